This is an optimization exercise on Yosys and OpenROAD, whose aim is small area, not a production implementation.
The RTL was checked by simulation tests, not by an equivalence proof against the original design.
The runs stand in the order in which they began. Some may have run side by side, so a run need not build on the results above it, and the first need not be the original design.
Some runs may be left out. An edit can pass the tests and still lose a function that they never use.

==> flow/design.v <==
`default_nettype none
package menu_pkg;
    typedef logic [7:0]  glyph_t;        
    typedef logic [8:0]  coord_t;        
    typedef logic [15:0] color_t;        
endpackage
`default_nettype wire
`default_nettype none
function automatic logic [2:0] rom_note(input logic [1:0] s, input logic [6:0] j);
    case ({s, j})
        9'd1: rom_note = 3'd5;
        9'd2: rom_note = 3'd5;
        9'd3: rom_note = 3'd3;
        9'd4: rom_note = 3'd2;
        9'd5: rom_note = 3'd3;
        9'd6: rom_note = 3'd1;
        9'd7: rom_note = 3'd2;
        9'd8: rom_note = 3'd3;
        9'd9: rom_note = 3'd5;
        9'd10: rom_note = 3'd3;
        9'd11: rom_note = 3'd2;
        9'd12: rom_note = 3'd5;
        9'd13: rom_note = 3'd5;
        9'd14: rom_note = 3'd3;
        9'd15: rom_note = 3'd2;
        9'd16: rom_note = 3'd3;
        9'd17: rom_note = 3'd1;
        9'd18: rom_note = 3'd2;
        9'd19: rom_note = 3'd3;
        9'd20: rom_note = 3'd5;
        9'd21: rom_note = 3'd2;
        9'd22: rom_note = 3'd1;
        9'd23: rom_note = 3'd1;
        9'd24: rom_note = 3'd2;
        9'd25: rom_note = 3'd3;
        9'd26: rom_note = 3'd5;
        9'd27: rom_note = 3'd6;
        9'd28: rom_note = 3'd5;
        9'd29: rom_note = 3'd3;
        9'd30: rom_note = 3'd5;
        9'd31: rom_note = 3'd3;
        9'd32: rom_note = 3'd3;
        9'd33: rom_note = 3'd2;
        9'd34: rom_note = 3'd2;
        9'd35: rom_note = 3'd1;
        9'd36: rom_note = 3'd2;
        9'd37: rom_note = 3'd1;
        9'd38: rom_note = 3'd5;
        9'd39: rom_note = 3'd5;
        9'd40: rom_note = 3'd3;
        9'd41: rom_note = 3'd2;
        9'd42: rom_note = 3'd3;
        9'd43: rom_note = 3'd1;
        9'd44: rom_note = 3'd2;
        9'd45: rom_note = 3'd3;
        9'd46: rom_note = 3'd5;
        9'd47: rom_note = 3'd3;
        9'd48: rom_note = 3'd2;
        9'd49: rom_note = 3'd5;
        9'd50: rom_note = 3'd5;
        9'd51: rom_note = 3'd3;
        9'd52: rom_note = 3'd2;
        9'd53: rom_note = 3'd3;
        9'd54: rom_note = 3'd1;
        9'd55: rom_note = 3'd2;
        9'd56: rom_note = 3'd3;
        9'd57: rom_note = 3'd5;
        9'd58: rom_note = 3'd2;
        9'd59: rom_note = 3'd1;
        9'd60: rom_note = 3'd1;
        9'd61: rom_note = 3'd2;
        9'd62: rom_note = 3'd3;
        9'd63: rom_note = 3'd5;
        9'd64: rom_note = 3'd6;
        9'd65: rom_note = 3'd5;
        9'd66: rom_note = 3'd3;
        9'd67: rom_note = 3'd5;
        9'd68: rom_note = 3'd3;
        9'd69: rom_note = 3'd3;
        9'd70: rom_note = 3'd2;
        9'd71: rom_note = 3'd2;
        9'd72: rom_note = 3'd1;
        9'd73: rom_note = 3'd2;
        9'd74: rom_note = 3'd1;
        9'd75: rom_note = 3'd2;
        9'd76: rom_note = 3'd1;
        9'd77: rom_note = 3'd2;
        9'd78: rom_note = 3'd3;
        9'd79: rom_note = 3'd5;
        9'd80: rom_note = 3'd3;
        9'd81: rom_note = 3'd2;
        9'd82: rom_note = 3'd1;
        9'd83: rom_note = 3'd2;
        9'd84: rom_note = 3'd3;
        9'd85: rom_note = 3'd5;
        9'd86: rom_note = 3'd3;
        9'd129: rom_note = 3'd1;
        9'd130: rom_note = 3'd3;
        9'd131: rom_note = 3'd1;
        9'd132: rom_note = 3'd2;
        9'd133: rom_note = 3'd3;
        9'd134: rom_note = 3'd2;
        9'd135: rom_note = 3'd1;
        9'd136: rom_note = 3'd5;
        9'd137: rom_note = 3'd4;
        9'd138: rom_note = 3'd6;
        9'd139: rom_note = 3'd3;
        9'd140: rom_note = 3'd5;
        9'd141: rom_note = 3'd3;
        9'd142: rom_note = 3'd1;
        9'd143: rom_note = 3'd1;
        9'd144: rom_note = 3'd1;
        9'd145: rom_note = 3'd3;
        9'd146: rom_note = 3'd1;
        9'd147: rom_note = 3'd2;
        9'd148: rom_note = 3'd3;
        9'd149: rom_note = 3'd2;
        9'd150: rom_note = 3'd1;
        9'd151: rom_note = 3'd5;
        9'd152: rom_note = 3'd4;
        9'd153: rom_note = 3'd6;
        9'd154: rom_note = 3'd3;
        9'd155: rom_note = 3'd5;
        9'd156: rom_note = 3'd3;
        9'd157: rom_note = 3'd1;
        9'd158: rom_note = 3'd1;
        9'd159: rom_note = 3'd7;
        9'd160: rom_note = 3'd1;
        9'd161: rom_note = 3'd6;
        9'd162: rom_note = 3'd5;
        9'd163: rom_note = 3'd6;
        9'd164: rom_note = 3'd7;
        9'd165: rom_note = 3'd2;
        9'd166: rom_note = 3'd3;
        9'd167: rom_note = 3'd3;
        9'd168: rom_note = 3'd6;
        9'd169: rom_note = 3'd6;
        9'd170: rom_note = 3'd3;
        9'd171: rom_note = 3'd5;
        9'd172: rom_note = 3'd6;
        9'd173: rom_note = 3'd6;
        9'd174: rom_note = 3'd4;
        9'd175: rom_note = 3'd1;
        9'd176: rom_note = 3'd2;
        9'd177: rom_note = 3'd2;
        9'd178: rom_note = 3'd6;
        9'd179: rom_note = 3'd6;
        9'd180: rom_note = 3'd4;
        9'd181: rom_note = 3'd1;
        9'd182: rom_note = 3'd2;
        9'd183: rom_note = 3'd2;
        9'd184: rom_note = 3'd1;
        9'd185: rom_note = 3'd1;
        9'd186: rom_note = 3'd3;
        9'd187: rom_note = 3'd1;
        9'd188: rom_note = 3'd2;
        9'd189: rom_note = 3'd3;
        9'd190: rom_note = 3'd2;
        9'd191: rom_note = 3'd1;
        9'd192: rom_note = 3'd5;
        9'd193: rom_note = 3'd4;
        9'd194: rom_note = 3'd6;
        9'd195: rom_note = 3'd3;
        9'd196: rom_note = 3'd5;
        9'd197: rom_note = 3'd3;
        9'd198: rom_note = 3'd1;
        9'd199: rom_note = 3'd1;
        9'd200: rom_note = 3'd1;
        9'd201: rom_note = 3'd3;
        9'd202: rom_note = 3'd1;
        9'd203: rom_note = 3'd2;
        9'd204: rom_note = 3'd3;
        9'd205: rom_note = 3'd2;
        9'd206: rom_note = 3'd1;
        9'd207: rom_note = 3'd5;
        9'd208: rom_note = 3'd4;
        9'd209: rom_note = 3'd6;
        9'd210: rom_note = 3'd3;
        9'd211: rom_note = 3'd5;
        9'd212: rom_note = 3'd3;
        9'd213: rom_note = 3'd1;
        9'd214: rom_note = 3'd1;
        9'd215: rom_note = 3'd6;
        9'd216: rom_note = 3'd6;
        9'd217: rom_note = 3'd4;
        9'd218: rom_note = 3'd1;
        9'd219: rom_note = 3'd2;
        9'd220: rom_note = 3'd2;
        9'd221: rom_note = 3'd6;
        9'd222: rom_note = 3'd6;
        9'd223: rom_note = 3'd4;
        9'd224: rom_note = 3'd1;
        9'd225: rom_note = 3'd2;
        9'd226: rom_note = 3'd2;
        9'd227: rom_note = 3'd1;
        9'd228: rom_note = 3'd6;
        9'd229: rom_note = 3'd2;
        9'd230: rom_note = 3'd4;
        9'd231: rom_note = 3'd6;
        9'd232: rom_note = 3'd1;
        9'd233: rom_note = 3'd6;
        9'd234: rom_note = 3'd4;
        9'd235: rom_note = 3'd2;
        9'd236: rom_note = 3'd6;
        9'd237: rom_note = 3'd2;
        9'd238: rom_note = 3'd4;
        9'd239: rom_note = 3'd6;
        9'd240: rom_note = 3'd1;
        9'd257: rom_note = 3'd3;
        9'd258: rom_note = 3'd6;
        9'd259: rom_note = 3'd5;
        9'd260: rom_note = 3'd6;
        9'd261: rom_note = 3'd3;
        9'd262: rom_note = 3'd5;
        9'd263: rom_note = 3'd3;
        9'd264: rom_note = 3'd3;
        9'd265: rom_note = 3'd6;
        9'd266: rom_note = 3'd5;
        9'd267: rom_note = 3'd6;
        9'd268: rom_note = 3'd3;
        9'd269: rom_note = 3'd3;
        9'd270: rom_note = 3'd6;
        9'd271: rom_note = 3'd5;
        9'd272: rom_note = 3'd6;
        9'd273: rom_note = 3'd2;
        9'd274: rom_note = 3'd2;
        9'd275: rom_note = 3'd3;
        9'd276: rom_note = 3'd3;
        9'd277: rom_note = 3'd3;
        9'd278: rom_note = 3'd2;
        9'd279: rom_note = 3'd1;
        9'd280: rom_note = 3'd6;
        9'd281: rom_note = 3'd2;
        9'd282: rom_note = 3'd1;
        9'd283: rom_note = 3'd7;
        9'd284: rom_note = 3'd6;
        9'd285: rom_note = 3'd3;
        9'd286: rom_note = 3'd6;
        9'd287: rom_note = 3'd5;
        9'd288: rom_note = 3'd6;
        9'd289: rom_note = 3'd3;
        9'd290: rom_note = 3'd5;
        9'd291: rom_note = 3'd3;
        9'd292: rom_note = 3'd3;
        9'd293: rom_note = 3'd6;
        9'd294: rom_note = 3'd5;
        9'd295: rom_note = 3'd6;
        9'd296: rom_note = 3'd3;
        9'd297: rom_note = 3'd3;
        9'd298: rom_note = 3'd6;
        9'd299: rom_note = 3'd5;
        9'd300: rom_note = 3'd6;
        9'd301: rom_note = 3'd2;
        9'd302: rom_note = 3'd2;
        9'd303: rom_note = 3'd3;
        9'd304: rom_note = 3'd3;
        9'd305: rom_note = 3'd3;
        9'd306: rom_note = 3'd1;
        9'd307: rom_note = 3'd7;
        9'd308: rom_note = 3'd5;
        9'd309: rom_note = 3'd3;
        9'd310: rom_note = 3'd2;
        9'd311: rom_note = 3'd3;
        9'd312: rom_note = 3'd3;
        9'd313: rom_note = 3'd2;
        9'd314: rom_note = 3'd3;
        9'd315: rom_note = 3'd6;
        9'd316: rom_note = 3'd3;
        9'd317: rom_note = 3'd2;
        9'd318: rom_note = 3'd3;
        9'd319: rom_note = 3'd3;
        9'd320: rom_note = 3'd2;
        9'd321: rom_note = 3'd5;
        9'd322: rom_note = 3'd3;
        9'd323: rom_note = 3'd2;
        9'd324: rom_note = 3'd2;
        9'd325: rom_note = 3'd3;
        9'd326: rom_note = 3'd2;
        9'd327: rom_note = 3'd1;
        9'd328: rom_note = 3'd6;
        9'd329: rom_note = 3'd5;
        9'd385: rom_note = 3'd2;
        9'd386: rom_note = 3'd2;
        9'd387: rom_note = 3'd1;
        9'd388: rom_note = 3'd2;
        9'd389: rom_note = 3'd4;
        9'd390: rom_note = 3'd4;
        9'd391: rom_note = 3'd5;
        9'd392: rom_note = 3'd2;
        9'd393: rom_note = 3'd2;
        9'd394: rom_note = 3'd1;
        9'd395: rom_note = 3'd2;
        9'd396: rom_note = 3'd1;
        9'd397: rom_note = 3'd6;
        9'd398: rom_note = 3'd1;
        9'd399: rom_note = 3'd2;
        9'd400: rom_note = 3'd2;
        9'd401: rom_note = 3'd1;
        9'd402: rom_note = 3'd2;
        9'd403: rom_note = 3'd4;
        9'd404: rom_note = 3'd5;
        9'd405: rom_note = 3'd6;
        9'd406: rom_note = 3'd6;
        9'd407: rom_note = 3'd5;
        9'd408: rom_note = 3'd6;
        9'd409: rom_note = 3'd5;
        9'd410: rom_note = 3'd4;
        9'd411: rom_note = 3'd2;
        9'd412: rom_note = 3'd2;
        9'd413: rom_note = 3'd2;
        9'd414: rom_note = 3'd2;
        9'd415: rom_note = 3'd1;
        9'd416: rom_note = 3'd4;
        9'd417: rom_note = 3'd4;
        9'd418: rom_note = 3'd5;
        9'd419: rom_note = 3'd2;
        9'd420: rom_note = 3'd2;
        9'd421: rom_note = 3'd2;
        9'd422: rom_note = 3'd1;
        9'd423: rom_note = 3'd2;
        9'd424: rom_note = 3'd1;
        9'd425: rom_note = 3'd1;
        9'd426: rom_note = 3'd6;
        9'd427: rom_note = 3'd2;
        9'd428: rom_note = 3'd2;
        9'd429: rom_note = 3'd2;
        9'd430: rom_note = 3'd1;
        9'd431: rom_note = 3'd2;
        9'd432: rom_note = 3'd4;
        9'd433: rom_note = 3'd4;
        9'd434: rom_note = 3'd5;
        9'd435: rom_note = 3'd6;
        9'd436: rom_note = 3'd5;
        9'd437: rom_note = 3'd6;
        9'd438: rom_note = 3'd5;
        9'd439: rom_note = 3'd4;
        9'd440: rom_note = 3'd2;
        9'd441: rom_note = 3'd4;
        9'd442: rom_note = 3'd3;
        9'd443: rom_note = 3'd2;
        9'd444: rom_note = 3'd1;
        9'd445: rom_note = 3'd1;
        9'd446: rom_note = 3'd2;
        9'd447: rom_note = 3'd6;
        9'd448: rom_note = 3'd5;
        9'd449: rom_note = 3'd6;
        9'd450: rom_note = 3'd6;
        9'd451: rom_note = 3'd1;
        9'd452: rom_note = 3'd2;
        9'd453: rom_note = 3'd5;
        9'd454: rom_note = 3'd3;
        9'd455: rom_note = 3'd4;
        9'd456: rom_note = 3'd4;
        9'd457: rom_note = 3'd3;
        9'd458: rom_note = 3'd1;
        9'd459: rom_note = 3'd2;
        9'd460: rom_note = 3'd1;
        9'd461: rom_note = 3'd2;
        9'd462: rom_note = 3'd3;
        9'd463: rom_note = 3'd4;
        9'd464: rom_note = 3'd3;
        9'd465: rom_note = 3'd2;
        9'd466: rom_note = 3'd1;
        9'd467: rom_note = 3'd1;
        9'd468: rom_note = 3'd2;
        9'd469: rom_note = 3'd6;
        9'd470: rom_note = 3'd5;
        9'd471: rom_note = 3'd6;
        9'd472: rom_note = 3'd6;
        9'd473: rom_note = 3'd1;
        9'd474: rom_note = 3'd2;
        9'd475: rom_note = 3'd2;
        9'd476: rom_note = 3'd2;
        9'd477: rom_note = 3'd4;
        9'd478: rom_note = 3'd5;
        9'd479: rom_note = 3'd3;
        9'd480: rom_note = 3'd3;
        9'd481: rom_note = 3'd3;
        default: rom_note = 3'd0;
    endcase
endfunction
function automatic logic [6:0] name_glyph(input logic [1:0] s, input logic [2:0] c);
    case ({s, c})
        5'd0: name_glyph = 7'd0;
        5'd1: name_glyph = 7'd0;
        5'd2: name_glyph = 7'd49;
        5'd3: name_glyph = 7'd40;
        5'd4: name_glyph = 7'd35;
        5'd5: name_glyph = 7'd0;
        5'd6: name_glyph = 7'd0;
        5'd7: name_glyph = 7'd0;
        5'd8: name_glyph = 7'd0;
        5'd9: name_glyph = 7'd0;
        5'd10: name_glyph = 7'd35;
        5'd11: name_glyph = 7'd20;
        5'd12: name_glyph = 7'd17;
        5'd13: name_glyph = 7'd24;
        5'd14: name_glyph = 7'd0;
        5'd15: name_glyph = 7'd0;
        5'd16: name_glyph = 7'd0;
        5'd17: name_glyph = 7'd0;
        5'd18: name_glyph = 7'd0;
        5'd19: name_glyph = 7'd58;
        5'd20: name_glyph = 7'd40;
        5'd21: name_glyph = 7'd0;
        5'd22: name_glyph = 7'd0;
        5'd23: name_glyph = 7'd0;
        5'd24: name_glyph = 7'd0;
        5'd25: name_glyph = 7'd0;
        5'd26: name_glyph = 7'd49;
        5'd27: name_glyph = 7'd34;
        5'd28: name_glyph = 7'd57;
        5'd29: name_glyph = 7'd0;
        5'd30: name_glyph = 7'd0;
        5'd31: name_glyph = 7'd0;
        default: name_glyph = 7'd0;
    endcase
endfunction
module menu_show_top (
    input  wire         sys_clk,
    input  wire         sys_rst_n,
    input  wire         init_done,
    input  wire         show_char_done,
    input  wire         is_pressed,
    input  wire   [3:0] keyboard_data,
    input  wire   [1:0] scale,
    output wire         show_char_flag,
    output wire menu_pkg::glyph_t ascii_num,
    output wire menu_pkg::coord_t start_x,
    output wire menu_pkg::coord_t start_y,
    output wire menu_pkg::color_t background_color,
    output wire menu_pkg::color_t front_color
);
    logic [1:0] dly_cnt;
    logic       init_q;
    logic       step_q;
    logic [2:0] prev_r;      
    logic [4:0] prev_c;      
    logic [2:0] cur_r;       
    logic [4:0] cur_c;
    logic [2:0] aux_q;
    always_ff @(posedge sys_clk or negedge sys_rst_n) begin
        if (!sys_rst_n) begin
            dly_cnt <= 2'd0;
            init_q  <= 1'b0;
            step_q  <= 1'b0;
            prev_r  <= 3'd0;
            prev_c  <= 5'd6;
        end else begin
            dly_cnt <= init_done ? dly_cnt + 2'd1 : 2'd0;
            init_q  <= init_done;
            step_q  <= init_done & show_char_done;
            prev_r  <= cur_r;
            prev_c  <= cur_c;
        end
    end
    assign show_char_flag = init_q & (dly_cnt == 2'd0);
    always_comb begin
        cur_r = prev_r;
        cur_c = prev_c;
        if (step_q) begin
            if (prev_r == 3'd0 ? prev_c == 5'd6 + 5'd7 : prev_c == 5'd19) begin
                case (prev_r)
                    3'd0: cur_r = 3'd2;
                    3'd2:   cur_r = 3'd3;
                    3'd3:   cur_r = 3'd4;
                    3'd4:   cur_r = 3'd6;
                    3'd6: cur_r = 3'd7;
                    default:    cur_r = 3'd0;
                endcase
                cur_c = (prev_r == 3'd7) ? 5'd6 : 5'd0;
            end else begin
                cur_c = prev_c + 5'd1;
            end
        end
    end
    localparam logic [3:0] ST_IDLE     = 4'd0;
    localparam logic [3:0] ST_PRESSED  = 4'd1;
    localparam logic [3:0] ST_J_ADV    = 4'd2;    
    localparam logic [3:0] ST_J_HOLD   = 4'd3;    
    localparam logic [3:0] ST_J_PREV   = 4'd4;    
    localparam logic [3:0] ST_J_NEXT   = 4'd5;    
    localparam logic [3:0] ST_ADVANCE  = 4'd6;
    localparam logic [3:0] ST_HOLD     = 4'd7;
    localparam logic [3:0] ST_S_PREV   = 4'd8;    
    localparam logic [3:0] ST_S_NEXT   = 4'd9;
    localparam logic [3:0] ST_L_PREV   = 4'd10;   
    localparam logic [3:0] ST_L_NEXT   = 4'd11;
    logic [3:0] state;
    logic [1:0] song;        
    logic [6:0] pos;         
    logic [6:0] pos_inc;
    logic [2:0] expected;
    logic [6:0] song_last;
    assign pos_inc  = pos + 7'd1;
    assign expected = rom_note(song, pos_inc);
    always_comb begin
        case (song)
            2'd0:    song_last = 7'd86 - 7'd1;
            2'd1:    song_last = 7'd112 - 7'd1;
            2'd2:    song_last = 7'd73 - 7'd1;
            default: song_last = 7'd97 - 7'd1;
        endcase
    end
    always_ff @(posedge sys_clk or negedge sys_rst_n) begin
        if (!sys_rst_n) begin
            state <= ST_IDLE;
            song  <= 2'd0;
            pos   <= 7'd0;
        end else if (init_done) begin
            case (state)
                ST_IDLE:    state <= is_pressed ? ST_PRESSED : ST_IDLE;
                ST_PRESSED: begin
                    if (keyboard_data == {1'b0, expected}) state <= ST_J_ADV;
                    else if (keyboard_data == 4'hF) state <= ST_J_PREV;
                    else if (keyboard_data == 4'hE) state <= ST_J_NEXT;
                    else state <= ST_J_HOLD;
                end
                ST_J_ADV:   state <= ST_ADVANCE;
                ST_J_PREV:  state <= ST_S_PREV;
                ST_J_NEXT:  state <= ST_S_NEXT;
                ST_S_PREV:  state <= ST_L_PREV;
                ST_S_NEXT:  state <= ST_L_NEXT;
                ST_ADVANCE: begin
                    pos   <= (pos == song_last) ? 7'd0 : pos_inc;
                    state <= ST_HOLD;
                end
                ST_L_PREV: begin
                    song  <= song - 2'd1;
                    pos   <= 7'd0;
                    state <= ST_HOLD;
                end
                ST_L_NEXT: begin
                    song  <= song + 2'd1;
                    pos   <= 7'd0;
                    state <= ST_HOLD;
                end
                ST_J_HOLD:  state <= ST_HOLD;
                default:    state <= is_pressed ? ST_HOLD : ST_IDLE;
            endcase
        end
    end
    logic [1:0] row_idx;
    logic       key_hit;
    always_comb begin
        row_idx = (cur_r == 3'd2) ? 2'd0 : (cur_r == 3'd3) ? 2'd1 : 2'd2;
        key_hit = is_pressed && keyboard_data >= 4'd1 && keyboard_data <= 4'd7 &&
                  cur_c >= 5'd4 && cur_c <= 5'd17 &&
                  {1'b0, cur_c[4:1]} - 5'd1 == {1'b0, keyboard_data};
    end
    always_ff @(posedge sys_clk) begin
        case (cur_r)
            3'd6: aux_q <= {1'b0, (cur_c == 5'd9) ? scale : song};
            3'd7:  aux_q <= rom_note(song, pos + {3'd0, cur_c[4:1]});
            default:     aux_q <= {1'b0, row_idx == scale, key_hit & (row_idx == scale)};
        endcase
    end
    localparam logic [63:0] TITLE_TXT  = "KeyBoard";
    localparam logic [71:0] ROW_TXT    = {"LOW", "MID", "HIG"};
    localparam logic [47:0] SAMPLE_TXT = "SAMPLE";
    logic [6:0]  glyph;
    logic [15:0] bg;
    logic [15:0] fg;
    logic [1:0]  prow;
    always_comb begin
        prow  = (prev_r == 3'd2) ? 2'd0 : (prev_r == 3'd3) ? 2'd1 : 2'd2;
        glyph = 7'd0;
        bg    = 16'hE73F;
        fg    = 16'h0000;
        case (prev_r)
            3'd0: begin
                glyph = 7'(TITLE_TXT[6'(7 - 3'(prev_c - 5'd6)) * 8 +: 8] - 8'd32);
                bg    = 16'hAF7D;
            end
            3'd6: begin
                if (prev_c < 5'd6) begin
                    glyph = 7'(SAMPLE_TXT[6'(5 - 3'(prev_c)) * 8 +: 8] - 8'd32);
                end
                case (prev_c)
                    5'd6:  glyph = 7'd26;        
                    5'd8:  glyph = 7'd30;        
                    5'd9: begin                  
                        case (aux_q[1:0])
                            2'd0:    glyph = 7'("L" - 8'd32);
                            2'd1:    glyph = 7'("M" - 8'd32);
                            default: glyph = 7'("H" - 8'd32);
                        endcase
                    end
                    5'd10: glyph = 7'd28;        
                    default: begin
                        if (prev_c >= 5'd12) glyph = name_glyph(aux_q[1:0], 3'(prev_c - 5'd12));
                    end
                endcase
                if (prev_c <= 5'd6) begin
                    bg = 16'hF810;
                    fg = 16'hFFFF;
                end else if (prev_c == 5'd9) begin
                    bg = 16'h815B;
                    fg = 16'hFFFF;
                end else if (prev_c >= 5'd12) begin
                    bg = 16'h97F9;
                end
            end
            3'd7: begin
                case (prev_c)
                    5'd0: glyph = 7'd13;         
                    5'd1: glyph = 7'd30;         
                    default: begin
                        if (prev_c[0] && aux_q != 3'd0) glyph = {4'd2, aux_q};
                    end
                endcase
                if (prev_c == 5'd3) begin
                    bg = 16'hBFD9;
                    fg = 16'h815B;
                end
            end
            default: begin                       
                if (prev_c < 5'd3) begin
                    glyph = 7'(ROW_TXT[7'(8 - (prow * 3 + 2'(prev_c))) * 8 +: 8] - 8'd32);
                end else if (prev_c == 5'd3) begin
                    glyph = 7'd30;
                end else if (prev_c == 5'd19) begin
                    glyph = aux_q[1] ? 7'd28 : 7'd0;
                end else if (prev_c[0]) begin
                    glyph = {4'd2, 3'(prev_c[4:1] - 4'd1)};
                end
                bg = 16'hAF7D;
                if (prev_c < 5'd3) begin
                    bg = 16'h815B;
                    fg = 16'hFFFF;
                end else if (aux_q[0]) begin
                    bg = 16'hFA20;
                    fg = 16'hFFFF;
                end
            end
        endcase
    end
    assign ascii_num        = init_q ? {1'b0, glyph} : 8'd0;
    assign start_x          = init_q ? {1'b0, prev_c, 2'b00, prev_r != 3'd0} : 9'd0;
    assign start_y          = init_q ? {2'b00, prev_r, 4'b0000} : 9'd0;
    assign background_color = init_q ? bg : 16'hFFFF;
    assign front_color      = init_q ? fg : 16'h0000;
endmodule
`default_nettype wire
==> flow/run.sh <==
#!/bin/bash
# synth_recipe.tcl (not shown) runs the flow's synth.tcl, then flattens the netlist and writes it again
# the make line also repeats each setting of config.mk as NAME=value (left out here)
make -C /OpenROAD-flow-scripts/flow DESIGN_CONFIG=/design/flow/config.mk WORK_HOME=/design/flow/orfs CLKGATE_MAP_FILE= SYNTH_SCRIPT=/design/flow/synth_recipe.tcl finish
==> flow/config.mk <==
export PLATFORM = sky130hd
export DESIGN_NAME = menu_show_top
export DESIGN_NICKNAME = menu_show_top
export VERILOG_FILES = /design/flow/design.v
export SDC_FILE = /design/flow/constraint.sdc
export NUM_CORES = 4
export LEC_CHECK = 0
export ABC_AREA = 1
export CAP_MARGIN = 20
export CORE_MARGIN = 2
export CORE_UTILIZATION = 40
export SLEW_MARGIN = 20
==> flow/constraint.sdc <==
create_clock -name core_clock -period 10.0 [get_ports {sys_clk}]
set_input_delay 2.0000 -clock core_clock [delete_from_list [all_inputs] [get_ports {sys_clk}]]
set_output_delay 2.0000 -clock core_clock [all_outputs]
set_load 0.01 [all_outputs]
==> results.sh, run 1 <==
export IMPL_ys_warn_count=1
export IMPL_setup_tns_ps=0
export IMPL_synthCells=1409
export IMPL_vias=9390
export IMPL_reg2reg_to="aux_q[1]$_DFF_P_"
export IMPL_min_from="dly_cnt[0]$_DFF_PN0_"
export IMPL_cts_tree="done"
export IMPL_slowest_stage="dfrtp_1"
export IMPL_grt_first_pass_wirelength_um=43700
export IMPL_globalplace_congestion=0.993
export IMPL_cp_arrival_ps=3900
export IMPL_slew_limit_headroom=0.385
export IMPL_seqCellArea_sq_um=688
export IMPL_worstHoldPathCells=1
export IMPL_rsz0062_at_grt="false"
export IMPL_setup_viol=0
export IMPL_path_delay_family="buffers and inverters"
export IMPL_placed_cells=1633
export IMPL_antenna_left=0
export IMPL_synth_seq_cells=28
export IMPL_wl_per_cell_um=16.6
export IMPL_rr_startpoint="prev_c[1]$_DFF_PN1_"
export IMPL_htreeDepth=1
export IMPL_dp_worst_setup_slack_ps=4470
export IMPL_fill_cells=2092
export IMPL_grt_max_degree=62
export IMPL_first_iter_violations=1254
export IMPL_cts_sinks=28
export IMPL_yosysTopAreaCell="nand2_1"
export IMPL_pin_count=70
export IMPL_holdPathEnd="dly_cnt[0]$_DFF_PN0_"
export IMPL_path_max_fanout=12
export IMPL_routed_wl_um=27200
export IMPL_cts_clk_slew_worst_paths_ps=70
export IMPL_grt_use_total=0.265
export IMPL_design_core_area_sq_mm=0.0186
export IMPL_clk_path_buf_depth=2
export IMPL_antennaDiodeCount=0
export IMPL_hold_path_class="flip-flop to flip-flop"
export IMPL_post_cts_buffers=0
export IMPL_start_util=0.405
export IMPL_synth_async_reset_ratio=0.893
export IMPL_area_growth_pct=8.08
export IMPL_avgSynthCellArea_sq_um=5.36
export IMPL_netlist_area_sq_mm=0.00755
export IMPL_crit_required_ps=8000
export IMPL_layout_commonest_cell="nand2_1"
export IMPL_fin_ws_ps=4100
export IMPL_hold_violations=0
export IMPL_fin_crit_ps=5900
export IMPL_seq_area_frac_synth=0.0911
export IMPL_num_rows=50
export IMPL_synth_top_flop_cell="dfrtp_1"
export IMPL_hold_slack_ps=423
export IMPL_cp_start_kind="flip-flop"
export IMPL_synth_area_top_cells="nand2_1 20%, nand3_1 11%, inv_1 8.2%"
export IMPL_dp_hpwl_um=20300
export IMPL_multi_input_area_sq_mm=0.00571
export IMPL_final_nets=1465
export IMPL_viasPerCell=5.73
export IMPL_r2r_cells=27
export IMPL_finalCritPeriodShare=0.590
export IMPL_status="no timing/DRC/antenna violations"
export IMPL_grt_pass1_vias=8651
export IMPL_end_kind="output port"
export IMPL_most_common_layout_cells="403 x nand2_1, 167 x nand3_1, 166 x inv_1"
export IMPL_synth_edf_count=0
export IMPL_drc=0
export IMPL_clock_skew_ps=3.66
export IMPL_drive_above_1_share=0.0477
export IMPL_first_pass_iters=6
export IMPL_synth_cell_types=57
export IMPL_critical_path_class="flip-flop to output port"
export IMPL_yosys_area_top_type_share=0.200
export IMPL_numCtsBuffers=3
export IMPL_stdcell_count=1638
export IMPL_timing_fmax_mhz=169
export IMPL_cts_resized=0
export IMPL_maxCapViolCount=0
export IMPL_antenna_found_initial=0
export IMPL_dieArea_sq_mm=0.0200
export IMPL_grt_overflow=0
export IMPL_fp_dieH_um=141
export IMPL_drv_slew=0
export IMPL_max_stage_delay_ps=610
export IMPL_worst_pin_slew_ps=907
export IMPL_cts_root_buf="clkbuf_16"
export IMPL_cts_hold_buf=0
export IMPL_cp_num_buf_inv=5
export IMPL_clkLatencyLatePin_ps=260
export IMPL_numPortBuffers=58
export IMPL_die_w_um=141
export IMPL_r2r_setup_slack_ps=4750
export IMPL_cp_cell_sequence="clkinv_1 -> ha_1 -> ha_1 -> fa_1 -> inv_1 -> ha_1 -> nor2_1 -> nand3_1 -> inv_1 -> o21ai_0 -> o21ai_0 -> inv_1 -> o21ai_0 -> a21oi_1 -> clkdlybuf4s50_1"
-- logic make-up (layout without fill, tap and decap cells) --
family                   after synthesis  after routing  synth area share
flip-flops                            28             28            0.0911
XOR/XNOR                              17             17            0.0207
other                                  2             11          0.000994
multiplexers                           1              1           0.00133
AND/OR/NAND/NOR                      796            796             0.454
buffers and inverters                272            258             0.159
adder cells (fa/ha/maj)               49             49            0.0841
AO/OA/AOI/OAI                        244            244             0.189
-- metal layers --
metal  vias to the layer above  track usage  wire [um]
li1                       4573            -          -
met1                      4180        0.364      11700
met2                       533        0.417      12000
met3                       104       0.0327       2410
met4                         0        0.117       1070
met5                         -            0          0
-- worst max path at each step --
stage                   endpoint                start  cells past startpoint
floorplan           ascii_num[3]  prev_r[2]$_DFF_PN0_                     14
finish              ascii_num[6]  prev_c[0]$_DFF_PN0_                     15
CTS                 ascii_num[6]  prev_c[0]$_DFF_PN0_                     15
global placement    ascii_num[6]  prev_c[0]$_DFF_PN0_                     15
global route        ascii_num[6]  prev_c[0]$_DFF_PN0_                     15
detailed placement  ascii_num[6]  prev_c[0]$_DFF_PN0_                     15
-- synth_stat cells (2+ instances only) --
cell type and count:
o2111ai_1 5, nor3_1 25, nor2_2 3, buf_4 34, nor2_1 148, o21ai_1 10, clkbuf_1 13, fa_1 3
dfxtp_1 3, a211oi_1 7, o22ai_1 12, a31oi_1 8, xor2_1 11, o21ai_0 92, o31ai_1 7, dfrtp_1 23
nand2_2 12, nand2_1 403, clkinv_1 6, nor2_4 3, o21ai_2 3, conb_1 2, nand3b_1 3, a221oi_1 2
nand2_4 5, buf_2 39, nand3_2 2, o21a_1 3, ha_1 46, a21oi_1 61, nand3_1 167, o211ai_1 22
nor4_1 4, xnor2_1 5, o221ai_1 3, dfstp_2 2, nand4_1 15, inv_2 13, inv_1 166
-- metrics by stage --
step / instance area, sq um / util
detailed placement: 8040 / 0.431
finish: 8160 / 0.438
global placement: 8040 / 0.431
global route: 8160 / 0.438
CTS: 8150 / 0.437
floorplan: 7590 / -
-- layout make-up --
class,instances,share of cell area
clock buffers,3,0.00920
clock inverters,1,0.00368
inverters,186,0.0858
multi-input cells,1118,0.700
flip-flops and latches,28,0.0843
well taps,234,0.0359
repair buffers,68,0.0812
-- state kept, by name, summed over array words and instances (netlist names) --
register,flops
aux_q,3
dly_cnt,2
init_q,1
song,2
step_q,1
prev_r,3
pos,7
state,4
prev_c,5
Power of run 1 is not shown: default switching activity piles up to over one toggle a cycle in this logic, so the estimate is an artifact.
==> inputs of run 2 (changes only) <==
==> flow/flow/run.sh (new file) <==
#!/bin/bash
set -euo pipefail
W=$(pwd)
sed "s|SYNTH_SCRIPT=[^ ]*|SYNTH_SCRIPT=$W/flow/synth.tcl|" standard.sh > my_standard.sh
grep -q "SYNTH_SCRIPT=$W/flow/synth.tcl" my_standard.sh
bash my_standard.sh > flow.log 2>&1
==> flow/flow/area.abc (new file) <==
strash
&get -n
&deepsyn -T 30
&put
dch -f
amap
==> flow/flow/synth.tcl (new file) <==
# synth_recipe.tcl with ORFS's synth.tcl, except that ABC runs flow/area.abc.
proc synth {args} { yosys synth -nofsm -noshare {*}$args }
set my_dir [file dirname [file normalize [info script]]]
set fh [open $::env(SCRIPTS_DIR)/synth.tcl r]
set src [read $fh]
close $fh
set old {log_cmd abc {*}$abc_args}
if { [string first $old $src] < 0 } { error "synth.tcl: ABC call not found" }
set new "log_cmd abc -script $my_dir/area.abc {*}\$lib_args {*}\$lib_dont_use_args"
set src [string map [list $old $new] $src]
eval $src
# left out here: clear keep_hierarchy, flatten, clean up, hide names made inside functions, write 1_2_yosys.v
==> flow/standard.sh (new file) <==
#!/bin/bash
# synth_recipe.tcl (not shown) runs the flow's synth.tcl, then flattens the netlist and writes it again
# the make line also repeats each setting of config.mk as NAME=value (left out here)
make -C /OpenROAD-flow-scripts/flow DESIGN_CONFIG=/design/flow/config.mk WORK_HOME=/design/flow/orfs CLKGATE_MAP_FILE= SYNTH_SCRIPT=/design/flow/synth_recipe.tcl "${@:-finish}"
--- a/flow/config.mk
+++ b/flow/config.mk
@@ -5,7 +5,6 @@
 export SDC_FILE = /design/flow/constraint.sdc
 export NUM_CORES = 4
 export LEC_CHECK = 0
-export ABC_AREA = 1
 export CAP_MARGIN = 20
 export CORE_MARGIN = 2
 export CORE_UTILIZATION = 40
removed: flow/run.sh
==> results.sh, run 2 <==
export IMPL_status="no timing/DRC/antenna violations"
export IMPL_synthCells=1036
export IMPL_maxCapViolCount=0
export IMPL_grt_first_pass_wirelength_um=44100
export IMPL_drive_above_1_share=0.0147
export IMPL_yosys_area_top_type_share=0.159
export IMPL_place_area_sq_mm=0.00689
export IMPL_min_from="dly_cnt[0]$_DFF_PN0_"
export IMPL_reg_largest_list="pos (7), prev_c (5), state (4)"
export IMPL_num_rows=45
export IMPL_yosysTopAreaCell="nor2_1"
export IMPL_clkLatencyLatePin_ps=260
export IMPL_first_pass_iters=8
export IMPL_synth_async_reset_ratio=0.893
export IMPL_synth_cell_types=51
export IMPL_grt_overflow=0
export IMPL_post_cts_buffers=0
export IMPL_seq_area_frac_synth=0.111
export IMPL_dieArea_sq_mm=0.0164
export IMPL_cts_sinks=28
export IMPL_fin_crit_ps=7020
export IMPL_netlist_area_sq_mm=0.00617
export IMPL_synth_seq_cells=28
export IMPL_path_delay_family="simple AND/OR/NAND/NOR gates"
export IMPL_setup_tns_ps=0
export IMPL_cp_arrival_ps=7130
export IMPL_grt_use_total=0.339
export IMPL_first_iter_violations=1376
export IMPL_pin_count=70
export IMPL_wl_per_cell_um=22.4
export IMPL_drv_slew=0
export IMPL_layout_commonest_cell="nor2_1"
export IMPL_antenna_left=0
export IMPL_multi_input_area_sq_mm=0.00476
export IMPL_most_common_layout_cells="261 x nor2_1, 148 x clkinv_1, 88 x o21ai_0"
export IMPL_fp_dieH_um=128
export IMPL_largest_register_ffs=7
export IMPL_cts_clk_slew_worst_paths_ps=70
export IMPL_area_growth_pct=13.3
export IMPL_vias=8613
export IMPL_cp_start_kind="flip-flop"
export IMPL_grt_max_degree=33
export IMPL_max_stage_delay_ps=760
export IMPL_numPortBuffers=58
export IMPL_final_nets=1150
export IMPL_slowest_stage="nor3_1"
export IMPL_dr_wl_met2_um=12500
export IMPL_cts_root_buf="clkbuf_16"
export IMPL_die_w_um=128
export IMPL_highest_layer="met4"
export IMPL_hold_violations=0
export IMPL_path_max_fanout=16
export IMPL_synth_top_flop_cell="dfrtp_1"
export IMPL_cp_startpoint="prev_r[0]$_DFF_PN0_"
export IMPL_finalCritPeriodShare=0.702
export IMPL_crit_required_ps=10110
export IMPL_dp_worst_setup_slack_ps=3260
export IMPL_htreeDepth=1
export IMPL_viasPerCell=6.74
export IMPL_cp_num_buf_inv=7
export IMPL_setup_viol=0
export IMPL_fin_ws_ps=2980
export IMPL_cts_hold_buf=0
export IMPL_grt_pass1_vias=7965
export IMPL_antenna_found_initial=0
export IMPL_cts_tree="done"
export IMPL_ys_warn_count=1
export IMPL_synth_common_cells="261 x nor2_1, 148 x clkinv_1, 91 x o21ai_0, 73 x nand2_1, 59 x nor3_1"
export IMPL_design_core_area_sq_mm=0.0151
export IMPL_synth_edf_count=0
export IMPL_worst_pin_slew_ps=1240
export IMPL_critical_path_class="flip-flop to flip-flop"
export IMPL_fin_area_sq_mm=0.00700
export IMPL_start_util=0.408
export IMPL_cts_resized=0
export IMPL_r2r_setup_slack_ps=2980
export IMPL_dp_hpwl_um=22100
export IMPL_rr_startpoint="prev_r[0]$_DFF_PN0_"
export IMPL_yosysMostFrequentCell="nor2_1"
export IMPL_antennaDiodeCount=0
export IMPL_routed_wl_um=28600
export IMPL_wl_met3_um=3440
export IMPL_drc=0
export IMPL_synth_area_top_cells="nor2_1 16%, dfrtp_1 9.3%, ha_1 9.3%"
export IMPL_slew_limit_headroom=0.161
export IMPL_largest_register="pos"
export IMPL_seqCellArea_sq_um=688
export IMPL_timing_fmax_mhz=142
export IMPL_rsz0062_at_grt="false"
export IMPL_end_kind="flip-flop"
export IMPL_clock_skew_ps=3.70
export IMPL_hold_path_class="flip-flop to flip-flop"
export IMPL_globalplace_congestion=1.09
export IMPL_wl_met1_um=10900
export IMPL_numCtsBuffers=3
export IMPL_fill_cells=1581
export IMPL_avgSynthCellArea_sq_um=5.96
export IMPL_clk_path_buf_depth=2
## run 2: metrics by stage
step / utilization / instances / hold slack (ps)
5_1_grt: 0.462 / 1277 / 476
3_5_place_dp: 0.455 / 1273 / 437
3_3_place_gp: 0.455 / 1273 / 424
4_1_cts: 0.462 / 1277 / 448
2_1_floorplan: - / 1045 / 411
6_report: 0.462 / 1277 / 442
## run 2: area by class of cell
type / count / share of cell area
Multi-Input combinational cell: 842 / 0.681
Sequential cell: 28 / 0.0984
Timing Repair Buffer: 67 / 0.0926
Inverter: 148 / 0.0794
Tap cell: 188 / 0.0336
Clock buffer: 3 / 0.0107
Clock inverter: 1 / 0.00429
## run 2: layer usage
metal,GRT usage,vias to the layer above
met5,0,-
met4,0.171,0
met3,0.0634,174
met2,0.553,743
met1,0.428,3867
li1,-,3829
## run 2: final timing paths
kind                                   endpoint  depth (start not counted)
hold / removal             dly_cnt[0]$_DFF_PN0_                          1
min in group asynchronous    pos[1]$_DFFE_PN0P_                          2
hold reg to reg            dly_cnt[0]$_DFF_PN0_                          1
setup / recovery               aux_q[0]$_DFF_P_                         26
setup reg to reg               aux_q[0]$_DFF_P_                         26
max in group asynchronous   prev_c[1]$_DFF_PN1_                          2
## run 2: logic make-up (layout without fill, tap and decap cells)
family          after synthesis  in the layout  share of synthesized area
buf+inv                     175            219                      0.123
compound gates              310            310                      0.332
simple gates                472            472                      0.329
other cells                   2             11                    0.00122
fa+ha+maj                    49             49                      0.103
flops                        28             28                      0.111
Power of run 2 is left out for the same reason.
==> inputs of run 3 (changes only) <==
--- a/flow/design.v
+++ b/flow/design.v
@@ -486,14 +486,20 @@
     localparam logic [3:0] ST_S_NEXT   = 4'd9;
     localparam logic [3:0] ST_L_PREV   = 4'd10;   
     localparam logic [3:0] ST_L_NEXT   = 4'd11;
+    localparam logic [3:0] ST_HOLD1    = 4'd12;   
     logic [3:0] state;
     logic [1:0] song;        
     logic [6:0] pos;         
-    logic [6:0] pos_inc;
-    logic [2:0] expected;
+    logic [2:0] expected;    
     logic [6:0] song_last;
-    assign pos_inc  = pos + 7'd1;
-    assign expected = rom_note(song, pos_inc);
+    logic       note_slot;
+    logic       disp_read;
+    logic [6:0] rom_addr;
+    logic [2:0] rom_q;
+    assign note_slot = (cur_r == 3'd7) && cur_c[0] && (cur_c >= 5'd3);
+    assign disp_read = note_slot && (step_q || state == ST_HOLD1);
+    assign rom_addr  = pos + (disp_read ? {3'd0, cur_c[4:1]} : 7'd1);
+    assign rom_q     = rom_note(song, rom_addr);
     always_comb begin
         case (song)
             2'd0:    song_last = 7'd86 - 7'd1;
@@ -504,6 +510,13 @@
     end
     always_ff @(posedge sys_clk or negedge sys_rst_n) begin
         if (!sys_rst_n) begin
+            expected <= 3'd5;
+        end else if (!disp_read) begin
+            expected <= rom_q;
+        end
+    end
+    always_ff @(posedge sys_clk or negedge sys_rst_n) begin
+        if (!sys_rst_n) begin
             state <= ST_IDLE;
             song  <= 2'd0;
             pos   <= 7'd0;
@@ -522,18 +535,18 @@
                 ST_S_PREV:  state <= ST_L_PREV;
                 ST_S_NEXT:  state <= ST_L_NEXT;
                 ST_ADVANCE: begin
-                    pos   <= (pos == song_last) ? 7'd0 : pos_inc;
-                    state <= ST_HOLD;
+                    pos   <= (pos == song_last) ? 7'd0 : pos + 7'd1;
+                    state <= ST_HOLD1;
                 end
                 ST_L_PREV: begin
                     song  <= song - 2'd1;
                     pos   <= 7'd0;
-                    state <= ST_HOLD;
+                    state <= ST_HOLD1;
                 end
                 ST_L_NEXT: begin
                     song  <= song + 2'd1;
                     pos   <= 7'd0;
-                    state <= ST_HOLD;
+                    state <= ST_HOLD1;
                 end
                 ST_J_HOLD:  state <= ST_HOLD;
                 default:    state <= is_pressed ? ST_HOLD : ST_IDLE;
@@ -551,7 +564,7 @@
     always_ff @(posedge sys_clk) begin
         case (cur_r)
             3'd6: aux_q <= {1'b0, (cur_c == 5'd9) ? scale : song};
-            3'd7:  aux_q <= rom_note(song, pos + {3'd0, cur_c[4:1]});
+            3'd7:  aux_q <= disp_read ? rom_q : aux_q;
             default:     aux_q <= {1'b0, row_idx == scale, key_hit & (row_idx == scale)};
         endcase
     end
==> flow/flow/synth.tcl (replaced) <==
# synth_recipe.tcl with ORFS's synth.tcl, except that ABC runs flow/area.abc
# and the half/full adder extraction (extract_fa) is skipped, so that ABC
# maps all of the logic.
proc synth {args} { yosys synth -nofsm -noshare {*}$args }
set my_dir [file dirname [file normalize [info script]]]
set fh [open $::env(SCRIPTS_DIR)/synth.tcl r]
set src [read $fh]
close $fh
set old {log_cmd abc {*}$abc_args}
if { [string first $old $src] < 0 } { error "synth.tcl: ABC call not found" }
set new "log_cmd abc -script $my_dir/area.abc {*}\$lib_args {*}\$lib_dont_use_args"
set src [string map [list $old $new] $src]
set old_fa {extract_fa {*}[dont_use_extract_fa_args]}
if { [string first $old_fa $src] < 0 } { error "synth.tcl: extract_fa call not found" }
set src [string map [list $old_fa {}] $src]
eval $src
# left out here: clear keep_hierarchy, flatten, clean up, hide names made inside functions, write 1_2_yosys.v
==> results.sh, run 3 <==
export IMPL_synth_common_cells="191 x nor2_1, 93 x clkinv_1, 55 x nand2_1, 48 x o21ai_0, 45 x nor3_1"
export IMPL_synthMuxAreaShare=0
export IMPL_yosys_area_top_type_share=0.180
export IMPL_cts_sinks=31
export IMPL_cp_arrival_ps=8350
export IMPL_path_max_fanout=15
export IMPL_grt_pass1_vias=4944
export IMPL_yosysMostFrequentCell="nor2_1"
export IMPL_slowest_stage="dfrtp_1"
export IMPL_cts_clk_slew_worst_paths_ps=70
export IMPL_yosys_area_share_simple=0.355
export IMPL_area_growth_pct=18.8
export IMPL_cp_start_kind="flip-flop"
export IMPL_final_nets=741
export IMPL_synth_xor_area_frac=0
export IMPL_viasPerCell=6.16
export IMPL_setup_viol=0
export IMPL_numCtsBuffers=5
export IMPL_clk_path_buf_depth=2
export IMPL_drv_slew=0
export IMPL_fin_crit_ps=8340
export IMPL_dp_hpwl_um=12400
export IMPL_fp_dieH_um=104
export IMPL_status="no timing/DRC/antenna violations"
export IMPL_largest_register="pos"
export IMPL_most_common_layout_cells="191 x nor2_1, 93 x clkinv_1, 58 x clkdlybuf4s50_1"
export IMPL_cts_hold_buf=0
export IMPL_fill_cells=1023
export IMPL_maxCapViolCount=0
export IMPL_largest_register_ffs=7
export IMPL_cts_root_buf="clkbuf_8"
export IMPL_slew_limit_headroom=0.466
export IMPL_worst_pin_slew_ps=799
export IMPL_numPortBuffers=58
export IMPL_synth_seq_cells=31
export IMPL_avgSynthCellArea_sq_um=5.90
export IMPL_globalplace_congestion=1.02
export IMPL_finalCritPeriodShare=0.834
export IMPL_yosysTopAreaCell="nor2_1"
export IMPL_timing_fmax_mhz=120
export IMPL_design_core_area_sq_mm=0.00973
export IMPL_clock_skew_ps=3.13
export IMPL_seq_area_frac_synth=0.199
export IMPL_cts_resized=0
export IMPL_die_w_um=104
export IMPL_grt_use_total=0.288
export IMPL_synthAdderAreaFrac=0
export IMPL_setup_tns_ps=0
export IMPL_synthCells=676
export IMPL_num_rows=36
export IMPL_hold_slack_ps=472
export IMPL_placed_cells=856
export IMPL_vias=5325
export IMPL_first_iter_violations=420
export IMPL_post_cts_buffers=0
export IMPL_grt_max_degree=29
export IMPL_pin_count=70
export IMPL_synth_top_flop_cell="dfrtp_1"
export IMPL_synth_async_reset_ratio=0.903
export IMPL_crit_required_ps=10020
export IMPL_grt_overflow=0
export IMPL_reg_largest_list="pos (7), prev_c (5), state (4)"
export IMPL_max_stage_delay_ps=630
export IMPL_grt_first_pass_wirelength_um=25400
export IMPL_synth_compound_area_share=0.306
export IMPL_stdcell_count=864
export IMPL_first_pass_iters=5
export IMPL_end_kind="flip-flop"
export IMPL_drc=0
export IMPL_start_util=0.410
export IMPL_htreeDepth=2
export IMPL_rsz0062_at_grt="false"
export IMPL_synth_cell_types=44
export IMPL_dieArea_sq_mm=0.0108
export IMPL_antennaDiodeCount=0
export IMPL_cts_tree="done"
export IMPL_wl_per_cell_um=18.3
export IMPL_antenna_found_initial=0
export IMPL_hold_violations=0
export IMPL_crit_top_cell="nor2_1"
export IMPL_clkLatencyLatePin_ps=280
export IMPL_netlist_area_sq_mm=0.00399
export IMPL_layout_commonest_cell="nor2_1"
export IMPL_synth_comb_area_leader="simple AND/OR/NAND/NOR gates"
export IMPL_antenna_left=0
export IMPL_critical_path_class="flip-flop to flip-flop"
export IMPL_drive_above_1_share=0.0260
export IMPL_synth_area_top_cells="nor2_1 18%, dfrtp_1 15%, clkinv_1 8.8%"
export IMPL_ys_warn_count=1
export IMPL_synth_edf_count=3
export IMPL_hold_path_class="flip-flop to flip-flop"
export IMPL_routed_wl_um=15800
## run 3: cell count changes after synthesis, moves of 6 or more
cell	previous run	this run
o32ai_1	13	4
a211oi_1	19	13
clkinv_1	148	93
nand2_1	73	55
ha_1	46	0
nor4_1	26	4
o21ai_0	91	48
a21oi_1	44	37
nor3_1	59	45
o22ai_1	27	17
nor2_1	261	191
## run 3: stage by stage
step	cell area, sq um	worst slack (ps)	utilization
global placement	4620	1970	0.475
global route	4740	649	0.487
detailed placement	4620	2000	0.475
CTS	4740	1960	0.487
floorplan	4020	2790	-
finish	4740	1660	0.487
## run 3: cell families (layout without fill, tap and decap cells)
family	count (synthesis)	after routing
buf+inv	120	166
simple gates	336	336
other cells	2	11
flops	31	31
compound gates	187	187
## run 3: worst max-delay path, delay by kind of cell, from the launching register on
kind / cells / cell delay [ps]
buffers and inverters: 9 / 1940
AND/OR/NAND/NOR: 17 / 3570
AO/OA/AOI/OAI: 11 / 1940
flip-flops: 1 / 630
## run 3: final cells by class
class / count / area [sq um] / area share
Clock buffer: 6 / 82.6 / 0.0174
Clock inverter: 2 / 35.0 / 0.00740
Inverter: 93 / 349 / 0.0737
Multi-Input combinational cell: 534 / 2680 / 0.565
Sequential cell: 31 / 796 / 0.168
Tap cell: 133 / 166 / 0.0351
Timing Repair Buffer: 65 / 633 / 0.134
## run 3: worst paths after layout
path	slack [ps]	start	cells after the start	end
worst max register to register	1660	prev_c[0]$_DFF_PN0_	37	aux_q[0]$_DFFE_PP_
min in group asynchronous	2090	sys_rst_n	2	pos[6]$_DFFE_PN0P_
max in group asynchronous	7600	sys_rst_n	2	prev_c[1]$_DFF_PN1_
worst max-delay path	1660	prev_c[0]$_DFF_PN0_	37	aux_q[0]$_DFFE_PP_
worst min register to register	470	dly_cnt[0]$_DFF_PN0_	1	dly_cnt[0]$_DFF_PN0_
worst min-delay path	470	dly_cnt[0]$_DFF_PN0_	1	dly_cnt[0]$_DFF_PN0_
## run 3: metal layers
layer  share of wire  wire, um  global-route usage
met5               0         0                   0
met4           0.073      1160               0.175
met3           0.097      1540              0.0501
met2            0.46      7330               0.501
met1            0.37      5780               0.329
Power of run 3 is not shown: the default activity estimate is doubtful for this run.
==> inputs of run 4 (changes only) <==
--- a/flow/design.v
+++ b/flow/design.v
@@ -508,10 +508,8 @@
             default: song_last = 7'd97 - 7'd1;
         endcase
     end
-    always_ff @(posedge sys_clk or negedge sys_rst_n) begin
-        if (!sys_rst_n) begin
-            expected <= 3'd5;
-        end else if (!disp_read) begin
+    always_ff @(posedge sys_clk) begin
+        if (!disp_read) begin
             expected <= rom_q;
         end
     end
==> flow/flow/run.sh (replaced) <==
#!/bin/bash
set -euo pipefail
W=$(pwd)
sed "s|SYNTH_SCRIPT=[^ ]*|SYNTH_SCRIPT=$W/flow/synth.tcl 'BUFFER_PORTS_ARGS=-buffer_cell sky130_fd_sc_hd__buf_1'|" standard.sh > my_standard.sh
grep -q "SYNTH_SCRIPT=$W/flow/synth.tcl" my_standard.sh
bash my_standard.sh > flow.log 2>&1
--- a/flow/config.mk
+++ b/flow/config.mk
@@ -8,4 +8,7 @@
 export CAP_MARGIN = 20
 export CORE_MARGIN = 2
 export CORE_UTILIZATION = 40
+export CTS_BUF_LIST = sky130_fd_sc_hd__clkbuf_4
+export CTS_CLUSTER_DIAMETER = 200
+export CTS_CLUSTER_SIZE = 40
 export SLEW_MARGIN = 20
==> results.sh, run 4 <==
export IMPL_pin_count=70
export IMPL_most_common_layout_cells="191 x nor2_1, 94 x clkinv_1, 60 x nand2_1"
export IMPL_setup_tns_ps=0
export IMPL_cp_startpoint="prev_c[1]$_DFF_PN1_"
export IMPL_slew_limit_headroom=0.413
export IMPL_end_kind="flip-flop"
export IMPL_hold_violations=0
export IMPL_yosys_area_top_type_share=0.184
export IMPL_ys_warn_count=1
export IMPL_crit_top_cell="nor2_1"
export IMPL_largest_register_ffs=7
export IMPL_netlist_area_sq_mm=0.00391
export IMPL_path_delay_family="simple AND/OR/NAND/NOR gates"
export IMPL_cts_tree="done"
export IMPL_path_max_fanout=15
export IMPL_grt_first_pass_wirelength_um=25900
export IMPL_cp_num_buf_inv=7
export IMPL_numCtsBuffers=5
export IMPL_fin_crit_ps=7820
export IMPL_timing_fmax_mhz=128
export IMPL_antenna_left=0
export IMPL_first_iter_violations=757
export IMPL_synth_area_top_cells="nor2_1 18%, dfrtp_1 15%, clkinv_1 9.0%"
export IMPL_rr_startpoint="prev_c[1]$_DFF_PN1_"
export IMPL_synth_common_cells="191 x nor2_1, 94 x clkinv_1, 60 x nand2_1, 52 x o21ai_0, 33 x nor3_1"
export IMPL_dp_hpwl_um=13100
export IMPL_crit_end="aux_q[0]$_DFFE_PP_"
export IMPL_status="no timing/DRC/antenna violations"
export IMPL_final_nets=722
export IMPL_synth_edf_count=6
export IMPL_drc=0
export IMPL_avgSynthCellArea_sq_um=5.95
export IMPL_grt_use_met1=0.440
export IMPL_vias=5397
export IMPL_drive_above_1_share=0.0253
export IMPL_cp_num_cells=35
export IMPL_stdcell_count=845
export IMPL_viasPerCell=6.39
export IMPL_synth_top_flop_cell="dfrtp_1"
export IMPL_drv_slew=0
export IMPL_fp_dieH_um=103
export IMPL_finalCritPeriodShare=0.782
export IMPL_numPortBuffers=58
export IMPL_critical_path_class="flip-flop to flip-flop"
export IMPL_busiest_layer="met2"
export IMPL_antenna_found_initial=0
export IMPL_worst_pin_slew_ps=859
export IMPL_met3_usage=0.0590
export IMPL_grtUsageMet2=0.496
export IMPL_cts_clk_slew_worst_paths_ps=90
export IMPL_hold_path_class="flip-flop to flip-flop"
export IMPL_clock_skew_ps=7.96
export IMPL_die_w_um=103
export IMPL_grt_use_total=0.317
export IMPL_first_pass_iters=8
export IMPL_seq_area_frac_synth=0.207
export IMPL_synth_cell_types=44
export IMPL_final_util=0.440
export IMPL_layout_commonest_cell="nor2_1"
export IMPL_r2r_cells=35
export IMPL_clk_path_buf_depth=2
export IMPL_reg2reg_to="aux_q[0]$_DFFE_PP_"
export IMPL_cts_hold_buf=0
export IMPL_hold_slack_ps=492
export IMPL_largest_register="pos"
export IMPL_antennaDiodeCount=0
export IMPL_cts_sinks=31
export IMPL_start_util=0.405
export IMPL_slowest_stage="dfstp_2"
export IMPL_synthCells=656
export IMPL_design_core_area_sq_mm=0.00964
export IMPL_reg_largest_list="pos (7), prev_c (5), state (4)"
export IMPL_rsz0062_at_grt="false"
export IMPL_wl_per_cell_um=19.6
export IMPL_grt_max_degree=26
export IMPL_yosysTopAreaCell="nor2_1"
export IMPL_yosysMostFrequentCell="nor2_1"
export IMPL_cts_resized=0
export IMPL_crit_required_ps=10070
export IMPL_cp_start_kind="flip-flop"
export IMPL_max_stage_delay_ps=630
export IMPL_num_rows=36
export IMPL_htreeDepth=2
export IMPL_globalplace_congestion=1.06
export IMPL_grt_overflow=0
export IMPL_placed_cells=837
export IMPL_cts_root_buf="clkbuf_4"
export IMPL_grt_pass1_vias=4890
export IMPL_routed_wl_um=16600
export IMPL_post_cts_buffers=0
export IMPL_cp_arrival_ps=7890
export IMPL_dieArea_sq_mm=0.0106
export IMPL_clkLatencyLatePin_ps=330
export IMPL_setup_viol=0
export IMPL_maxCapViolCount=0
export IMPL_synth_async_reset_ratio=0.806
export IMPL_r2r_setup_slack_ps=2180
export IMPL_area_growth_pct=8.52
export IMPL_synth_seq_cells=31
[run 4: cell count changes after synthesis, moves of 5 or more]
cell	before	now
a31oi_1	12	17
nand2_1	55	60
a21oi_1	37	32
nand3_1	14	7
o22ai_1	17	8
o221ai_1	8	3
a2111oi_0	5	10
nor3_1	45	33
nor4_1	4	11
[run 4: per-layer routing]
layer | up-vias | share of wire | wire length, um
met2 | 444 | 0.42 | 7040
met3 | 83 | 0.12 | 2030
li1 | 2401 | - | -
met4 | 0 | 0.044 | 731
met5 | - | 0 | 0
met1 | 2469 | 0.41 | 6780
[run 4: kinds of logic after synthesis]
logic type / after synthesis / share of synthesized area
simple gates: 317 / 0.335
compound gates: 185 / 0.314
buf+inv: 121 / 0.142
flops: 31 / 0.207
other cells: 2 / 0.00192
[run 4: cell type report]
class | instances | area (sq um)
repair buffers | 66 | 278
multi-input cells | 513 | 2580
clock inverters | 1 | 5.00
flip-flops and latches | 31 | 808
inverters | 94 | 353
fillers | 1055 | 5400
well taps | 133 | 166
clock buffers | 7 | 52.6
[run 4: worst min-delay path by stage]
stage | startpoint | to | cells after the start
2_1_floorplan | dly_cnt[0]$_DFF_PN0_ | dly_cnt[0]$_DFF_PN0_ | 1
3_3_place_gp | dly_cnt[0]$_DFF_PN0_ | dly_cnt[0]$_DFF_PN0_ | 1
3_5_place_dp | dly_cnt[1]$_DFF_PN0_ | dly_cnt[1]$_DFF_PN0_ | 1
4_1_cts | dly_cnt[1]$_DFF_PN0_ | dly_cnt[1]$_DFF_PN0_ | 1
5_1_grt | dly_cnt[1]$_DFF_PN0_ | dly_cnt[1]$_DFF_PN0_ | 1
6_report | dly_cnt[0]$_DFF_PN0_ | dly_cnt[0]$_DFF_PN0_ | 1
[run 4: through the flow]
stage               setup slack [ps]  instance area [sq um]
floorplan                       3510                   3940
global placement                2440                   4180
detailed placement              2530                   4180
CTS                             2450                   4240
global route                    1420                   4240
finish                          2180                   4240
Power of run 4 is not shown: the default activity estimate is doubtful for this run.
==> inputs of run 5 (changes only) <==
==> flow/flow/run.sh (replaced) <==
#!/bin/bash
set -euo pipefail
W=$(pwd)
EXTRA="SYNTH_SCRIPT=$W/flow/synth.tcl SKIP_REPAIR_TIE_FANOUT=1"
EXTRA="$EXTRA 'BUFFER_PORTS_ARGS=-buffer_cell sky130_fd_sc_hd__buf_1'"
EXTRA="$EXTRA 'CTS_ARGS=-buf_list sky130_fd_sc_hd__clkbuf_4 -root_buf sky130_fd_sc_hd__clkbuf_4 -sink_clustering_enable -dont_use_dummy_load -repair_clock_nets'"
sed "s|SYNTH_SCRIPT=[^ ]*|$EXTRA|" standard.sh > my_standard.sh
grep -q "SYNTH_SCRIPT=$W/flow/synth.tcl" my_standard.sh
bash my_standard.sh > flow.log 2>&1
--- a/flow/config.mk
+++ b/flow/config.mk
@@ -8,7 +8,4 @@
 export CAP_MARGIN = 20
 export CORE_MARGIN = 2
 export CORE_UTILIZATION = 40
-export CTS_BUF_LIST = sky130_fd_sc_hd__clkbuf_4
-export CTS_CLUSTER_DIAMETER = 200
-export CTS_CLUSTER_SIZE = 40
 export SLEW_MARGIN = 20
==> results.sh, run 5 <==
export IMPL_hold_path_class="flip-flop to flip-flop"
export IMPL_cts_tree="done"
export IMPL_fp_dieH_um=103
export IMPL_ys_warn_count=1
export IMPL_yosys_area_top_type_share=0.184
export IMPL_timing_fmax_mhz=130
export IMPL_netlist_area_sq_mm=0.00391
export IMPL_crit_top_cell="nor2_1"
export IMPL_routed_wl_um=16100
export IMPL_slew_limit_headroom=0.307
export IMPL_synth_area_top_cells="nor2_1 18%, dfrtp_1 15%, clkinv_1 9.0%"
export IMPL_wl_per_cell_um=19.3
export IMPL_grt_overflow=0
export IMPL_cts_clk_slew_worst_paths_ps=100
export IMPL_end_kind="flip-flop"
export IMPL_avgSynthCellArea_sq_um=5.95
export IMPL_setup_viol=0
export IMPL_grt_first_pass_wirelength_um=25100
export IMPL_setup_tns_ps=0
export IMPL_cp_start_kind="flip-flop"
export IMPL_maxCapViolCount=0
export IMPL_dp_hpwl_um=12800
export IMPL_synthMuxAreaShare=0
export IMPL_largest_register_ffs=7
export IMPL_crit_required_ps=10090
export IMPL_final_nets=714
export IMPL_die_w_um=103
export IMPL_area_growth_pct=7.34
export IMPL_fin_crit_ps=7720
export IMPL_cts_hold_buf=0
export IMPL_synth_compound_area_share=0.314
export IMPL_cts_sinks=31
export IMPL_synthCells=656
export IMPL_start_util=0.405
export IMPL_synth_common_cells="191 x nor2_1, 94 x clkinv_1, 60 x nand2_1, 52 x o21ai_0, 33 x nor3_1"
export IMPL_dieArea_sq_mm=0.0106
export IMPL_critical_path_class="flip-flop to flip-flop"
export IMPL_reg_largest_list="pos (7), prev_c (5), state (4)"
export IMPL_drive_above_1_share=0.0228
export IMPL_grt_pass1_vias=4756
export IMPL_placed_cells=829
export IMPL_synth_comb_area_leader="simple AND/OR/NAND/NOR gates"
export IMPL_hold_slack_ps=484
export IMPL_max_stage_delay_ps=660
export IMPL_design_core_area_sq_mm=0.00964
export IMPL_worst_pin_slew_ps=1030
export IMPL_cp_arrival_ps=7810
export IMPL_globalplace_congestion=1.08
export IMPL_synth_edf_count=6
export IMPL_layout_commonest_cell="nor2_1"
export IMPL_antenna_left=0
export IMPL_grt_max_degree=26
export IMPL_antenna_found_initial=0
export IMPL_synthAdderAreaFrac=0
export IMPL_first_iter_violations=892
export IMPL_post_cts_buffers=0
export IMPL_clk_path_buf_depth=2
export IMPL_most_common_layout_cells="191 x nor2_1, 94 x clkinv_1, 60 x nand2_1"
export IMPL_clock_skew_ps=18.1
export IMPL_path_max_fanout=15
export IMPL_yosys_area_share_simple=0.335
export IMPL_first_pass_iters=7
export IMPL_numCtsBuffers=5
export IMPL_cts_root_buf="clkbuf_4"
export IMPL_clkLatencyLatePin_ps=340
export IMPL_synth_xor_area_frac=0
export IMPL_synth_seq_cells=31
export IMPL_viasPerCell=6.40
export IMPL_fill_cells=1058
export IMPL_hold_violations=0
export IMPL_stdcell_count=834
export IMPL_drv_slew=0
export IMPL_grt_use_total=0.307
export IMPL_htreeDepth=2
export IMPL_yosysTopAreaCell="nor2_1"
export IMPL_yosysMostFrequentCell="nor2_1"
export IMPL_seq_area_frac_synth=0.207
export IMPL_finalCritPeriodShare=0.772
export IMPL_status="no timing/DRC/antenna violations"
export IMPL_cts_resized=0
export IMPL_drc=0
export IMPL_antennaDiodeCount=0
export IMPL_pin_count=70
export IMPL_worstHoldPathCells=1
export IMPL_numPortBuffers=58
export IMPL_r2r_cells=33
export IMPL_synth_cell_types=44
export IMPL_synth_top_flop_cell="dfrtp_1"
export IMPL_largest_register="pos"
export IMPL_synth_async_reset_ratio=0.806
export IMPL_vias=5339
export IMPL_slowest_stage="dfstp_2"
export IMPL_num_rows=36
export IMPL_rsz0062_at_grt="false"
-- run 5: cell counts after synthesis --
No cell type changed its count.
-- run 5: path summary, 6_finish.rpt --
path                                           start                    to  slack, ps
worst max-delay path             prev_c[1]$_DFF_PN1_    aux_q[0]$_DFFE_PP_       2280
max in group asynchronous                  sys_rst_n   prev_c[2]$_DFF_PN1_       8070
worst max register to register   prev_c[1]$_DFF_PN1_    aux_q[0]$_DFFE_PP_       2280
worst min register to register  dly_cnt[0]$_DFF_PN0_  dly_cnt[0]$_DFF_PN0_        480
min in group asynchronous                  sys_rst_n   prev_r[0]$_DFF_PN0_       1630
worst min-delay path            dly_cnt[0]$_DFF_PN0_  dly_cnt[0]$_DFF_PN0_        480
-- run 5: layer usage --
layer  track usage  share of wire  vias up
met5             0              0        -
met4         0.128          0.058        0
met3        0.0590           0.12      102
met2         0.486           0.42      426
met1         0.412           0.40     2424
li1              -              -     2387
-- run 5: final cells by class --
type	instances	area [sq um]	area share
inverters	94	353	0.0842
well taps	133	166	0.0397
flip-flops and latches	31	808	0.193
repair buffers	67	285	0.0680
clock buffers	5	37.5	0.00895
multi-input cells	504	2540	0.606
-- run 5: per-stage QoR --
step	util	setup slack, ps	cell area [sq um]
after CTS	0.435	2480	4190
after global routing	0.435	1570	4190
after floorplan	-	3510	3910
after global placement	0.431	2410	4160
after detailed placement	0.431	2540	4160
final	0.435	2280	4190
-- run 5: kinds of logic after synthesis --
group / Yosys count
other cells: 2
flops: 31
simple gates: 317
compound gates: 185
buf+inv: 121
-- run 5: critical path, delay by kind of cell (launching register included) --
| kind | cells | cell delay, ps |
|---|---|---|
| and+or+nand+nor | 15 | 3110 |
| AOI/OAI and AO/OA | 13 | 2640 |
| buffers and inverters | 5 | 1050 |
| DFF | 1 | 660 |
Power of run 5 is not shown: the default activity estimate is doubtful for this run.
==> inputs of run 6 (changes only) <==
==> flow/flow/run.sh (replaced) <==
#!/bin/bash
set -euo pipefail
W=$(pwd)
EXTRA="SYNTH_SCRIPT=$W/flow/synth.tcl SKIP_REPAIR_TIE_FANOUT=1 GPL_KEEP_OVERFLOW=0"
EXTRA="$EXTRA 'BUFFER_PORTS_ARGS=-buffer_cell sky130_fd_sc_hd__buf_1'"
EXTRA="$EXTRA 'CTS_ARGS=-buf_list sky130_fd_sc_hd__clkbuf_4 -root_buf sky130_fd_sc_hd__clkbuf_4 -sink_clustering_enable -dont_use_dummy_load -repair_clock_nets'"
sed "s|SYNTH_SCRIPT=[^ ]*|$EXTRA|" standard.sh > my_standard.sh
grep -q "SYNTH_SCRIPT=$W/flow/synth.tcl" my_standard.sh
bash my_standard.sh > flow.log 2>&1
==> results.sh, run 6 <==
export IMPL_hold_path_class="flip-flop to flip-flop"
export IMPL_fp_dieH_um=103
export IMPL_synth_edf_count=6
export IMPL_drive_above_1_share=0.0173
export IMPL_numCtsBuffers=5
export IMPL_area_growth_pct=6.31
export IMPL_yosysTopAreaCell="nor2_1"
export IMPL_cp_arrival_ps=8450
export IMPL_numPortBuffers=58
export IMPL_clock_skew_ps=21.5
export IMPL_slowest_stage="a21oi_2"
export IMPL_cts_clk_slew_worst_paths_ps=100
export IMPL_path_max_fanout=15
export IMPL_setup_tns_ps=0
export IMPL_crit_end="aux_q[0]$_DFFE_PP_"
export IMPL_rr_startpoint="prev_c[1]$_DFF_PN1_"
export IMPL_clk_path_buf_depth=2
export IMPL_status="no timing/DRC/antenna violations"
export IMPL_first_iter_violations=685
export IMPL_num_rows=36
export IMPL_stdcell_count=827
export IMPL_max_stage_delay_ps=650
export IMPL_crit_top_cell="nor2_1"
export IMPL_final_nets=707
export IMPL_r2r_cells=31
export IMPL_avgSynthCellArea_sq_um=5.95
export IMPL_pin_count=70
export IMPL_htreeDepth=2
export IMPL_design_core_area_sq_mm=0.00964
export IMPL_reg_largest_list="pos (7), prev_c (5), state (4)"
export IMPL_worst_pin_slew_ps=1160
export IMPL_routed_wl_um=16600
export IMPL_fill_cells=1055
export IMPL_antenna_left=0
export IMPL_vias=5289
export IMPL_end_kind="flip-flop"
export IMPL_netlist_area_sq_mm=0.00391
export IMPL_slew_limit_headroom=0.207
export IMPL_critical_path_class="flip-flop to flip-flop"
export IMPL_post_cts_buffers=0
export IMPL_grt_overflow=0
export IMPL_yosys_area_top_type_share=0.184
export IMPL_reg2reg_to="aux_q[0]$_DFFE_PP_"
export IMPL_largest_register_ffs=7
export IMPL_cts_root_buf="clkbuf_4"
export IMPL_grt_use_total=0.313
export IMPL_synth_area_top_cells="nor2_1 18%, dfrtp_1 15%, clkinv_1 9.0%"
export IMPL_placed_cells=822
export IMPL_drc=0
export IMPL_start_util=0.405
export IMPL_synth_common_cells="191 x nor2_1, 94 x clkinv_1, 60 x nand2_1, 52 x o21ai_0, 33 x nor3_1"
export IMPL_grt_first_pass_wirelength_um=25300
export IMPL_most_common_layout_cells="191 x nor2_1, 94 x clkinv_1, 60 x nand2_1"
export IMPL_synth_seq_cells=31
export IMPL_finalCritPeriodShare=0.837
export IMPL_viasPerCell=6.40
export IMPL_synth_cell_types=44
export IMPL_fin_crit_ps=8370
export IMPL_synth_async_reset_ratio=0.806
export IMPL_first_pass_iters=8
export IMPL_crit_required_ps=10080
export IMPL_hold_violations=0
export IMPL_seq_area_frac_synth=0.207
export IMPL_synthCells=656
export IMPL_cp_startpoint="prev_c[1]$_DFF_PN1_"
export IMPL_cts_hold_buf=0
export IMPL_maxCapViolCount=0
export IMPL_layout_commonest_cell="nor2_1"
export IMPL_antennaDiodeCount=0
export IMPL_rsz0062_at_grt="false"
export IMPL_grt_pass1_vias=4769
export IMPL_cts_sinks=31
export IMPL_r2r_setup_slack_ps=1630
export IMPL_dieArea_sq_mm=0.0106
export IMPL_cts_tree="done"
export IMPL_antenna_found_initial=0
export IMPL_yosysMostFrequentCell="nor2_1"
export IMPL_grt_max_degree=26
export IMPL_ys_warn_count=1
export IMPL_timing_fmax_mhz=119
export IMPL_die_w_um=103
export IMPL_globalplace_congestion=1.12
export IMPL_synth_top_flop_cell="dfrtp_1"
export IMPL_dp_hpwl_um=13200
export IMPL_cts_resized=0
export IMPL_cp_start_kind="flip-flop"
export IMPL_drv_slew=0
export IMPL_setup_viol=0
export IMPL_clkLatencyLatePin_ps=330
export IMPL_largest_register="pos"
export IMPL_wl_per_cell_um=20.1
[run 6: cell types whose count changed in the layout (fill, tap and decap cells not counted), sizes merged]
cell,before,now
buf,67,60
[run 6: stage by stage]
stage / area [sq um] / util / setup slack [ps] / hold WS, ps
after floorplan: 3910 / - / 3510 / 441
after global placement: 4090 / 0.424 / 1120 / 453
after detailed placement: 4120 / 0.427 / 1900 / 464
after CTS: 4150 / 0.431 / 1880 / 476
after global routing: 4150 / 0.431 / 1170 / 534
final: 4150 / 0.431 / 1630 / 479
[run 6: kinds of logic (layout without fill, tap and decap cells)]
| logic type | after synthesis | count (layout) | share of synthesized area |
|---|---|---|---|
| compound gates | 185 | 185 | 0.314 |
| simple gates | 317 | 317 | 0.335 |
| buf+inv | 121 | 159 | 0.142 |
| other cells | 2 | 2 | 0.00192 |
| flops | 31 | 31 | 0.207 |
[run 6: layout make-up]
cell class / instances / area (sq um) / share of cell area
Clock buffer: 5 / 37.5 / 0.00904
Inverter: 94 / 353 / 0.0850
Multi-Input combinational cell: 504 / 2550 / 0.614
Sequential cell: 31 / 808 / 0.195
Tap cell: 133 / 166 / 0.0401
Timing Repair Buffer: 60 / 238 / 0.0572
[run 6: how the worst min path moves through the flow]
stage / start / end / depth (start not counted)
after floorplan: dly_cnt[0]$_DFF_PN0_ / dly_cnt[0]$_DFF_PN0_ / 1
after global placement: dly_cnt[0]$_DFF_PN0_ / dly_cnt[0]$_DFF_PN0_ / 1
after detailed placement: dly_cnt[0]$_DFF_PN0_ / dly_cnt[0]$_DFF_PN0_ / 1
after CTS: dly_cnt[0]$_DFF_PN0_ / dly_cnt[0]$_DFF_PN0_ / 1
after global routing: step_q$_DFF_PN0_ / prev_c[0]$_DFF_PN0_ / 1
final: dly_cnt[0]$_DFF_PN0_ / dly_cnt[0]$_DFF_PN0_ / 1
[run 6: worst max-delay path, delay by kind of cell, from the launching register on]
family,cells,cell delay [ps]
AO/OA/AOI/OAI,12,3410
buffers and inverters,5,1160
flip-flops,1,630
AND/OR/NAND/NOR,14,2930
[run 6: routing by layer]
layer / share of wire / global-route usage / up-vias
li1: - / - / 2377
met1: 0.39 / 0.424 / 2363
met5: 0 / 0 / -
met4: 0.056 / 0.123 / 0
met3: 0.14 / 0.0753 / 106
met2: 0.42 / 0.483 / 443
Power of run 6 is not shown: the default activity estimate is doubtful for this run.
==> inputs of run 7 (changes only) <==
--- a/flow/design.v
+++ b/flow/design.v
@@ -497,7 +497,7 @@
     logic [6:0] rom_addr;
     logic [2:0] rom_q;
     assign note_slot = (cur_r == 3'd7) && cur_c[0] && (cur_c >= 5'd3);
-    assign disp_read = note_slot && (step_q || state == ST_HOLD1);
+    assign disp_read = note_slot && (step_q || state[3:2] == 2'b11);    
     assign rom_addr  = pos + (disp_read ? {3'd0, cur_c[4:1]} : 7'd1);
     assign rom_q     = rom_note(song, rom_addr);
     always_comb begin
@@ -519,35 +519,28 @@
             song  <= 2'd0;
             pos   <= 7'd0;
         end else if (init_done) begin
-            case (state)
-                ST_IDLE:    state <= is_pressed ? ST_PRESSED : ST_IDLE;
-                ST_PRESSED: begin
+            casez (state)
+                4'b0000: state <= is_pressed ? ST_PRESSED : ST_IDLE;
+                4'b0001: begin                           
                     if (keyboard_data == {1'b0, expected}) state <= ST_J_ADV;
                     else if (keyboard_data == 4'hF) state <= ST_J_PREV;
                     else if (keyboard_data == 4'hE) state <= ST_J_NEXT;
                     else state <= ST_J_HOLD;
                 end
-                ST_J_ADV:   state <= ST_ADVANCE;
-                ST_J_PREV:  state <= ST_S_PREV;
-                ST_J_NEXT:  state <= ST_S_NEXT;
-                ST_S_PREV:  state <= ST_L_PREV;
-                ST_S_NEXT:  state <= ST_L_NEXT;
-                ST_ADVANCE: begin
+                4'b0010: state <= ST_ADVANCE;            
+                4'b0011: state <= ST_HOLD;               
+                4'b010?: state <= {3'b100, state[0]};    
+                4'b100?: state <= {3'b101, state[0]};    
+                4'b0110: begin                           
                     pos   <= (pos == song_last) ? 7'd0 : pos + 7'd1;
                     state <= ST_HOLD1;
                 end
-                ST_L_PREV: begin
-                    song  <= song - 2'd1;
+                4'b101?: begin                           
+                    song  <= state[0] ? song + 2'd1 : song - 2'd1;
                     pos   <= 7'd0;
                     state <= ST_HOLD1;
                 end
-                ST_L_NEXT: begin
-                    song  <= song + 2'd1;
-                    pos   <= 7'd0;
-                    state <= ST_HOLD1;
-                end
-                ST_J_HOLD:  state <= ST_HOLD;
-                default:    state <= is_pressed ? ST_HOLD : ST_IDLE;
+                default: state <= is_pressed ? ST_HOLD : ST_IDLE;    
             endcase
         end
     end
==> results.sh, run 7 <==
export IMPL_status="no timing/DRC/antenna violations"
export IMPL_synth_edf_count=6
export IMPL_fin_area_sq_mm=0.00412
export IMPL_netlist_area_sq_mm=0.00388
export IMPL_rr_startpoint="prev_r[0]$_DFF_PN0_"
export IMPL_fin_crit_ps=8010
export IMPL_first_pass_iters=6
export IMPL_cts_sinks=31
export IMPL_hold_slack_ps=474
export IMPL_reg2reg_to="aux_q[0]$_DFFE_PP_"
export IMPL_antennaDiodeCount=0
export IMPL_worst_pin_slew_ps=1150
export IMPL_crit_required_ps=10070
export IMPL_first_iter_violations=608
export IMPL_most_common_layout_cells="169 x nor2_1, 85 x clkinv_1, 57 x buf_1"
export IMPL_area_growth_pct=6.02
export IMPL_crit_end="aux_q[0]$_DFFE_PP_"
export IMPL_grt_use_total=0.314
export IMPL_grt_overflow=0
export IMPL_largest_register="pos"
export IMPL_setup_tns_ps=0
export IMPL_synth_seq_cells=31
export IMPL_path_max_fanout=11
export IMPL_finalCritPeriodShare=0.801
export IMPL_slew_limit_headroom=0.234
export IMPL_crit_top_cell="nor2_1"
export IMPL_post_cts_buffers=0
export IMPL_layout_commonest_cell="nor2_1"
export IMPL_timing_fmax_mhz=125
export IMPL_fill_cells=998
export IMPL_yosysMostFrequentCell="nor2_1"
export IMPL_r2r_setup_slack_ps=1990
export IMPL_wl_met3_um=1760
export IMPL_synthCells=641
export IMPL_seq_area_frac_synth=0.208
export IMPL_viasPerCell=6.48
export IMPL_drc=0
export IMPL_grt_first_pass_wirelength_um=25400
export IMPL_routed_wl_um=16300
export IMPL_fp_dieH_um=103
export IMPL_design_core_area_sq_mm=0.00933
export IMPL_place_area_sq_mm=0.00408
export IMPL_synth_common_cells="169 x nor2_1, 85 x clkinv_1, 52 x nand2_1, 49 x o21ai_0, 45 x a21oi_1"
export IMPL_maxCapViolCount=0
export IMPL_clk_path_buf_depth=2
export IMPL_synth_top_flop_cell="dfrtp_1"
export IMPL_setup_viol=0
export IMPL_cts_resized=0
export IMPL_wl_per_cell_um=20.1
export IMPL_cp_startpoint="prev_r[0]$_DFF_PN0_"
export IMPL_r2r_cells=29
export IMPL_cts_clk_slew_worst_paths_ps=90
export IMPL_yosys_area_top_type_share=0.163
export IMPL_cp_start_kind="flip-flop"
export IMPL_wl_met1_um=5830
export IMPL_dp_hpwl_um=12600
export IMPL_rsz0062_at_grt="false"
export IMPL_antenna_found_initial=0
export IMPL_dr_wl_met2_um=7220
export IMPL_end_kind="flip-flop"
export IMPL_highest_layer="met4"
export IMPL_antenna_left=0
export IMPL_cts_hold_buf=0
export IMPL_ys_warn_count=1
export IMPL_drv_slew=0
export IMPL_synth_area_top_cells="nor2_1 16%, dfrtp_1 15%, clkinv_1 8.2%"
export IMPL_numCtsBuffers=5
export IMPL_pin_count=70
export IMPL_yosysTopAreaCell="nor2_1"
export IMPL_max_stage_delay_ps=840
export IMPL_cp_arrival_ps=8080
export IMPL_hold_path_class="flip-flop to flip-flop"
export IMPL_largest_register_ffs=7
export IMPL_synth_async_reset_ratio=0.806
export IMPL_reg_largest_list="pos (7), prev_c (5), state (4)"
export IMPL_cts_root_buf="clkbuf_4"
export IMPL_grt_pass1_vias=4845
export IMPL_dieArea_sq_mm=0.0105
export IMPL_drive_above_1_share=0.0162
export IMPL_die_w_um=103
export IMPL_clkLatencyLatePin_ps=330
export IMPL_htreeDepth=2
export IMPL_synth_cell_types=44
export IMPL_avgSynthCellArea_sq_um=6.06
export IMPL_final_nets=691
export IMPL_start_util=0.416
export IMPL_slowest_stage="nor2_1"
export IMPL_globalplace_congestion=1.05
export IMPL_num_rows=35
export IMPL_cts_tree="done"
export IMPL_grt_max_degree=26
export IMPL_vias=5229
export IMPL_numPortBuffers=58
export IMPL_hold_violations=0
export IMPL_critical_path_class="flip-flop to flip-flop"
export IMPL_clock_skew_ps=10.9
run 7: cell count changes after synthesis, moves of 4 or more:
cell      before  now
nor2_1       191  169
a21oi_1       32   45
clkinv_1      94   85
nand2_1       60   52
o21a_1         3    8
o211ai_1       5    9
o31ai_1        5    1
o32ai_1        2    6
run 7: kinds of logic (layout without fill, tap and decap cells):
kind of cell           Yosys count  count (layout)  share of synthesized area
buffers and inverters          112             149                      0.134
flip-flops                      31              31                      0.208
AO/OA/AOI/OAI                  200             200                      0.334
AND/OR/NAND/NOR                296             296                      0.322
other                            2               2                    0.00193
run 7: worst min path at each step:
| stage | from | endpoint | cells after the start |
|---|---|---|---|
| finish | dly_cnt[0]$_DFF_PN0_ | dly_cnt[0]$_DFF_PN0_ | 1 |
| global route | dly_cnt[0]$_DFF_PN0_ | dly_cnt[0]$_DFF_PN0_ | 1 |
| CTS | dly_cnt[0]$_DFF_PN0_ | dly_cnt[0]$_DFF_PN0_ | 1 |
| detailed placement | dly_cnt[0]$_DFF_PN0_ | dly_cnt[0]$_DFF_PN0_ | 1 |
| global placement | dly_cnt[0]$_DFF_PN0_ | dly_cnt[0]$_DFF_PN0_ | 1 |
| floorplan | dly_cnt[0]$_DFF_PN0_ | dly_cnt[0]$_DFF_PN0_ | 1 |
run 7: layout make-up:
type | count | area (sq um) | area share
repair buffers | 59 | 230 | 0.0559
inverters | 85 | 319 | 0.0775
clock buffers | 5 | 37.5 | 0.00911
well taps | 129 | 161 | 0.0392
flip-flops and latches | 31 | 808 | 0.196
multi-input cells | 498 | 2560 | 0.622
run 7: layer usage:
metal / GRT usage / vias up
met3: 0.0556 / 158
met1: 0.372 / 2252
met2: 0.513 / 458
met4: 0.224 / 0
li1: - / 2361
met5: 0 / -
run 7: stage by stage:
step                 util  instances  setup WS (ps)
finish              0.442        807           1990
global route        0.442        807           1360
CTS                 0.442        807           2310
detailed placement  0.438        802           2320
global placement    0.435        801           1250
floorplan               -        641           3640
run 7: critical path, delay by kind of cell (launching register included):
family                 cells  cell delay, ps
AOI/OAI and AO/OA         11            2790
DFF                        1             440
and+or+nand+nor           14            3490
buffers and inverters      4            1020
Power of run 7 is not shown: the default activity estimate is doubtful for this run.
==> inputs of run 8 (changes only) <==
==> flow/flow/area.abc (replaced) <==
strash
&get -n
&deepsyn -T 300
&put
dch -f
amap
==> results.sh, run 8 <==
export IMPL_netlist_area_sq_mm=0.00383
export IMPL_fp_dieH_um=102
export IMPL_largest_register="pos"
export IMPL_cp_num_buf_inv=5
export IMPL_grt_pass1_vias=4604
export IMPL_drive_above_1_share=0.0212
export IMPL_cp_start_kind="flip-flop"
export IMPL_slew_limit_headroom=0.380
export IMPL_cts_sinks=31
export IMPL_cts_hold_buf=0
export IMPL_maxCapViolCount=0
export IMPL_end_kind="flip-flop"
export IMPL_grt_use_total=0.299
export IMPL_yosys_area_top_type_share=0.166
export IMPL_fill_cells=1020
export IMPL_design_core_area_sq_mm=0.00928
export IMPL_synth_cell_types=45
export IMPL_antenna_found_initial=0
export IMPL_ys_warn_count=1
export IMPL_crit_top_cell="nor2_1"
export IMPL_grt_first_pass_wirelength_um=24300
export IMPL_viasPerCell=6.36
export IMPL_synth_seq_cells=31
export IMPL_routed_wl_um=15200
export IMPL_hold_violations=0
export IMPL_post_cts_buffers=0
export IMPL_cts_clk_slew_worst_paths_ps=100
export IMPL_synth_common_cells="169 x nor2_1, 81 x clkinv_1, 45 x nand2_1, 40 x a21oi_1, 36 x o21ai_0"
export IMPL_globalplace_congestion=1.10
export IMPL_avgSynthCellArea_sq_um=6.17
export IMPL_path_delay_family="compound AO/OA/AOI/OAI gates"
export IMPL_synth_area_top_cells="nor2_1 17%, dfrtp_1 15%, clkinv_1 7.9%"
export IMPL_area_growth_pct=6.50
export IMPL_cts_tree="done"
export IMPL_numCtsBuffers=5
export IMPL_met3_usage=0.0752
export IMPL_seq_area_frac_synth=0.211
export IMPL_pin_count=70
export IMPL_clkLatencyLatePin_ps=330
export IMPL_busiest_layer="met2"
export IMPL_critical_path_class="flip-flop to flip-flop"
export IMPL_most_common_layout_cells="169 x nor2_1, 81 x clkinv_1, 57 x buf_1"
export IMPL_first_pass_iters=5
export IMPL_first_iter_violations=558
export IMPL_clk_path_buf_depth=2
export IMPL_slowest_stage="o21ai_1"
export IMPL_fin_crit_ps=7870
export IMPL_synth_edf_count=6
export IMPL_fin_area_sq_mm=0.00408
export IMPL_crit_required_ps=10100
export IMPL_drv_slew=0
export IMPL_setup_viol=0
export IMPL_die_w_um=102
export IMPL_place_area_sq_mm=0.00404
export IMPL_start_util=0.413
export IMPL_status="no timing/DRC/antenna violations"
export IMPL_max_stage_delay_ps=570
export IMPL_grtUsageMet2=0.460
export IMPL_num_rows=35
export IMPL_grt_max_degree=26
export IMPL_dieArea_sq_mm=0.0104
export IMPL_yosysMostFrequentCell="nor2_1"
export IMPL_cts_root_buf="clkbuf_4"
export IMPL_drc=0
export IMPL_synth_top_flop_cell="dfrtp_1"
export IMPL_hold_path_class="flip-flop to flip-flop"
export IMPL_finalCritPeriodShare=0.787
export IMPL_grt_use_met1=0.417
export IMPL_rsz0062_at_grt="false"
export IMPL_setup_tns_ps=0
export IMPL_layout_commonest_cell="nor2_1"
export IMPL_clock_skew_ps=19.3
export IMPL_numPortBuffers=58
export IMPL_wl_per_cell_um=19.3
export IMPL_htreeDepth=2
export IMPL_antennaDiodeCount=0
export IMPL_synth_async_reset_ratio=0.806
export IMPL_final_nets=672
export IMPL_timing_fmax_mhz=127
export IMPL_path_max_fanout=14
export IMPL_reg_largest_list="pos (7), prev_c (5), state (4)"
export IMPL_cp_arrival_ps=7970
export IMPL_synthCells=621
export IMPL_yosysTopAreaCell="nor2_1"
export IMPL_largest_register_ffs=7
export IMPL_dp_hpwl_um=12000
export IMPL_vias=5011
export IMPL_antenna_left=0
export IMPL_cts_resized=0
export IMPL_grt_overflow=0
export IMPL_worst_pin_slew_ps=918
## run 8: cell count changes after synthesis, moves of 4 or more
cell | previous run | this run
o31ai_1 | 1 | 6
a21oi_1 | 45 | 40
clkinv_1 | 85 | 81
nor4_1 | 13 | 6
o221ai_1 | 1 | 9
nand2_1 | 52 | 45
o21ai_0 | 49 | 36
or3_1 | 6 | 10
a2111oi_0 | 10 | 4
## run 8: cells by family after synthesis
kind of cell / synth area share
DFF: 0.211
buffers and inverters: 0.132
AOI/OAI and AO/OA: 0.328
other: 0.00196
and+or+nand+nor: 0.327
## run 8: path summary, 6_finish.rpt
path                            depth (start not counted)              endpoint                  from  slack [ps]
worst max-delay path                                   27    aux_q[2]$_DFFE_PP_   prev_r[2]$_DFF_PN0_        2130
worst min-delay path                                    1  dly_cnt[1]$_DFF_PN0_  dly_cnt[1]$_DFF_PN0_         480
worst max register to register                         27    aux_q[2]$_DFFE_PP_   prev_r[2]$_DFF_PN0_        2130
worst min register to register                          1  dly_cnt[1]$_DFF_PN0_  dly_cnt[1]$_DFF_PN0_         480
max in group asynchronous                               1   song[0]$_DFFE_PN0P_             sys_rst_n        7960
min in group asynchronous                               1   prev_r[1]$_DFF_PN0_             sys_rst_n        1650
## run 8: cell type report
type / instances / area (sq um) / share of cell area
Clock buffer: 5 / 37.5 / 0.00920
Tap cell: 129 / 161 / 0.0396
Multi-Input combinational cell: 482 / 2530 / 0.620
Timing Repair Buffer: 60 / 238 / 0.0583
Inverter: 81 / 304 / 0.0745
Sequential cell: 31 / 808 / 0.198
## run 8: metal layers
metal | share of wire | vias up | routed length, um
li1 | - | 2305 | -
met1 | 0.43 | 2296 | 6490
met2 | 0.44 | 368 | 6620
met3 | 0.12 | 42 | 1760
met4 | 0.021 | 0 | 326
met5 | 0 | - | 0
## run 8: metrics by stage
stage | hold slack, ps | utilization | setup WS [ps] | cells
floorplan | 441 | - | 3560 | 621
global placement | 461 | 0.432 | 991 | 781
detailed placement | 467 | 0.435 | 2530 | 783
CTS | 484 | 0.439 | 2470 | 788
global route | 517 | 0.439 | 1600 | 788
finish | 483 | 0.439 | 2130 | 788
## run 8: worst register-to-register path, cell delays in order, from the launching register on
cell and delay, ps:
dfrtp_1 480, clkinv_1 230, nor2_1 430, clkinv_1 200, nor2_1 360, clkinv_1 300
o41a_1 370, a211oi_1 470, o21bai_1 220, nor2_1 70, nand2_1 100, o21ai_0 110
or3_1 380, o21ai_1 570, buf_4 270, clkinv_1 410, nor3_1 540, nor2_1 160
and3_1 240, o21ai_0 420, nor2_1 140, o41ai_1 340, or4_1 170, o21a_1 110
a31oi_1 40, a31oi_1 210, a31oi_1 80, and3_1 200
Power of run 8 is not shown: the default activity estimate is doubtful for this run.

re-timing with driven ports:
The results above use ideal ports. As a check the final layouts listed here were re-extracted and re-timed, cells and wires unchanged.
Step 1 assumes that a clkbuf_16 drives the clock port and a buf_2 every other input.
Step 2 times the ports against the registers' clock, not the clock port: input delays grow and output delays shrink by t, the midpoint of the rising clock arrivals with the driver on.
Three values: ideal ports, drivers, drivers and shift; two values: the first two.
run | t (ns) | setup slack, ns | worst data-port slew with drivers (ns)
run 1 | 0.310 | 4.095 / 4.047 / 4.357 | 0.04
run 2 | 0.295 | 2.978 / 2.978 / 2.978 | 0.04
run 3 | 0.305 | 1.663 / 1.663 / 1.663 | 0.04
run 4 | 0.352 | 2.185 / 2.185 / 2.185 | 0.04
run 5 | 0.355 | 2.279 / 2.279 / 2.279 | 0.03
run 6 | 0.348 | 1.628 / 1.628 / 1.628 | 0.04
run 7 | 0.354 | 1.992 / 1.992 / 1.992 | 0.04
run 8 | 0.348 | 2.134 / 2.134 / 2.134 | 0.03
After both steps every run listed still meets setup and hold.
